Source: an optimization exercise on an open RTL-to-GDS flow (aim: small area). Production flows keep margins and buffers that such runs may drop. Where RTL was checked, it was by simulation tests only, not by an equivalence proof against the original. The runs stand in the order in which they began. Some may have run side by side, so a run need not build on the results above it, and the first need not be the original design. Some runs may be left out. An edit can pass the tests and still lose a function that they never use. For runs 2 and 3, only the layout was checked, not whether the RTL still works. Power and IR drop assume default switching activity.

--- flow/run.sh ---
#!/bin/bash
# synth_recipe.tcl (not shown) runs the flow's synth.tcl, then flattens the netlist and writes it again
# the make line also repeats each setting of config.mk as NAME=value (left out here)
make -C /OpenROAD-flow-scripts/flow DESIGN_CONFIG=/design/flow/config.mk WORK_HOME=/design/flow/orfs CLKGATE_MAP_FILE= SYNTH_SCRIPT=/design/flow/synth_recipe.tcl finish
--- flow/config.mk ---
export PLATFORM = sky130hd
export DESIGN_NAME = lcd_ctrl_param
export DESIGN_NICKNAME = lcd_ctrl_param
export VERILOG_FILES = /design/flow/design.v
export SDC_FILE = /design/flow/constraint.sdc
export NUM_CORES = 8
export LEC_CHECK = 0
export CAP_MARGIN = 20
export CORE_MARGIN = 2
export CORE_UTILIZATION = 30
export SLEW_MARGIN = 20
--- flow/constraint.sdc ---
create_clock -name core_clock -period 12.0 [get_ports {clk}]
set_input_delay 2.4000 -clock core_clock [delete_from_list [all_inputs] [get_ports {clk}]]
set_output_delay 2.4000 -clock core_clock [all_outputs]
set_load 0.01 [all_outputs]
--- flow/design.v ---
`default_nettype none
package lcd_ctrl_pkg;
    localparam logic [3:0] CMD_WRITE = 4'h0;
    localparam logic [3:0] CMD_UP    = 4'h1;
    localparam logic [3:0] CMD_DOWN  = 4'h2;
    localparam logic [3:0] CMD_LEFT  = 4'h3;
    localparam logic [3:0] CMD_RIGHT = 4'h4;
    localparam logic [3:0] CMD_MAX   = 4'h5;
    localparam logic [3:0] CMD_MIN   = 4'h6;
    localparam logic [3:0] CMD_AVG   = 4'h7;
    localparam logic [3:0] CMD_CCW   = 4'h8;
    localparam logic [3:0] CMD_CW    = 4'h9;
    localparam logic [3:0] CMD_MIRX  = 4'hA;
    localparam logic [3:0] CMD_MIRY  = 4'hB;
    typedef enum logic [2:0] {
        ST_LOAD      = 3'd0,
        ST_LOAD_LAST = 3'd1,
        ST_IDLE      = 3'd2,
        ST_OP        = 3'd3,
        ST_WRITE     = 3'd4
    } state_t;
    function automatic integer lcd_pixels(input integer w, input integer h);
        lcd_pixels = w * h;
    endfunction
    function automatic integer lcd_addr_w(input integer w, input integer h);
        lcd_addr_w = $clog2(w * h);
    endfunction
endpackage
`default_nettype wire
`default_nettype none
import lcd_ctrl_pkg::*;
module lcd_window_alu
#(
    parameter int DATA_W = 8
) (
    input  logic [3:0]        op,
    input  logic [DATA_W-1:0] tl,
    input  logic [DATA_W-1:0] tr,
    input  logic [DATA_W-1:0] bl,
    input  logic [DATA_W-1:0] br,
    output logic [DATA_W-1:0] new_tl,
    output logic [DATA_W-1:0] new_tr,
    output logic [DATA_W-1:0] new_bl,
    output logic [DATA_W-1:0] new_br
);
    logic [DATA_W+1:0] sum;
    logic [DATA_W-1:0] top_max;
    logic [DATA_W-1:0] bot_max;
    logic [DATA_W-1:0] top_min;
    logic [DATA_W-1:0] bot_min;
    logic [DATA_W-1:0] win_max;
    logic [DATA_W-1:0] win_min;
    logic [DATA_W-1:0] win_avg;
    assign sum     = {2'b00, tl} + {2'b00, tr} + {2'b00, bl} + {2'b00, br};
    assign win_avg = DATA_W'(sum >> 2);
    assign top_max = (tl > tr) ? tl : tr;
    assign bot_max = (bl > br) ? bl : br;
    assign win_max = (top_max > bot_max) ? top_max : bot_max;
    assign top_min = (tl < tr) ? tl : tr;
    assign bot_min = (bl < br) ? bl : br;
    assign win_min = (top_min < bot_min) ? top_min : bot_min;
    always_comb begin
        new_tl = tl;
        new_tr = tr;
        new_bl = bl;
        new_br = br;
        case (op)
            CMD_MAX: begin
                new_tl = win_max;
                new_tr = win_max;
                new_bl = win_max;
                new_br = win_max;
            end
            CMD_MIN: begin
                new_tl = win_min;
                new_tr = win_min;
                new_bl = win_min;
                new_br = win_min;
            end
            CMD_AVG: begin
                new_tl = win_avg;
                new_tr = win_avg;
                new_bl = win_avg;
                new_br = win_avg;
            end
            CMD_CCW: begin
                new_tl = tr;
                new_tr = br;
                new_br = bl;
                new_bl = tl;
            end
            CMD_CW: begin
                new_tl = bl;
                new_bl = br;
                new_br = tr;
                new_tr = tl;
            end
            CMD_MIRX: begin
                new_tl = bl;
                new_bl = tl;
                new_tr = br;
                new_br = tr;
            end
            CMD_MIRY: begin
                new_tl = tr;
                new_tr = tl;
                new_bl = br;
                new_br = bl;
            end
            default: ;
        endcase
    end
endmodule
`default_nettype wire
`default_nettype none
import lcd_ctrl_pkg::*;
module lcd_ctrl_param
#(
    parameter int DATA_W = 8,
    parameter int IMG_W  = 8,
    parameter int IMG_H  = 8,
    parameter int ADDR_W = $clog2(IMG_W * IMG_H)
) (
    input  logic              clk,
    input  logic              reset,
    input  logic [3:0]        cmd,
    input  logic              cmd_valid,
    input  logic [DATA_W-1:0] IROM_Q,
    output logic              IROM_rd,
    output logic [ADDR_W-1:0] IROM_A,
    output logic              IRAM_valid,
    output logic [DATA_W-1:0] IRAM_D,
    output logic [ADDR_W-1:0] IRAM_A,
    output logic              busy,
    output logic              done
);
    localparam int                N      = IMG_W * IMG_H;
    localparam logic [ADDR_W-1:0] LAST_A = ADDR_W'(N - 1);
    localparam logic [ADDR_W-1:0] X_MAX  = ADDR_W'(IMG_W - 2);
    localparam logic [ADDR_W-1:0] Y_MAX  = ADDR_W'(IMG_H - 2);
    localparam logic [ADDR_W-1:0] OX_RST = ADDR_W'(IMG_W / 2 - 1);
    localparam logic [ADDR_W-1:0] OY_RST = ADDR_W'(IMG_H / 2 - 1);
    localparam logic [ADDR_W-1:0] ROW    = ADDR_W'(IMG_W);
    lcd_ctrl_pkg::state_t state;
    logic [3:0]        op;
    logic [ADDR_W-1:0] ox;
    logic [ADDR_W-1:0] oy;
    logic [ADDR_W-1:0] cap_addr;
    logic              cap_valid;
    logic [DATA_W-1:0] pix_buf [N];
    logic [ADDR_W-1:0] a_tl;
    logic [ADDR_W-1:0] a_tr;
    logic [ADDR_W-1:0] a_bl;
    logic [ADDR_W-1:0] a_br;
    logic [ADDR_W-1:0] ram_a_next;
    logic [DATA_W-1:0] new_tl;
    logic [DATA_W-1:0] new_tr;
    logic [DATA_W-1:0] new_bl;
    logic [DATA_W-1:0] new_br;
    assign a_tl       = oy * ROW + ox;
    assign a_tr       = a_tl + 1'b1;
    assign a_bl       = a_tl + ROW;
    assign a_br       = a_bl + 1'b1;
    assign ram_a_next = IRAM_A + 1'b1;
    lcd_window_alu #(
        .DATA_W (DATA_W)
    ) u_alu (
        .op     (op),
        .tl     (pix_buf[a_tl]),
        .tr     (pix_buf[a_tr]),
        .bl     (pix_buf[a_bl]),
        .br     (pix_buf[a_br]),
        .new_tl (new_tl),
        .new_tr (new_tr),
        .new_bl (new_bl),
        .new_br (new_br)
    );
    always_ff @(posedge clk) begin
        if (cap_valid) begin
            pix_buf[cap_addr] <= IROM_Q;
        end else if (state == ST_OP) begin
            pix_buf[a_tl] <= new_tl;
            pix_buf[a_tr] <= new_tr;
            pix_buf[a_bl] <= new_bl;
            pix_buf[a_br] <= new_br;
        end
    end
    always_ff @(posedge clk or negedge reset) begin
        if (!reset) begin
            state      <= ST_LOAD;
            IROM_rd    <= 1'b0;
            IROM_A     <= '0;
            IRAM_valid <= 1'b0;
            IRAM_A     <= '0;
            IRAM_D     <= '0;
            busy       <= 1'b1;
            done       <= 1'b0;
            op         <= CMD_WRITE;
            ox         <= OX_RST;
            oy         <= OY_RST;
            cap_addr   <= '0;
            cap_valid  <= 1'b0;
        end else begin
            cap_addr  <= IROM_A;
            cap_valid <= IROM_rd;
            done      <= 1'b0;
            case (state)
                ST_LOAD: begin
                    IROM_rd <= 1'b1;
                    if (IROM_rd) begin
                        if (IROM_A == LAST_A) begin
                            IROM_rd <= 1'b0;
                            state   <= ST_LOAD_LAST;
                        end else begin
                            IROM_A <= IROM_A + 1'b1;
                        end
                    end
                end
                ST_LOAD_LAST: begin
                    state <= ST_IDLE;
                    busy  <= 1'b0;
                end
                ST_IDLE: begin
                    if (cmd_valid) begin
                        busy <= 1'b1;
                        op   <= cmd;
                        if (cmd == CMD_WRITE) begin
                            state      <= ST_WRITE;
                            IRAM_valid <= 1'b1;
                            IRAM_A     <= '0;
                            IRAM_D     <= pix_buf[0];
                        end else begin
                            state <= ST_OP;
                        end
                    end
                end
                ST_OP: begin
                    case (op)
                        CMD_UP:    if (oy != '0)   oy <= oy - 1'b1;
                        CMD_DOWN:  if (oy < Y_MAX) oy <= oy + 1'b1;
                        CMD_LEFT:  if (ox != '0)   ox <= ox - 1'b1;
                        CMD_RIGHT: if (ox < X_MAX) ox <= ox + 1'b1;
                        default: ;
                    endcase
                    state <= ST_IDLE;
                    busy  <= 1'b0;
                end
                ST_WRITE: begin
                    if (IRAM_valid) begin
                        if (IRAM_A == LAST_A) begin
                            IRAM_valid <= 1'b0;
                            IRAM_A     <= '0;
                            done       <= 1'b1;
                        end else begin
                            IRAM_A <= ram_a_next;
                            IRAM_D <= pix_buf[ram_a_next];
                        end
                    end else begin
                        state <= ST_IDLE;
                        busy  <= 1'b0;
                    end
                end
                default: begin
                    state <= ST_IDLE;
                    busy  <= 1'b0;
                end
            endcase
        end
    end
endmodule
`default_nettype wire
==> results.json, run 1 <==
{
  "outcome": "complete, no violations",
  "place_congestion": 1.13,
  "tritoncts": "done",
  "grt-ovfl-total": 0,
  "die_x_um": 413,
  "dr.pass1.iters": 11,
  "worst-path-buf-inv": 7,
  "fill_cells": 16700,
  "design.portCount": 39,
  "core_area_sq_um": 167000,
  "hp-class": "reg -> reg",
  "critPathTopFamily": "compound AO/OA/AOI/OAI gates",
  "tightest_slew_ns": 1.34,
  "fin_crit_ns": 11.50,
  "die-area_sq_um": 171000,
  "rsz0062_at_grt": "no",
  "std_cell_rows": 150,
  "fin_nets": 5079,
  "synth_cells": 5044,
  "fin_crit_sh_pct": 95.8,
  "end_kind": "flop",
  "synth_area_sq_um": 50300,
  "start_util_pct": 30.1,
  "vias": 56400,
  "cp-start-kind": "flop",
  "synthXorXnorAreaFrac_pct": 1.06,
  "cp_max_fo": 60,
  "ys.flop_type": "edfxtp_1",
  "slew_viol_final": 0,
  "worstSetupPathType": "reg -> reg",
  "async_reset_ff_share_pct": 8.90,
  "cts.sinks": 562,
  "yosys-top-cells-area": "edfxtp_1 (31%), mux4_2 (13%), nand2_1 (4.8%), o221ai_1 (4.3%), a22oi_1 (4.1%)",
  "synth_edf_count": 512,
  "multi_input_area_sq_um": 31400,
  "crit_path_max_incr_delay_ns": 0.81,
  "crit_top_cell": "ha_1",
  "wl_um": 342000,
  "cts-root-buf": "clkbuf_16",
  "ys_warn_count": 2,
  "die_h_um": 413,
  "avgViaCountPerCell": 7.72,
  "finalHoldViolations": 0,
  "synthesis.nets": 5132,
  "synth_top_area_share_pct": 30.6,
  "antenna_found_initial": 47,
  "required_ns": 12.45,
  "yosysSeqAreaShare_pct": 33.1,
  "postCtsSetupBuffers": 0,
  "cts_buffers": 71,
  "yosysUniqueCellTypes": 122,
  "drive_above_1_share_pct": 18.6,
  "hpwl_um": 237000,
  "holdBufCountCts": 0,
  "drt-wirelength-per-cell_um": 46.8,
  "postRouteAntennaNets": 0,
  "drt-initial-drc-count": 12300,
  "ys_ff_latch": 562,
  "regArea_sq_um": 16600,
  "synth_comb_area_leader": "compound AO/OA/AOI/OAI gates",
  "drv_cap": 0,
  "setup_viol": 0,
  "relSlewSlack_pct": 10.3,
  "grt_pass1_vias": 50400,
  "clock_skew_ns": 0.0401,
  "grt_usage_pct": 38.7,
  "synthSimpleGateAreaFrac_pct": 13.5,
  "clk_latency_ns": 0.73,
  "cts.repair.resized": 0,
  "synth_compound_area_share_pct": 27.0,
  "yosys.area.top_type": "edfxtp_1",
  "avgSynthCellArea_sq_um": 9.97,
  "grt_max_degree": 76,
  "synthMuxAreaShare_pct": 17.7,
  "port_buffers": 38,
  "syn2layout_area_growth_pct": 13.5,
  "clk_pin_slew_worst_paths_ns": 0.06,
  "drc": 0,
  "synth_adder_area_share_pct": 1.98,
  "cp_slowest_cell": "xnor2_2",
  "cts.path.max_buffers": 3,
  "htreeDepth": 3,
  "setup_tns_ns": 0,
  "grt_pass1_wl_um": 453000,
  "max_freq_mhz": 86.9,
  "cp.arrival_ns": 11.95
}
[path summary, 6_finish.rpt]
check                           from        endpoint  slack, ns  depth (start not counted)
hold / removal             IROM_A[5]     cap_addr[5]       0.46                          0
max in group asynchronous      reset           ox[2]       9.68                          2
min in group asynchronous      reset           oy[4]       1.81                          2
setup / recovery               oy[0]  pix_buf[49][6]       0.50                         34
hold reg to reg            IROM_A[5]     cap_addr[5]       0.46                          0
setup reg to reg               oy[0]  pix_buf[49][6]       0.50                         34
[synth_stat cells (20+ instances only)]
cell and instances:
a211oi_1 38, a21o_1 21, a21oi_1 111, a221o_1 129, a221oi_1 116, a221oi_2 27
a222oi_1 55, a22o_1 26, a22oi_1 278, and3_1 25, buf_1 20, buf_2 157
buf_4 46, buf_6 43, clkbuf_1 190, dfrtp_1 45, edfxtp_1 512, ha_1 62
inv_1 76, mux2_2 67, mux2i_1 163, mux4_2 286, nand2_1 637, nand2b_1 44
nand3_1 159, nor2_1 437, nor2b_1 28, nor3_1 116, o211ai_1 29, o21ai_0 157
o21ai_1 60, o221ai_1 247, o22a_1 33, o22ai_1 205, xnor2_1 34
[layer usage]
metal / part of all wire (%) / wire length (um) / vias up / track usage [%]
li1: - / - / 20700 / -
met1: 34 / 117000 / 27600 / 46.3
met2: 39 / 135000 / 6310 / 53.1
met3: 17 / 56500 / 1770 / 18.8
met4: 9.8 / 33300 / 30 / 28.9
met5: 0.096 / 328 / - / 0.509
[stage by stage]
step | instances | hold WS [ns] | setup slack (ns) | area (sq um) | util (%)
5_1_grt | 7262 | 0.484 | 0.426 | 57000 | 34.2
3_5_place_dp | 7118 | 0.451 | 1.16 | 54500 | 32.7
4_1_cts | 7249 | 0.471 | 1.12 | 56900 | 34.1
3_3_place_gp | 7115 | 0.440 | 0.985 | 54500 | 32.7
6_report | 7302 | 0.465 | 0.499 | 57100 | 34.2
2_1_floorplan | 5044 | 0.446 | 2.37 | 50300 | -
[cell families (layout without fill, tap and decap cells)]
kind of cell / after synthesis / count (layout)
AOI/OAI and AO/OA: 1735 / 1735
and+or+nand+nor: 1556 / 1556
DFF: 562 / 562
buffers and inverters: 546 / 551
muxes: 522 / 522
adders and majority gates: 73 / 73
xor gates and xnor gates: 50 / 50
other: 0 / 49
[final cells by class]
class                           count  area share, %
Multi-Input combinational cell   3936           55.0
Sequential cell                   562           29.2
Timing Repair Buffer              336           6.06
Tap cell                         2204           4.83
Clock buffer                       91           3.43
Clock inverter                     40          0.734
Inverter                           84          0.557
Antenna cell                       49          0.215
[state kept, by name, indices dropped and copies added (netlist names)]
name        count
IRAM_A          6
IRAM_D          8
IRAM_valid      1
IROM_A          6
IROM_rd         1
busy            1
cap_addr        6
cap_valid       1
done            1
op              4
ox              6
oy              6
pix_buf       512
state           3
[cell usage in the layout (no fill, tap or decap), drive strengths merged, types with 21 or more instances in the layout]
master / n
nor3: 118
o211ai: 30
a2bb2oi: 24
nand2: 637
o22a: 33
a222oi: 55
edfxtp: 512
a221oi: 143
a21o: 21
ha: 62
nand2b: 44
clkinv: 26
o21ai: 221
mux4: 287
inv: 88
a22oi: 283
clkdlybuf4s50: 37
nor2: 437
clkbuf: 93
buf: 297
a211oi: 39
dfrtp: 45
o221ai: 250
a21oi: 114
diode: 49
mux2i: 164
and3: 25
nand3: 159
o22ai: 206
mux2: 71
a221o: 129
a22o: 26
nor2b: 28
xnor2: 37
Power of run 1 is left out: the tool's default activity adds up to more than one toggle a clock period on the data nets, which glitch-free logic cannot reach.
==> inputs of run 2 (changes only) <==
==> flow/design.v (replaced) <==
`default_nettype none
package lcd_ctrl_pkg;
    localparam logic [3:0] CMD_WRITE = 4'h0;
    localparam logic [3:0] CMD_UP    = 4'h1;
    localparam logic [3:0] CMD_DOWN  = 4'h2;
    localparam logic [3:0] CMD_LEFT  = 4'h3;
    localparam logic [3:0] CMD_RIGHT = 4'h4;
    localparam logic [3:0] CMD_MAX   = 4'h5;
    localparam logic [3:0] CMD_MIN   = 4'h6;
    localparam logic [3:0] CMD_AVG   = 4'h7;
    localparam logic [3:0] CMD_CCW   = 4'h8;
    localparam logic [3:0] CMD_CW    = 4'h9;
    localparam logic [3:0] CMD_MIRX  = 4'hA;
    localparam logic [3:0] CMD_MIRY  = 4'hB;
    typedef enum logic [2:0] {
        ST_LOAD      = 3'd0,
        ST_LOAD_LAST = 3'd1,
        ST_IDLE      = 3'd2,
        ST_OP        = 3'd3,
        ST_WRITE     = 3'd4
    } state_t;
    function automatic integer lcd_pixels(input integer w, input integer h);
        lcd_pixels = w * h;
    endfunction
    function automatic integer lcd_addr_w(input integer w, input integer h);
        lcd_addr_w = $clog2(w * h);
    endfunction
endpackage
`default_nettype wire
`default_nettype none
import lcd_ctrl_pkg::*;
module lcd_window_alu
#(
    parameter int DATA_W = 8
) (
    input  logic [3:0]        op,
    input  logic              load,      
    input  logic              par,       
    input  logic [DATA_W-1:0] load_d,
    input  logic [DATA_W-1:0] c00,       
    input  logic [DATA_W-1:0] c10,       
    input  logic [DATA_W-1:0] c01,       
    input  logic [DATA_W-1:0] c11,       
    output logic [DATA_W-1:0] n00,
    output logic [DATA_W-1:0] n10,
    output logic [DATA_W-1:0] n01,
    output logic [DATA_W-1:0] n11
);
    logic [DATA_W+1:0] sum;
    logic              is_min;
    logic              g0, g1, g2;
    logic [DATA_W-1:0] e0, e1, ext, common;
    logic              use_common;
    logic              xf_eq, xf_ne;
    assign sum    = {2'b00, c00} + {2'b00, c10} + {2'b00, c01} + {2'b00, c11};
    assign is_min = (op == CMD_MIN);
    assign g0     = (c00 > c10);
    assign e0     = (g0 ^ is_min) ? c00 : c10;
    assign g1     = (c01 > c11);
    assign e1     = (g1 ^ is_min) ? c01 : c11;
    assign g2     = (e0 > e1);
    assign ext    = (g2 ^ is_min) ? e0 : e1;
    assign common     = load ? load_d : ((op == CMD_AVG) ? sum[DATA_W+1:2] : ext);
    assign use_common = load | (op == CMD_MAX) | (op == CMD_MIN) | (op == CMD_AVG);
    assign xf_eq = (op == CMD_MIRY) | (op == CMD_CCW & !par) | (op == CMD_CW & par);
    assign xf_ne = (op == CMD_MIRY) | (op == CMD_CCW & par) | (op == CMD_CW & !par);
    assign n00 = use_common ? common : (xf_eq ? c10 : c01);
    assign n11 = use_common ? common : (xf_eq ? c01 : c10);
    assign n10 = use_common ? common : (xf_ne ? c00 : c11);
    assign n01 = use_common ? common : (xf_ne ? c11 : c00);
endmodule
`default_nettype wire
`default_nettype none
import lcd_ctrl_pkg::*;
module lcd_ctrl_param
#(
    parameter int DATA_W = 8,
    parameter int IMG_W  = 8,
    parameter int IMG_H  = 8,
    parameter int ADDR_W = $clog2(IMG_W * IMG_H)
) (
    input  logic              clk,
    input  logic              reset,
    input  logic [3:0]        cmd,
    input  logic              cmd_valid,
    input  logic [DATA_W-1:0] IROM_Q,
    output logic              IROM_rd,
    output logic [ADDR_W-1:0] IROM_A,
    output logic              IRAM_valid,
    output logic [DATA_W-1:0] IRAM_D,
    output logic [ADDR_W-1:0] IRAM_A,
    output logic              busy,
    output logic              done
);
    logic              loaded;       
    logic              cap_valid;
    logic [5:0]        cap_addr;
    logic [3:0]        op;
    logic [2:0]        ox;
    logic [2:0]        oy;
    logic [7:0]        mem [64];
    logic              st_op;
    logic              st_load_last;
    logic [5:0]        ra;           
    logic              use_ra;
    logic [1:0]        rx [4];
    logic [1:0]        ry [4];
    logic [7:0]        rd [4];       
    logic [7:0]        nw [4];
    logic [2:0]        ox1, oy1;
    logic [7:0]        row_en;
    logic [7:0]        col_en;
    logic              op_we;
    assign st_op        = busy & loaded & !IRAM_valid & !done;
    assign st_load_last = !loaded & !IROM_rd & cap_valid;
    assign ra     = busy ? (IRAM_A + 6'd1) : 6'd0;
    assign use_ra = IRAM_valid | !busy;
    assign ox1    = ox + 3'd1;
    assign oy1    = oy + 3'd1;
    for (genvar c = 0; c < 4; c++) begin : g_rd
        localparam int PX = c & 1;
        localparam int PY = c >> 1;
        assign rx[c] = use_ra ? ra[2:1] : (PX ? ox[2:1] : ox1[2:1]);
        assign ry[c] = use_ra ? ra[5:4] : (PY ? oy[2:1] : oy1[2:1]);
        assign rd[c] = mem[{ry[c], 1'(PY), rx[c], 1'(PX)}];
    end
    lcd_window_alu #(
        .DATA_W (DATA_W)
    ) u_alu (
        .op     (op),
        .load   (!loaded),
        .par    (ox[0] ^ oy[0]),
        .load_d (IROM_Q),
        .c00    (rd[0]),
        .c10    (rd[1]),
        .c01    (rd[2]),
        .c11    (rd[3]),
        .n00    (nw[0]),
        .n10    (nw[1]),
        .n01    (nw[2]),
        .n11    (nw[3])
    );
    assign op_we = st_op & (op >= CMD_MAX) & (op <= CMD_MIRY);
    for (genvar i = 0; i < 8; i++) begin : g_en
        assign row_en[i] = cap_valid ? (cap_addr[5:3] == 3'(i))
                                     : (op_we & ((oy == 3'(i)) | (oy1 == 3'(i))));
        assign col_en[i] = cap_valid ? (cap_addr[2:0] == 3'(i))
                                     : ((ox == 3'(i)) | (ox1 == 3'(i)));
    end
    for (genvar a = 0; a < 64; a++) begin : g_mem
        always_ff @(posedge clk) begin
            if (row_en[a >> 3] & col_en[a & 7]) mem[a] <= nw[((a >> 2) & 2) | (a & 1)];
        end
    end
    always_ff @(posedge clk) begin
        op       <= cmd;
        cap_addr <= IROM_A;
    end
    always_ff @(posedge clk or negedge reset) begin
        if (!reset) begin
            loaded     <= 1'b0;
            IROM_rd    <= 1'b0;
            IROM_A     <= '0;
            IRAM_valid <= 1'b0;
            IRAM_A     <= '0;
            IRAM_D     <= '0;
            busy       <= 1'b1;
            done       <= 1'b0;
            ox         <= 3'd3;
            oy         <= 3'd3;
            cap_valid  <= 1'b0;
        end else begin
            cap_valid <= IROM_rd;
            done      <= 1'b0;
            if (!loaded) begin
                if (st_load_last) begin
                    loaded <= 1'b1;
                    busy   <= 1'b0;
                end else begin
                    IROM_rd <= 1'b1;
                    if (IROM_rd) begin
                        if (IROM_A == 6'd63) IROM_rd <= 1'b0;
                        else                 IROM_A  <= IROM_A + 6'd1;
                    end
                end
            end else if (!busy) begin
                if (cmd_valid) begin
                    busy <= 1'b1;
                    if (cmd == CMD_WRITE) begin
                        IRAM_valid <= 1'b1;
                        IRAM_D     <= rd[{ra[3], ra[0]}];
                    end
                end
            end else if (IRAM_valid) begin
                if (IRAM_A == 6'd63) begin
                    IRAM_valid <= 1'b0;
                    IRAM_A     <= '0;
                    done       <= 1'b1;
                end else begin
                    IRAM_A <= ra;
                    IRAM_D <= rd[{ra[3], ra[0]}];
                end
            end else if (done) begin
                busy <= 1'b0;
            end else begin
                case (op)
                    CMD_UP:    if (oy != 3'd0) oy <= oy - 3'd1;
                    CMD_DOWN:  if (oy != 3'd6) oy <= oy1;
                    CMD_LEFT:  if (ox != 3'd0) ox <= ox - 3'd1;
                    CMD_RIGHT: if (ox != 3'd6) ox <= ox1;
                    default: ;
                endcase
                busy <= 1'b0;
            end
        end
    end
endmodule
`default_nettype wire
--- a/flow/config.mk
+++ b/flow/config.mk
@@ -7,2 +7,3 @@
 export LEC_CHECK = 0
+export ABC_AREA = 1
 export CAP_MARGIN = 20
==> run 2 against run 1 <==
Effect of this change: still clean on timing, DRC and antenna; global-route usage down 22 points; critical path depth unchanged; wire length down 79%; flip-flop and latch count down 8; critical path type unchanged.
==> results.json, run 2 <==
{
  "fin_util_pct": 34.3,
  "slew_viol_final": 0,
  "core_area_sq_um": 83300,
  "leakage_uw": 0.0105,
  "grt-ovfl-total": 0,
  "tritoncts": "done",
  "avgSynthCellArea_sq_um": 11.0,
  "async_reset_ff_share_pct": 5.78,
  "start_util_pct": 30.2,
  "multi_input_area_sq_um": 7710,
  "cts.path.max_buffers": 3,
  "netlist_top_cells_count": "nand2_1 (679), edfxtp_1 (512), inv_1 (198)",
  "synthesis.nets": 2364,
  "yosysUniqueCellTypes": 63,
  "final_cell_mix": "nand2_1 (679), edfxtp_1 (512), inv_1 (198), nor2_1 (158), nand3_1 (95)",
  "postRouteAntennaNets": 0,
  "met1_usage_pct": 24.1,
  "synth_compound_area_share_pct": 5.74,
  "max_freq_mhz": 112,
  "synth_adder_area_share_pct": 3.41,
  "power_density_nw_per_um2": 136,
  "grtUsageMet2_pct": 26.9,
  "largest_register_ffs": 512,
  "cp-start-kind": "flop",
  "cp.arrival_ns": 9.22,
  "outcome": "complete, no violations",
  "use_met3_pct": 1.81,
  "crit_top_cell": "nand2_1",
  "clock_skew_ns": 0.0166,
  "cts-root-buf": "clkbuf_16",
  "drt-initial-drc-count": 1794,
  "top_register": "mem",
  "synth_comb_area_leader": "simple AND/OR/NAND/NOR gates",
  "worstSetupPathType": "reg -> reg",
  "die-area_sq_um": 86100,
  "yosys-top-cells-area": "edfxtp_1 (61%), nand2_1 (10%), inv_1 (3.0%), dfrtp_1 (2.7%), ha_1 (2.7%)",
  "top_regs": "mem (512), IRAM_D (8)",
  "wl_um": 72900,
  "fin_nets": 2438,
  "postPlaceCellArea_sq_um": 26800,
  "die_x_um": 293,
  "port_buffers": 38,
  "rsz0062_at_grt": "no",
  "diodes": 0,
  "synth_cells": 2286,
  "ys.flop_type": "edfxtp_1",
  "drive_above_1_share_pct": 10.3,
  "synth_area_sq_um": 25100,
  "cp_slowest_cell": "xor2_1",
  "postCtsSetupBuffers": 0,
  "fill_cells": 8335,
  "setup_viol": 0,
  "vias": 17400,
  "yosysSeqAreaShare_pct": 65.2,
  "cts.repair.resized": 0,
  "holdBufCountCts": 0,
  "fin_crit_sh_pct": 74.1,
  "drt-wirelength-per-cell_um": 20.9,
  "cp_max_fo": 16,
  "synth_top_area_share_pct": 61.2,
  "end_kind": "flop",
  "grt_usage_pct": 16.8,
  "antenna_found_initial": 0,
  "drv_cap": 0,
  "synthXorXnorAreaFrac_pct": 0.697,
  "final_common_cell": "nand2_1",
  "dr.pass1.iters": 5,
  "clk_latency_ns": 0.62,
  "ys_ff_latch": 554,
  "relSlewSlack_pct": 33.3,
  "synthSimpleGateAreaFrac_pct": 20.7,
  "design.portCount": 39,
  "fin_crit_ns": 8.90,
  "avgViaCountPerCell": 4.99,
  "ys_warn_count": 10,
  "yosys.area.top_type": "edfxtp_1",
  "grt_pass1_wl_um": 109000,
  "clk_pin_slew_worst_paths_ns": 0.06,
  "setup_tns_ns": 0,
  "place_congestion": 0.995,
  "stdcell_area_sq_um": 28600,
  "finalHoldViolations": 0,
  "htreeDepth": 2,
  "regArea_sq_um": 16400,
  "tightest_slew_ns": 0.994,
  "grt_max_degree": 41,
  "cts.sinks": 554,
  "std_cell_rows": 106,
  "synthMuxAreaShare_pct": 0.0847,
  "syn2layout_area_growth_pct": 13.8,
  "hpwl_um": 52400,
  "die_h_um": 293,
  "synthMostInstantiatedCell": "nand2_1",
  "vdd_drop_max_uv": 119,
  "crit_path_max_incr_delay_ns": 0.60,
  "drc": 0,
  "busiest_layer": "met2",
  "grt_pass1_vias": 16700,
  "synth_edf_count": 512,
  "hp-class": "reg -> reg",
  "cts_buffers": 55,
  "required_ns": 12.33
}
## run 2: cell type report
| class | count | share of cell area, % |
|---|---|---|
| Inverter | 235 | 3.09 |
| Multi-Input combinational cell | 1469 | 27.0 |
| Clock buffer | 76 | 5.52 |
| Clock inverter | 28 | 0.841 |
| Timing Repair Buffer | 45 | 1.50 |
| Sequential cell | 554 | 57.3 |
| Tap cell | 1080 | 4.73 |
## run 2: worst max-delay path: cells and delay by family, from the launching register on
| kind | cells | cell delay, ns |
|---|---|---|
| compound gates | 6 | 1.42 |
| xor+xnor | 2 | 1.10 |
| fa+ha+maj | 3 | 1.06 |
| buf+inv | 6 | 1.10 |
| flops | 1 | 0.59 |
| simple gates | 17 | 3.30 |
## run 2: per-stage QoR
step	total power, uW	hold slack (ns)	worst slack, ns	cells
floorplan	2180	0.453	5.72	2286
global placement	2220	0.432	3.40	3383
detailed placement	2220	0.429	3.36	3383
CTS	3920	0.452	3.30	3487
global route	4000	0.482	2.51	3487
finish	3900	0.447	3.10	3487
## run 2: layer usage
layer,vias to the layer above,part of all wire (%)
met5,-,0
met2,697,46
met1,8523,45
met4,0,2.6
met3,112,6.4
li1,8059,-
## run 2: worst paths after layout
kind | from | to | slack (ns) | cells past startpoint
min in group asynchronous | reset | IROM_A[0] | 1.90 | 1
min reg2reg | IROM_rd | cap_valid | 0.45 | 0
max reg2reg | oy[1] | mem[9][4] | 3.10 | 34
max in group asynchronous | reset | IRAM_D[2] | 9.52 | 1
min | IROM_rd | cap_valid | 0.45 | 0
max | oy[1] | mem[9][4] | 3.10 | 34
## run 2: cells by family after synthesis
family                   after synthesis
XOR/XNOR                              20
AO/OA/AOI/OAI                        216
flip-flops                           554
AND/OR/NAND/NOR                     1168
buffers and inverters                263
multiplexers                           2
adder cells (fa/ha/maj)               63
## run 2: power breakdown
group	internal (uW)	total, uW	switching (uW)
logic	11.2	66.0	54.8
registers	2110	2110	1.01
clock network	986	1720	735
==> inputs of run 3 (changes only) <==
==> flow/flow/run.sh (new file) <==
#!/bin/bash
# Layout flow: the standard synthesis, then an area-oriented re-mapping
# of the logic between the registers (checked equivalent with kepler-formal,
# else the standard netlist is kept), then the standard ORFS flow with
# lighter clock-tree settings and power/area recovery.
set -uo pipefail
HERE=$(pwd)
F=$HERE/flow
R=$HERE/orfs/results/$FLOW_PLATFORM/lcd_ctrl_param/base
TOOLS=$FLOW_HOME/../tools/install
LIB=$FLOW_HOME/platforms/$FLOW_PLATFORM/lib/sky130_fd_sc_hd__tt_025C_1v80.lib

bash standard.sh synth > synth.log 2>&1 || exit 1

cp $R/1_2_yosys.v $HERE/standard_1_2_yosys.v
REMAP_LIB=$LIB REMAP_IN=$HERE/standard_1_2_yosys.v REMAP_OUT=$HERE/remap.v REMAP_TOP=$FLOW_TOP \
REMAP_ABC=$F/area.abc REMAP_DIR=$HERE \
  $TOOLS/yosys/bin/yosys -c $F/remap.tcl > remap.log 2>&1
if [[ -s remap.v ]] && $TOOLS/kepler-formal/bin/kepler-formal -verilog \
     $HERE/standard_1_2_yosys.v $HERE/remap.v $LIB > lec.log 2>&1; then
  echo "remap: equivalent, using it" >> remap.log
  cp remap.v $R/1_2_yosys.v
else
  echo "remap: NOT used" >> remap.log
fi

bash standard.sh ${FLOW_EXTRA_ARGS:-} \
  "CTS_ARGS=-sink_clustering_enable -repair_clock_nets -dont_use_dummy_load $(cat $F/cts_args.txt 2>/dev/null)" \
  RECOVER_POWER=100 finish > finish.log 2>&1
==> flow/flow/area.abc (new file) <==
strash
&get -n
&deepsyn -T 60
&put
dch -f
amap
==> flow/flow/cts_args.txt (new file) <==

==> flow/flow/remap.tcl (new file) <==
# Re-map the combinational logic of the standard synthesis netlist with an
# area-oriented ABC script. Flip-flop instances are kept untouched (same
# names and cells); only the logic between them is rebuilt.
yosys -import
set lib $::env(REMAP_LIB)
read_liberty -ignore_miss_func $lib
setattr -mod -set keep_hierarchy 1 sky130_fd_sc_hd__*df* sky130_fd_sc_hd__*dl*
read_verilog $::env(REMAP_IN)
hierarchy -top $::env(REMAP_TOP)
flatten
opt_clean
tee -o $::env(REMAP_DIR)/remap_pre_stat.txt stat -liberty $lib $::env(REMAP_TOP)
abc -liberty $lib -dont_use *probe* -dont_use *lpflow* -dont_use *clkdly* -dont_use *dlygate* -dont_use *dlymetal* -dont_use *clkbuf* -dont_use *conb* -script $::env(REMAP_ABC) $::env(REMAP_TOP)
opt_clean -purge
hilomap -singleton -hicell sky130_fd_sc_hd__conb_1 HI -locell sky130_fd_sc_hd__conb_1 LO
splitnets
opt_clean -purge
insbuf -buf sky130_fd_sc_hd__buf_4 A X
select $::env(REMAP_TOP)
write_verilog -noattr -noexpr -nohex -nodec -selected $::env(REMAP_OUT)
select -clear
hierarchy -top $::env(REMAP_TOP)
tee -o $::env(REMAP_DIR)/remap_stat.txt stat -liberty $lib
==> flow/standard.sh (new file) <==
#!/bin/bash
# synth_recipe.tcl (not shown) runs the flow's synth.tcl, then flattens the netlist and writes it again
# the make line also repeats each setting of config.mk as NAME=value (left out here)
make -C /OpenROAD-flow-scripts/flow DESIGN_CONFIG=/design/flow/config.mk WORK_HOME=/design/flow/orfs CLKGATE_MAP_FILE= SYNTH_SCRIPT=/design/flow/synth_recipe.tcl "${@:-finish}"
removed: flow/run.sh
==> run 3 against run 2 <==
Effect of this change: now fails the layout checks on max-capacitance violations, max-slew violations; synthesized cell count fell by 31%; final cell count fell by 23%; maximum frequency fell by 16%; via count fell by 11%; global-route usage rose by 1.0 points; sequential power barely moved; combinational power fell by 6.4%; non-clock buffer count rose by 58; clock power fell by 18%; register-to-register slack got worse by 1.7 ns; worst hold slack got worse by 0.029 ns; critical path type unchanged; critical endpoint is now mem[25][3]; largest cell class unchanged; largest power group unchanged; highest routed layer is now met5.
==> results.json, run 3 <==
{
  "outcome": "finished with violations",
  "so_faults": "max-capacitance violations, max-slew violations",
  "clk_pin_slew_worst_paths_ns": 0.06,
  "leakage_uw": 0.00774,
  "std_cell_rows": 99,
  "drive_above_1_share_pct": 5.43,
  "critPathTopFamily": "compound AO/OA/AOI/OAI gates",
  "tritoncts": "done",
  "tightest_slew_ns": 1.98,
  "fin_crit_sh_pct": 88.2,
  "grt_max_degree": 33,
  "dr.pass1.iters": 8,
  "final_common_cell": "edfxtp_1",
  "worstSetupPathType": "reg -> reg",
  "fin_crit_ns": 10.59,
  "relSlewSlack_pct": -31.8,
  "drt-wirelength-per-cell_um": 26.2,
  "wl_um": 70000,
  "htreeDepth": 2,
  "power_uw": 3590,
  "antenna_found_initial": 2,
  "final_cell_mix": "edfxtp_1 (512), nor2_1 (246), a22oi_1 (90), nand2_1 (89), clkinv_1 (86)",
  "start_util_pct": 30.4,
  "reg2regPathDepth": 37,
  "top_register": "mem",
  "avgSynthCellArea_sq_um": 14.1,
  "drc": 0,
  "fin_nets": 1731,
  "setup_viol": 0,
  "vdd_drop_max_uv": 105,
  "end_kind": "flop",
  "die-area_sq_um": 76400,
  "cts.repair.resized": 0,
  "cp_num_cells": 37,
  "largest_register_ffs": 512,
  "cts_buffers": 53,
  "synth_cells": 1578,
  "top_regs": "mem (512), IRAM_D (8)",
  "holdBufCountCts": 0,
  "cts-root-buf": "clkbuf_16",
  "hpwl_um": 47700,
  "grt_pass1_wl_um": 101000,
  "ys_warn_count": 10,
  "place_congestion": 0.941,
  "synth_area_sq_um": 22300,
  "required_ns": 12.25,
  "postCtsSetupBuffers": 0,
  "grt_pass1_vias": 14700,
  "synthesis.nets": 1593,
  "power_density_nw_per_um2": 141,
  "setup_tns_ns": 0,
  "avgViaCountPerCell": 5.78,
  "clk_latency_ns": 0.61,
  "worst-path-buf-inv": 8,
  "core_area_sq_um": 73200,
  "postRouteAntennaNets": 0,
  "crit_path_max_incr_delay_ns": 0.76,
  "slew_viol_final": 33,
  "finalHoldViolations": 0,
  "cp_max_fo": 16,
  "die_h_um": 276,
  "hold_depth": 0,
  "grt-ovfl-total": 0,
  "cp_slowest_cell": "clkbuf_1",
  "grt_usage_pct": 17.8,
  "drt-initial-drc-count": 2481,
  "design.portCount": 39,
  "crit_top_cell": "clkinv_1",
  "cts.sinks": 554,
  "max_freq_mhz": 94.5,
  "drv_cap": 1,
  "vias": 15500,
  "cp.arrival_ns": 10.83,
  "port_buffers": 38,
  "rsz0062_at_grt": "no",
  "syn2layout_area_growth_pct": 14.1,
  "die_x_um": 276,
  "cp-start-kind": "flop",
  "clock_skew_ns": 0.0406,
  "hp-class": "reg -> reg",
  "cts.path.max_buffers": 3,
  "diodes": 0
}
-- run 3: cell types whose count changed in the layout (fill, tap and decap cells not counted), sizes merged, moves of 54 or more --
cell    before  now
a22oi       17   90
inv        235    0
clkinv      21   86
ha          54    0
nand4       90   27
nand3       97   25
nand2      702   89
-- run 3: final timing paths --
| check | start | endpoint | slack [ns] |
|---|---|---|---|
| max reg2reg | ox[1] | mem[25][3] | 1.41 |
| max in group asynchronous | reset | IRAM_D[6] | 7.95 |
| min | IROM_A[1] | cap_addr[1] | 0.42 |
| min reg2reg | IROM_A[1] | cap_addr[1] | 0.42 |
| min in group asynchronous | reset | IROM_A[0] | 2.89 |
| max | ox[1] | mem[25][3] | 1.41 |
-- run 3: layout make-up --
class	count	area (sq um)
Fill cell	7009	47800
Sequential cell	554	16400
Multi-Input combinational cell	918	5410
Clock buffer	53	1330
Tap cell	959	1200
Timing Repair Buffer	103	767
Inverter	86	323
-- run 3: power by group --
group | switching [uW] | internal [uW]
sequential | 1.89 | 2110
clock | 640 | 770
combinational | 49.7 | 12.1
total | 691 | 2890
-- run 3: through the flow --
step / hold slack, ns / cells / setup slack (ns) / util [%] / cell area (sq um)
after detailed placement: 0.426 / 2619 / 1.91 / 33.0 / 24200
after global routing: 0.436 / 2673 / 0.599 / 34.7 / 25400
after CTS: 0.435 / 2672 / 1.89 / 34.8 / 25500
final: 0.418 / 2673 / 1.41 / 34.7 / 25400
after global placement: 0.427 / 2618 / 2.08 / 33.0 / 24200
after floorplan: 0.381 / 1578 / 4.21 / - / 22300
-- run 3: worst register-to-register path, delay by kind of cell, from the launching register on --
| family | cells | cell delay, ns |
|---|---|---|
| simple gates | 10 | 2.20 |
| flops | 1 | 0.61 |
| compound gates | 19 | 5.09 |
| buf+inv | 8 | 2.31 |
-- run 3: metal layers --
layer / part of all wire [%] / vias to the layer above / GRT usage, % / wire (um)
met5: 0.019 / - / 0 / 13
met4: 3.3 / 2 / 5.77 / 2330
met3: 10 / 164 / 4.09 / 7250
met2: 45 / 968 / 28.0 / 31600
met1: 41 / 7714 / 24.5 / 28800
li1: - / 6604 / - / -
==> inputs of run 4 (changes only) <==
--- a/flow/design.v
+++ b/flow/design.v
@@ -95,4 +95,4 @@
     logic              loaded;       
-    logic              cap_valid;
-    logic [5:0]        cap_addr;
+    logic              cap_valid;    
+    logic [5:0]        cnt;
     logic [3:0]        op;
@@ -101,4 +101,5 @@
     logic [7:0]        mem [64];
+    logic              st_load_last;
     logic              st_op;
-    logic              st_load_last;
+    logic [5:0]        cnt_inc;
     logic [5:0]        ra;           
@@ -110,11 +111,15 @@
     logic [2:0]        ox1, oy1;
-    logic [7:0]        row_en;
+    logic [7:0]        row_en;       
+    logic [7:0]        row_en7;      
     logic [7:0]        col_en;
     logic              op_we;
+    assign st_load_last = !loaded & !IROM_rd & cap_valid;
     assign st_op        = busy & loaded & !IRAM_valid & !done;
-    assign st_load_last = !loaded & !IROM_rd & cap_valid;
-    assign ra     = busy ? (IRAM_A + 6'd1) : 6'd0;
-    assign use_ra = IRAM_valid | !busy;
-    assign ox1    = ox + 3'd1;
-    assign oy1    = oy + 3'd1;
+    assign IROM_A = cnt | {6{loaded | st_load_last}};
+    assign IRAM_A = cnt & {6{loaded}};
+    assign cnt_inc = cnt + 6'd1;
+    assign ra      = {cnt_inc[5:1], cnt_inc[0] & busy};    
+    assign use_ra  = IRAM_valid | !busy;
+    assign ox1     = ox + 3'd1;
+    assign oy1     = oy + 3'd1;
     for (genvar c = 0; c < 4; c++) begin : g_rd
@@ -144,10 +149,14 @@
     for (genvar i = 0; i < 8; i++) begin : g_en
-        assign row_en[i] = cap_valid ? (cap_addr[5:3] == 3'(i))
-                                     : (op_we & ((oy == 3'(i)) | (oy1 == 3'(i))));
-        assign col_en[i] = cap_valid ? (cap_addr[2:0] == 3'(i))
-                                     : ((ox == 3'(i)) | (ox1 == 3'(i)));
+        assign row_en[i]  = cap_valid ? (cnt[5:3] == 3'(i))
+                                      : (op_we & ((oy == 3'(i)) | (oy1 == 3'(i))));
+        assign row_en7[i] = cap_valid ? (cnt[5:3] == 3'((i + 1) % 8))
+                                      : (op_we & ((oy == 3'(i)) | (oy1 == 3'(i))));
+        assign col_en[i]  = cap_valid ? (cnt[2:0] == 3'((i + 1) % 8))
+                                      : ((ox == 3'(i)) | (ox1 == 3'(i)));
     end
     for (genvar a = 0; a < 64; a++) begin : g_mem
+        logic we;
+        assign we = ((a & 7) == 7 ? row_en7[a >> 3] : row_en[a >> 3]) & col_en[a & 7];
         always_ff @(posedge clk) begin
-            if (row_en[a >> 3] & col_en[a & 7]) mem[a] <= nw[((a >> 2) & 2) | (a & 1)];
+            if (we) mem[a] <= nw[((a >> 2) & 2) | (a & 1)];
         end
@@ -155,4 +164,3 @@
     always_ff @(posedge clk) begin
-        op       <= cmd;
-        cap_addr <= IROM_A;
+        op <= cmd;
     end
@@ -162,5 +170,4 @@
             IROM_rd    <= 1'b0;
-            IROM_A     <= '0;
+            cnt        <= '0;
             IRAM_valid <= 1'b0;
-            IRAM_A     <= '0;
             IRAM_D     <= '0;
@@ -181,4 +188,4 @@
                     if (IROM_rd) begin
-                        if (IROM_A == 6'd63) IROM_rd <= 1'b0;
-                        else                 IROM_A  <= IROM_A + 6'd1;
+                        cnt <= cnt_inc;
+                        if (cnt == 6'd63) IROM_rd <= 1'b0;
                     end
@@ -194,8 +201,7 @@
             end else if (IRAM_valid) begin
-                if (IRAM_A == 6'd63) begin
+                cnt <= cnt_inc;
+                if (cnt == 6'd63) begin
                     IRAM_valid <= 1'b0;
-                    IRAM_A     <= '0;
                     done       <= 1'b1;
                 end else begin
-                    IRAM_A <= ra;
                     IRAM_D <= rd[{ra[3], ra[0]}];
--- a/flow/flow/run.sh
+++ b/flow/flow/run.sh
@@ -4,3 +4,3 @@
 # else the standard netlist is kept), then the standard ORFS flow with
-# lighter clock-tree settings and power/area recovery.
+# lighter clock-tree settings and the smallest port buffers.
 set -uo pipefail
@@ -26,4 +26,5 @@
 
-bash standard.sh ${FLOW_EXTRA_ARGS:-} \
-  "CTS_ARGS=-sink_clustering_enable -repair_clock_nets -dont_use_dummy_load $(cat $F/cts_args.txt 2>/dev/null)" \
-  RECOVER_POWER=100 finish > finish.log 2>&1
+bash standard.sh \
+  "CTS_ARGS=$(cat $F/cts_args.txt)" \
+  "BUFFER_PORTS_ARGS=-inputs -outputs -buffer_cell sky130_fd_sc_hd__buf_1" \
+  finish > finish.log 2>&1
==> flow/flow/cts_args.txt (replaced) <==
-sink_clustering_enable -repair_clock_nets -dont_use_dummy_load -buf_list sky130_fd_sc_hd__clkbuf_8 -sink_clustering_size 16 -sink_clustering_max_diameter 60
==> run 4 against run 3 <==
Effect of this change: the run now finishes clean; non-clock buffer count fell by 9; cell area fell by 4.6%; sequential share of layout area rose by 2.0 points; synthesized cell count fell by 0.82%; power fell by 17%; via count fell by 1.8%; critical endpoint is now mem[22][7]; largest cell class unchanged.
==> results.json, run 4 <==
{
  "outcome": "complete, no violations",
  "cts.sinks": 542,
  "cp_max_fo": 16,
  "vias": 15200,
  "core_area_sq_um": 72600,
  "required_ns": 12.28,
  "top_regs": "mem (512), IRAM_D (8), cnt (6)",
  "cts_buffers": 41,
  "holdBufCountCts": 0,
  "fin_nets": 1709,
  "max_freq_mhz": 90.0,
  "postPlaceCellArea_sq_um": 23600,
  "postRouteAntennaNets": 0,
  "grt_pass1_wl_um": 100000,
  "avgSynthCellArea_sq_um": 14.0,
  "grt_usage_pct": 18.0,
  "drv_cap": 0,
  "leakage_uw": 0.00728,
  "cts.repair.resized": 0,
  "whs_ns": 0.455,
  "std_cell_rows": 99,
  "die_x_um": 274,
  "hold_depth": 0,
  "clk_latency_ns": 0.65,
  "cp_slowest_cell": "o32ai_1",
  "crit_top_cell": "nor2_1",
  "place_congestion": 0.947,
  "layout.cells.non_filler": 2653,
  "clk_pin_slew_worst_paths_ns": 0.09,
  "avgViaCountPerCell": 5.72,
  "crit_path_max_incr_delay_ns": 0.76,
  "dpl.cell_count": 2608,
  "cts-root-buf": "clkbuf_8",
  "cp-start-kind": "flop",
  "die_h_um": 274,
  "fin_crit_sh_pct": 92.6,
  "synth_area_sq_um": 21900,
  "port_buffers": 38,
  "hpwl_um": 47900,
  "cts.path.max_buffers": 3,
  "crit-reg2reg-launch": "busy",
  "fin_crit_ns": 11.11,
  "drt-wirelength-per-cell_um": 25.7,
  "start_util_pct": 30.2,
  "relSlewSlack_pct": 17.5,
  "crit_start": "busy",
  "grt-ovfl-total": 0,
  "worstSetupPathType": "reg -> reg",
  "wl_um": 68300,
  "final_cell_mix": "edfxtp_1 (512), nor2_1 (287), clkinv_1 (90), nand2_1 (87), a22oi_1 (58)",
  "tritoncts": "done",
  "grt_max_degree": 27,
  "drc": 0,
  "largest_register_ffs": 512,
  "reg2regPathDepth": 38,
  "design.portCount": 39,
  "setup_viol": 0,
  "die-area_sq_um": 75200,
  "slew_viol_final": 0,
  "antenna_found_initial": 2,
  "finalHoldViolations": 0,
  "power_density_nw_per_um2": 124,
  "clock_skew_ns": 0.0488,
  "tightest_slew_ns": 1.23,
  "end_kind": "flop",
  "stdcell_area_sq_um": 24200,
  "drive_above_1_share_pct": 6.91,
  "htreeDepth": 2,
  "final_common_cell": "edfxtp_1",
  "grt_pass1_vias": 14600,
  "ys_warn_count": 10,
  "rsz0062_at_grt": "no",
  "synthesis.nets": 1580,
  "setup_tns_ns": 0,
  "dr.pass1.iters": 6,
  "postCtsSetupBuffers": 0,
  "top_register": "mem",
  "fill_cells": 7170,
  "fin_util_pct": 33.4,
  "hp-class": "reg -> reg",
  "cp.arrival_ns": 11.39,
  "syn2layout_area_growth_pct": 10.6,
  "synth_cells": 1565,
  "min_from": "IROM_rd",
  "drt-initial-drc-count": 2279,
  "vdd_drop_max_uv": 80.4
}
[run 4: cell count changes in the layout (fill, tap and decap cells not counted), sizes merged, moves of 12 or more]
cell / previous run / this run
dlygate4sd3: 30 / 0
nor2b: 13 / 1
buf: 38 / 92
o22a: 19 / 1
clkbuf: 80 / 43
a21oi: 65 / 53
nor2: 246 / 290
a22o: 25 / 47
a22oi: 90 / 58
o221ai: 35 / 22
[run 4: per-stage QoR]
step | power, uW | setup slack [ns]
3_3_place_gp | 2170 | 1.19
3_5_place_dp | 2170 | 1.11
4_1_cts | 3000 | 0.985
6_report | 2990 | 0.890
5_1_grt | 3070 | 0.156
2_1_floorplan | 2140 | 3.55
[run 4: layout make-up]
| class | instances | area [sq um] | area share [%] |
|---|---|---|---|
| multi-input combinational | 925 | 5440 | 22.5 |
| antenna | 2 | 5.00 | 0.0207 |
| sequential | 542 | 16100 | 66.5 |
| tap | 959 | 1200 | 4.95 |
| clock buffer | 41 | 564 | 2.33 |
| inverter | 90 | 338 | 1.39 |
| timing repair buffer | 94 | 562 | 2.32 |
[run 4: report_power, final]
part | total, uW | internal [uW] | leakage, uW | switching [uW]
registers | 2070 | 2070 | 0.00497 | 1.90
logic | 59.6 | 12.5 | 0.00201 | 47.1
clock network | 865 | 308 | 0.000295 | 557
total | 2990 | 2390 | 0.00728 | 606
[run 4: worst paths after layout]
| kind | slack [ns] | end |
|---|---|---|
| setup / recovery | 0.89 | mem[22][7] |
| hold / removal | 0.45 | cap_valid |
| setup reg to reg | 0.89 | mem[22][7] |
| hold reg to reg | 0.45 | cap_valid |
| max in group asynchronous | 9.59 | IRAM_D[7] |
| min in group asynchronous | 1.84 | cnt[4] |
[run 4: layer usage]
layer / up-vias / global-route usage (%) / wire length (um)
li1: 6541 / - / -
met3: 132 / 3.16 / 6620
met4: 0 / 5.38 / 1990
met1: 7587 / 26.1 / 29200
met2: 917 / 27.5 / 30500
met5: - / 0 / 0
[run 4: worst max-delay path, delay by kind of cell, from the launching register on]
kind                   cells  cell delay (ns)
flip-flops                 1             0.57
buffers and inverters      4             1.25
AO/OA/AOI/OAI             24             6.89
AND/OR/NAND/NOR           10             2.04
==> inputs of run 5 (changes only) <==
--- a/flow/design.v
+++ b/flow/design.v
@@ -36,2 +36,3 @@
     input  logic [3:0]        op,
+    input  logic              apply,     
     input  logic              load,      
@@ -39,2 +40,3 @@
     input  logic [DATA_W-1:0] load_d,
+    input  logic [DATA_W-1:0] keep_d,
     input  logic [DATA_W-1:0] c00,       
@@ -62,4 +64,4 @@
     assign ext    = (g2 ^ is_min) ? e0 : e1;
-    assign common     = load ? load_d : ((op == CMD_AVG) ? sum[DATA_W+1:2] : ext);
-    assign use_common = load | (op == CMD_MAX) | (op == CMD_MIN) | (op == CMD_AVG);
+    assign common     = load ? load_d : !apply ? keep_d : ((op == CMD_AVG) ? sum[DATA_W+1:2] : ext);
+    assign use_common = load | !apply | (op == CMD_MAX) | (op == CMD_MIN) | (op == CMD_AVG);
     assign xf_eq = (op == CMD_MIRY) | (op == CMD_CCW & !par) | (op == CMD_CW & par);
@@ -105,12 +107,11 @@
     logic [5:0]        ra;           
-    logic              use_ra;
-    logic [1:0]        rx [4];
-    logic [1:0]        ry [4];
+    logic [5:0]        wpos;         
+    logic [7:0]        row_sel;
+    logic [7:0]        col_sel;
+    logic [63:0]       sel;
+    logic              two;          
+    logic [7:0]        rd_any;       
     logic [7:0]        rd [4];       
     logic [7:0]        nw [4];
-    logic [2:0]        ox1, oy1;
-    logic [7:0]        row_en;       
-    logic [7:0]        row_en7;      
-    logic [7:0]        col_en;
-    logic              op_we;
+    logic [2:0]        oy1;
     assign st_load_last = !loaded & !IROM_rd & cap_valid;
@@ -119,14 +120,28 @@
     assign IRAM_A = cnt & {6{loaded}};
+    assign oy1    = oy + 3'd1;
     assign cnt_inc = cnt + 6'd1;
     assign ra      = {cnt_inc[5:1], cnt_inc[0] & busy};    
-    assign use_ra  = IRAM_valid | !busy;
-    assign ox1     = ox + 3'd1;
-    assign oy1     = oy + 3'd1;
+    assign two  = st_op & (op >= CMD_MAX) & (op <= CMD_MIRY);
+    assign wpos = !loaded ? (cnt - 6'd1) : st_op ? {oy, ox} : ra;
+    for (genvar i = 0; i < 8; i++) begin : g_sel
+        if (i == 0) begin : g_0
+            assign row_sel[i] = (wpos[5:3] == 3'd0);
+            assign col_sel[i] = (wpos[2:0] == 3'd0);
+        end else begin : g_n
+            assign row_sel[i] = (wpos[5:3] == 3'(i)) | (two & (wpos[5:3] == 3'(i - 1)));
+            assign col_sel[i] = (wpos[2:0] == 3'(i)) | (two & (wpos[2:0] == 3'(i - 1)));
+        end
+    end
+    for (genvar a = 0; a < 64; a++) begin : g_pix
+        assign sel[a] = row_sel[a >> 3] & col_sel[a & 7];
+    end
     for (genvar c = 0; c < 4; c++) begin : g_rd
-        localparam int PX = c & 1;
-        localparam int PY = c >> 1;
-        assign rx[c] = use_ra ? ra[2:1] : (PX ? ox[2:1] : ox1[2:1]);
-        assign ry[c] = use_ra ? ra[5:4] : (PY ? oy[2:1] : oy1[2:1]);
-        assign rd[c] = mem[{ry[c], 1'(PY), rx[c], 1'(PX)}];
-    end
+        always_comb begin
+            rd[c] = '0;
+            for (int a = 0; a < 64; a++) begin
+                if ((((a >> 2) & 2) | (a & 1)) == c) rd[c] = rd[c] | (mem[a] & {8{sel[a]}});
+            end
+        end
+    end
+    assign rd_any = rd[0] | rd[1] | rd[2] | rd[3];
     lcd_window_alu #(
@@ -135,2 +150,3 @@
         .op     (op),
+        .apply  (two),
         .load   (!loaded),
@@ -138,2 +154,3 @@
         .load_d (IROM_Q),
+        .keep_d (rd_any),
         .c00    (rd[0]),
@@ -147,16 +164,5 @@
     );
-    assign op_we = st_op & (op >= CMD_MAX) & (op <= CMD_MIRY);
-    for (genvar i = 0; i < 8; i++) begin : g_en
-        assign row_en[i]  = cap_valid ? (cnt[5:3] == 3'(i))
-                                      : (op_we & ((oy == 3'(i)) | (oy1 == 3'(i))));
-        assign row_en7[i] = cap_valid ? (cnt[5:3] == 3'((i + 1) % 8))
-                                      : (op_we & ((oy == 3'(i)) | (oy1 == 3'(i))));
-        assign col_en[i]  = cap_valid ? (cnt[2:0] == 3'((i + 1) % 8))
-                                      : ((ox == 3'(i)) | (ox1 == 3'(i)));
-    end
     for (genvar a = 0; a < 64; a++) begin : g_mem
-        logic we;
-        assign we = ((a & 7) == 7 ? row_en7[a >> 3] : row_en[a >> 3]) & col_en[a & 7];
         always_ff @(posedge clk) begin
-            if (we) mem[a] <= nw[((a >> 2) & 2) | (a & 1)];
+            if (sel[a]) mem[a] <= nw[((a >> 2) & 2) | (a & 1)];
         end
@@ -197,3 +203,3 @@
                         IRAM_valid <= 1'b1;
-                        IRAM_D     <= rd[{ra[3], ra[0]}];
+                        IRAM_D     <= rd_any;
                     end
@@ -206,3 +212,3 @@
                 end else begin
-                    IRAM_D <= rd[{ra[3], ra[0]}];
+                    IRAM_D <= rd_any;
                 end
@@ -215,3 +221,3 @@
                     CMD_LEFT:  if (ox != 3'd0) ox <= ox - 3'd1;
-                    CMD_RIGHT: if (ox != 3'd6) ox <= ox1;
+                    CMD_RIGHT: if (ox != 3'd6) ox <= ox + 3'd1;
                     default: ;
--- a/flow/config.mk
+++ b/flow/config.mk
@@ -8,5 +8,6 @@
 export ABC_AREA = 1
-export CAP_MARGIN = 20
+export CAP_MARGIN = 0
 export CORE_MARGIN = 2
-export CORE_UTILIZATION = 30
-export SLEW_MARGIN = 20
+export CORE_UTILIZATION = 65
+export GPL_TIMING_DRIVEN = 0
+export SLEW_MARGIN = 0
==> run 5 against run 4 <==
Effect of this change: still clean on timing, DRC and antenna; worst setup slack lost 0.27 ns; final cell count shrank 24%; power shrank 1.1%; clock power shrank 3.6%; flip-flop and latch count is the same; count of clock-buffer cells in the layout is the same; first-iteration DRC count shrank 32%; register-to-register slack lost 0.27 ns; combinational power shrank 4.9%; sequential power is essentially flat; critical endpoint is now mem[25][2].
==> results.json, run 5 <==
{
  "syn2layout_area_growth_pct": 9.89,
  "whs_ns": 0.443,
  "worstSetupPathType": "reg -> reg",
  "min_from": "IROM_rd",
  "dr.pass1.iters": 8,
  "vdd_drop_max_uv": 103,
  "crit_path_max_incr_delay_ns": 0.75,
  "clk_pin_slew_worst_paths_ns": 0.09,
  "grt-ovfl-total": 0,
  "port_buffers": 38,
  "wl_um": 49300,
  "end_kind": "flop",
  "crit_top_cell": "nor2_1",
  "dpl.cell_count": 1954,
  "max_freq_mhz": 87.9,
  "diodes": 0,
  "synth_area_sq_um": 21400,
  "tightest_slew_ns": 1.37,
  "holdBufCountCts": 0,
  "postRouteAntennaNets": 0,
  "required_ns": 12.25,
  "rsz0062_at_grt": "yes",
  "synth_cells": 1451,
  "largest_register_ffs": 512,
  "outcome": "complete, no violations",
  "crit-reg2reg-launch": "loaded",
  "top_regs": "mem (512), IRAM_D (8), cnt (6)",
  "crit_start": "loaded",
  "fin_crit_ns": 11.38,
  "slew_viol_final": 0,
  "drive_above_1_share_pct": 12.0,
  "hp-class": "reg -> reg",
  "top_register": "mem",
  "final_common_cell": "edfxtp_1",
  "grt_max_degree": 30,
  "avgViaCountPerCell": 6.72,
  "grt_pass1_vias": 12600,
  "setup_tns_ns": 0,
  "cp.arrival_ns": 11.63,
  "clock_skew_ns": 0.0522,
  "drv_cap": 0,
  "tritoncts": "done",
  "setup_viol": 0,
  "ys_warn_count": 6,
  "cts-root-buf": "clkbuf_8",
  "layout.cells.non_filler": 2018,
  "cp_max_fo": 29,
  "design.portCount": 39,
  "antenna_found_initial": 0,
  "die_x_um": 185,
  "fin_nets": 1593,
  "fin_util_pct": 72.4,
  "cts.path.max_buffers": 3,
  "cts.sinks": 542,
  "fin_crit_sh_pct": 94.9,
  "die_h_um": 185,
  "drt-initial-drc-count": 1544,
  "power_density_nw_per_um2": 126,
  "leakage_uw": 0.00722,
  "die-area_sq_um": 34300,
  "vias": 13600,
  "clk_latency_ns": 0.58,
  "final_cell_mix": "edfxtp_1 (512), nor2_1 (142), nand2_1 (81), clkinv_1 (72), a222oi_1 (67)",
  "cp-start-kind": "flop",
  "relSlewSlack_pct": 8.57,
  "grt_pass1_wl_um": 74100,
  "grt_usage_pct": 29.0,
  "core_area_sq_um": 32500,
  "place_congestion": 0.974,
  "htreeDepth": 2,
  "cts_buffers": 41,
  "hpwl_um": 32100,
  "synthesis.nets": 1466,
  "std_cell_rows": 66,
  "finalHoldViolations": 0,
  "cp_slowest_cell": "or3_1",
  "start_util_pct": 65.9,
  "avgSynthCellArea_sq_um": 14.7,
  "drc": 0,
  "drt-wirelength-per-cell_um": 24.5
}
-- run 5: cell type report --
class / count / area (sq um)
Timing Repair Buffer: 84 / 522
Sequential cell: 542 / 16100
Clock buffer: 41 / 564
Inverter: 73 / 277
Multi-Input combinational cell: 828 / 5400
Buffer: 8 / 60.1
Fill cell: 2153 / 8960
Tap cell: 442 / 553
-- run 5: critical path, delay by kind of cell, from the launching register on --
family	cells	cell delay (ns)
compound gates	21	5.37
buf+inv	6	1.57
flops	1	0.66
simple gates	13	3.42
-- run 5: power by group --
group / internal [uW] / switching, uW
logic: 12.6 / 44.2
registers: 2070 / 1.75
clock network: 308 / 526
total: 2390 / 572
-- run 5: worst paths after layout --
check,end,slack (ns),depth (start not counted)
worst max-delay path,mem[25][2],0.62,40
max in group asynchronous,IRAM_D[4],9.71,1
worst min-delay path,cap_valid,0.44,0
min in group asynchronous,IRAM_D[1],1.83,1
worst max register to register,mem[25][2],0.62,40
worst min register to register,cap_valid,0.44,0
-- run 5: layer usage --
metal,up-vias,track usage (%),routed length [um]
li1,6142,-,-
met1,6735,43.6,21600
met2,581,44.9,22700
met3,96,3.74,3540
met4,0,9.14,1520
met5,-,0,0
-- run 5: stage by stage --
step,total power [uW],setup slack (ns),cell area [sq um]
2_1_floorplan,2140,1.51,21400
3_3_place_gp,2160,-3.65,22100
3_5_place_dp,2170,-1.92,22400
4_1_cts,2960,0.00871,23200
5_1_grt,3030,-0.0267,23500
6_report,2960,0.617,23500
-- run 5: timing repair --
action | 4_1_cts | 5_1_grt
setup buffers | 5 | 18
resized for setup | 67 | 45
endpoints found under the setup margin | 512 | 512
pin swaps | 2 | 3
==> inputs of run 6 (changes only) <==
--- a/flow/flow/run.sh
+++ b/flow/flow/run.sh
@@ -16,3 +16,3 @@
 REMAP_LIB=$LIB REMAP_IN=$HERE/standard_1_2_yosys.v REMAP_OUT=$HERE/remap.v REMAP_TOP=$FLOW_TOP \
-REMAP_ABC=$F/area.abc REMAP_DIR=$HERE \
+REMAP_ABC=$F/area.abc REMAP_DIR=$HERE REMAP_D=$(cat $F/abc_delay.txt 2>/dev/null) \
   $TOOLS/yosys/bin/yosys -c $F/remap.tcl > remap.log 2>&1
@@ -26,2 +26,4 @@
 
+# extra ORFS make variables, one NAME=value per line
+mapfile -t EXTRA < <(grep -v '^\s*$' $F/make_args.txt 2>/dev/null)
 bash standard.sh \
@@ -29,2 +31,3 @@
   "BUFFER_PORTS_ARGS=-inputs -outputs -buffer_cell sky130_fd_sc_hd__buf_1" \
+  "${EXTRA[@]}" \
   finish > finish.log 2>&1
==> flow/flow/make_args.txt (new file) <==
--- a/flow/flow/remap.tcl
+++ b/flow/flow/remap.tcl
@@ -12,3 +12,5 @@
 tee -o $::env(REMAP_DIR)/remap_pre_stat.txt stat -liberty $lib $::env(REMAP_TOP)
-abc -liberty $lib -dont_use *probe* -dont_use *lpflow* -dont_use *clkdly* -dont_use *dlygate* -dont_use *dlymetal* -dont_use *clkbuf* -dont_use *conb* -script $::env(REMAP_ABC) $::env(REMAP_TOP)
+set dargs {}
+if {[info exists ::env(REMAP_D)] && $::env(REMAP_D) ne ""} { set dargs [list -D $::env(REMAP_D)] }
+abc -liberty $lib {*}$dargs -dont_use *probe* -dont_use *lpflow* -dont_use *clkdly* -dont_use *dlygate* -dont_use *dlymetal* -dont_use *clkbuf* -dont_use *conb* -script $::env(REMAP_ABC) $::env(REMAP_TOP)
 opt_clean -purge
--- a/flow/config.mk
+++ b/flow/config.mk
@@ -8,6 +8,6 @@
 export ABC_AREA = 1
-export CAP_MARGIN = 0
+export CAP_MARGIN = 10
 export CORE_MARGIN = 2
-export CORE_UTILIZATION = 65
+export CORE_UTILIZATION = 72
 export GPL_TIMING_DRIVEN = 0
-export SLEW_MARGIN = 0
+export SLEW_MARGIN = 10
==> run 6 against run 5 <==
Effect of this change: still clean; maximum frequency rose by 1.5%; register-to-register slack gained 0.16 ns; critical path depth grew 1; global-route usage is 2.2 points higher; final cell count is 2.9% lower; worst hold slack lost 0.027 ns; sequential power hardly changed; worst setup slack gained 0.16 ns; synthesized area hardly changed; die area shrank 9.4%; non-clock buffer count is 18 lower; critical endpoint is now mem[34][0]; largest cell class unchanged.
==> results.json, run 6 <==
{
  "outcome": "complete, no violations",
  "cp_num_cells": 41,
  "tritoncts": "done",
  "core_area_sq_um": 29500,
  "grt_pass1_wl_um": 73000,
  "finalHoldViolations": 0,
  "start_util_pct": 72.6,
  "fill_cells": 1677,
  "max_freq_mhz": 89.1,
  "synth_cells": 1463,
  "grt_pass1_vias": 12900,
  "design.portCount": 39,
  "port_buffers": 38,
  "wl_um": 48200,
  "worst-path-buf-inv": 6,
  "cts-root-buf": "clkbuf_8",
  "die-area_sq_um": 31100,
  "cp.arrival_ns": 11.35,
  "final_cell_mix": "edfxtp_1 (512), nor2_1 (150), nand2_1 (100), a22oi_1 (80), clkinv_1 (76)",
  "crit_top_cell": "nor2_1",
  "cp_max_fo": 23,
  "required_ns": 12.14,
  "rr_endpoint": "mem[34][0]",
  "grt_usage_pct": 31.2,
  "slew_viol_final": 0,
  "stdcell_area_sq_um": 23200,
  "dpl.cell_count": 1916,
  "postPlaceCellArea_sq_um": 22400,
  "diodes": 0,
  "cts_buffers": 40,
  "hp-class": "reg -> reg",
  "leakage_uw": 0.00719,
  "setup_viol": 0,
  "postRouteAntennaNets": 0,
  "drt-wirelength-per-cell_um": 24.6,
  "critPathTopFamily": "compound AO/OA/AOI/OAI gates",
  "final_common_cell": "edfxtp_1",
  "relSlewSlack_pct": 12.1,
  "top_regs": "mem (512), IRAM_D (8), cnt (6)",
  "crit_start": "loaded",
  "end_kind": "flop",
  "cts.sinks": 542,
  "clk_latency_ns": 0.60,
  "crit-reg2reg-launch": "loaded",
  "dr.pass1.iters": 6,
  "min_from": "IROM_rd",
  "rsz0062_at_grt": "no",
  "die_x_um": 176,
  "place_congestion": 0.961,
  "grt-ovfl-total": 0,
  "layout.cells.non_filler": 1959,
  "avgViaCountPerCell": 6.98,
  "fin_crit_ns": 11.22,
  "vias": 13700,
  "ys_warn_count": 6,
  "largest_register_ffs": 512,
  "tightest_slew_ns": 1.32,
  "power_density_nw_per_um2": 127,
  "worstSetupEndpoint": "mem[34][0]",
  "synth_area_sq_um": 21400,
  "clk_pin_slew_worst_paths_ns": 0.10,
  "synthesis.nets": 1478,
  "cp_slowest_cell": "a2111oi_2",
  "reg2reg_slack_ns": 0.78,
  "pre_cts_slack_ns": -0.852,
  "fin_crit_sh_pct": 93.5,
  "std_cell_rows": 63,
  "die_h_um": 176,
  "fin_nets": 1586,
  "cts.path.max_buffers": 3,
  "avgSynthCellArea_sq_um": 14.6,
  "power_uw": 2940,
  "drv_cap": 0,
  "grt_max_degree": 27,
  "cp-start-kind": "flop",
  "worstSetupPathType": "reg -> reg",
  "reg2regPathDepth": 41,
  "drt-initial-drc-count": 1837,
  "antenna_found_initial": 0,
  "drive_above_1_share_pct": 11.1,
  "crit_path_max_incr_delay_ns": 0.64,
  "htreeDepth": 2,
  "syn2layout_area_growth_pct": 8.32,
  "hpwl_um": 32200,
  "drc": 0,
  "top_register": "mem",
  "clock_skew_ns": 0.0768,
  "worst_slack_ns": 0.781,
  "vdd_drop_max_uv": 132
}
-- run 6: cell types whose count changed in the layout (fill, tap and decap cells not counted), moves of 8 or more --
cell / change
nor2_1: +8
o21ai_2: -13
buf_4: -19
nor2b_1: -8
nand2_1: +19
a222oi_1: -17
a22oi_1: +22
nor2_4: -39
o221ai_2: +12
nor2_2: +41
-- run 6: metrics by stage --
| stage | setup TNS, ns | hold slack (ns) | util [%] |
|---|---|---|---|
| 5_1_grt | 0 | 0.434 | 78.6 |
| 3_3_place_gp | -877.98 | 0.390 | 74.7 |
| 2_1_floorplan | 0 | 0.441 | - |
| 6_report | 0 | 0.415 | 78.6 |
| 4_1_cts | -0.309 | 0.418 | 78.0 |
| 3_5_place_dp | -218.19 | 0.410 | 76.0 |
-- run 6: where the power goes --
group          switching (uW)  leakage [uW]  internal (uW)
clock network             519      0.000288            300
registers                1.30       0.00493           2070
logic                    43.2       0.00197           11.8
-- run 6: timing repair --
action,in CTS,in global routing
pin swaps,1,0
gates resized for setup,5,18
setup buffers,1,0
endpoints found under the setup margin,509,512
hold buffers,0,0
-- run 6: worst min path at each step --
stage,to,slack (ns),depth (start not counted)
floorplan,cap_valid,0.44,0
global placement,cap_valid,0.39,0
detailed placement,cap_valid,0.41,0
CTS,cap_valid,0.42,0
global route,cap_valid,0.43,0
finish,cap_valid,0.42,0
-- run 6: per-layer routing --
layer  share of wire (%)  track usage (%)  vias up
li1                    -                -     6114
met1                  41             46.7     6782
met2                  47             48.8      674
met3                 8.7             3.79      100
met4                 3.5             10.6        0
met5                   0                0        -
-- run 6: layout make-up --
cell class | instances | area [sq um] | share of cell area, %
sequential | 542 | 16100 | 69.5
multi-input combinational | 836 | 5270 | 22.8
clock buffer | 40 | 551 | 2.38
tap | 390 | 488 | 2.11
timing repair buffer | 66 | 398 | 1.72
inverter | 77 | 290 | 1.25
buffer | 8 | 60.1 | 0.259
-- run 6: worst reg2reg max path, delay by kind of cell, from the launching register on --
family          cells  cell delay (ns)
compound gates     22             5.93
buf+inv             6             1.53
flops               1             0.60
simple gates       13             2.73

-- port drivers added, routing unchanged --
How much do the figures lean on ideal ports? The routed layouts below were timed once more, with nothing changed but the port constraints. Step 1 assumes that a clkbuf_16 drives the clock port and a buf_2 every other input. Step 2 times the ports against the registers' clock, not the clock port: input delays grow and output delays shrink by t, the midpoint of the rising clock arrivals with the driver on. Slacks: ideal ports / drivers / drivers and shift; pairs: ideal ports / drivers.
run | shift t [ns] | slack for setup (ns) | slew at the worst register clock pin (ns)
run 1 | 0.802 | 0.499 / 0.499 / 0.499 | 0.07 / 0.07
run 2 | 0.670 | 3.105 / 3.105 / 3.105 | 0.07 / 0.07
run 3 | 0.655 | 1.414 / 1.414 / 1.414 | 0.06 / 0.06
run 4 | 0.685 | 0.890 / 0.890 / 0.890 | 0.11 / 0.11
run 5 | 0.609 | 0.617 / 0.617 / 0.617 | 0.10 / 0.10
run 6 | 0.609 | 0.781 / 0.781 / 0.781 | 0.11 / 0.11
